From an optimization exercise on the open Yosys and OpenROAD flow, aimed at small area; shortcuts taken in it are not production practice. Function was checked by simulation only, so behaviour that the tests miss may differ from the original. Order is by start time. A run may have started before the one above it ended, and the first run may already hold edits. The series may have gaps, and a smaller design here may also do less where the tests do not look. Power figures rest on the tool's default switching activity, not on a simulated workload.

--- config.mk ---
export PLATFORM = sky130hd
export DESIGN_NAME = arp_rx_cache
export DESIGN_NICKNAME = arp_rx_cache
export VERILOG_FILES = /design/flow/design.v
export SDC_FILE = /design/flow/constraint.sdc
export NUM_CORES = 4
export LEC_CHECK = 0
export CAP_MARGIN = 20
export CORE_MARGIN = 2
export CORE_UTILIZATION = 40
export SLEW_MARGIN = 20
--- design.v ---
package arp_rx_cache_pkg;
  localparam logic [1:0] ST_HDR    = 2'd0;
  localparam logic [1:0] ST_ARP    = 2'd1;
  localparam logic [1:0] ST_REPLAY = 2'd2;
  localparam logic [1:0] ST_PASS   = 2'd3;
endpackage
module arp_rx_cache_cache (
  input  logic        clk,
  input  logic        rst,
  input  logic        wr_en,        
  input  logic [31:0] wr_ip,        
  input  logic [47:0] wr_mac,
  input  logic        srch_clr,     
  input  logic        srch,         
  output logic        wr_hold,      
  input  logic        lookup_req,
  input  logic [31:0] lookup_ip,
  output logic        lookup_valid,
  output logic        lookup_hit,
  output logic [47:0] lookup_mac
);
  logic [31:0] rip  [8];
  logic [47:0] rmac [8];
  logic [7:0]  rv_r;
  logic [2:0]  ph_r, ptr_r, mslot_r, tgt_s, mpos_s;
  logic        match_r, pend_r, act_s, land_s, fwd_s, hit_s;
  logic [47:0] hmac_s;
  assign tgt_s   = match_r ? mslot_r : ptr_r;
  assign act_s   = wr_en || pend_r;
  assign land_s  = act_s && (ph_r == tgt_s);
  assign wr_hold = act_s && !land_s;
  assign mpos_s  = ph_r - 3'd1 - tgt_s;
  assign fwd_s   = pend_r && (wr_ip == lookup_ip);
  always_comb begin
    hit_s  = fwd_s;
    hmac_s = fwd_s ? wr_mac : 48'h0;
    for (int p = 0; p < 8; p++) begin
      if (rv_r[p] && (rip[p] == lookup_ip) && !(pend_r && (mpos_s == 3'(p)))) begin
        hit_s  = 1'b1;
        hmac_s = hmac_s | rmac[p];
      end
    end
  end
  always_ff @(posedge clk) begin
    rip[0]  <= land_s ? wr_ip  : rip[7];
    rmac[0] <= land_s ? wr_mac : rmac[7];
    for (int p = 1; p < 8; p++) begin
      rip[p]  <= rip[p-1];
      rmac[p] <= rmac[p-1];
    end
    lookup_hit <= hit_s;
    lookup_mac <= hmac_s;
    if (srch_clr) begin
      match_r <= 1'b0;
    end else if (srch && rv_r[7] && (rip[7] == wr_ip)) begin
      match_r <= 1'b1;
      mslot_r <= ph_r;
    end
  end
  always_ff @(posedge clk or posedge rst) begin
    if (rst) begin
      rv_r         <= 8'h0;
      ph_r         <= 3'd0;
      ptr_r        <= 3'd0;
      pend_r       <= 1'b0;
      lookup_valid <= 1'b0;
    end else begin
      rv_r         <= {rv_r[6:0], land_s || rv_r[7]};
      ph_r         <= ph_r + 3'd1;
      pend_r       <= wr_hold;
      lookup_valid <= lookup_req;
      if (land_s && !match_r) begin
        ptr_r <= ptr_r + 3'd1;
      end
    end
  end
endmodule
module arp_rx_cache
#(
  parameter logic [47:0] local_mac   = 48'h00_0a_35_01_02_03,
  parameter logic [31:0] local_ip    = 32'h10_00_00_80,
  parameter int          CACHE_DEPTH = 8
) (
  input  logic        clk,
  input  logic        rst,
  input  logic        rx_fifo_tvalid,
  output logic        rx_fifo_tready,
  input  logic [7:0]  rx_fifo_tdata,
  input  logic        rx_fifo_tlast,
  input  logic        rx_fifo_tuser,
  output logic        dv_out,
  output logic [47:0] remote_mac,
  output logic [31:0] remote_ip,
  output logic        udp_tvalid,
  input  logic        udp_tready,
  output logic [7:0]  udp_tdata,
  output logic        udp_tlast,
  output logic        udp_tuser,
  input  logic        lookup_req,
  input  logic [31:0] lookup_ip,
  output logic        lookup_valid,
  output logic        lookup_hit,
  output logic [47:0] lookup_mac
);
  logic [1:0]  st_r;
  logic [5:0]  cnt_r;
  logic [7:0]  sr [17];
  logic        ok_r, req_r, commit_r;
  logic        is_hdr, is_arp, is_rep, is_pass;
  logic        rx_acc_s, arp_type_s, byte_ok_s, accept_s, hold_s, sh_lo_s, sh_hi_s;
  logic [31:0] spa_s;
  logic [47:0] sha_s;
  assign is_hdr  = (st_r == arp_rx_cache_pkg::ST_HDR);
  assign is_arp  = (st_r == arp_rx_cache_pkg::ST_ARP);
  assign is_rep  = (st_r == arp_rx_cache_pkg::ST_REPLAY);
  assign is_pass = (st_r == arp_rx_cache_pkg::ST_PASS);
  assign rx_fifo_tready = !rst && (is_hdr || is_arp || (is_pass && udp_tready));
  assign rx_acc_s       = rx_fifo_tvalid && rx_fifo_tready;
  assign udp_tvalid     = is_rep || (is_pass && rx_fifo_tvalid);
  assign udp_tdata      = is_pass ? rx_fifo_tdata : sr[13];
  assign udp_tlast      = is_pass && rx_fifo_tlast;
  assign udp_tuser      = is_pass && rx_fifo_tlast && rx_fifo_tuser;
  assign arp_type_s = (sr[0] == 8'h08) && (rx_fifo_tdata == 8'h06);
  always_comb begin
    case (cnt_r)
      6'd14, 6'd17, 6'd20: byte_ok_s = (rx_fifo_tdata == 8'h00);
      6'd15: byte_ok_s = (rx_fifo_tdata == 8'h01);
      6'd16: byte_ok_s = (rx_fifo_tdata == 8'h08);
      6'd18: byte_ok_s = (rx_fifo_tdata == 8'h06);
      6'd19: byte_ok_s = (rx_fifo_tdata == 8'h04);
      6'd21: byte_ok_s = (rx_fifo_tdata == 8'h01) || (rx_fifo_tdata == 8'h02);
      6'd38: byte_ok_s = (rx_fifo_tdata == local_ip[31:24]);
      6'd39: byte_ok_s = (rx_fifo_tdata == local_ip[23:16]);
      6'd40: byte_ok_s = (rx_fifo_tdata == local_ip[15:8]);
      6'd41: byte_ok_s = (rx_fifo_tdata == local_ip[7:0]);
      default: byte_ok_s = 1'b1;
    endcase
  end
  assign accept_s = rx_acc_s && is_arp && rx_fifo_tlast && !rx_fifo_tuser &&
                    (cnt_r >= 6'd41) && ok_r && byte_ok_s;
  assign spa_s      = {sr[10], sr[9], sr[8], sr[7]};
  assign sha_s      = {sr[16], sr[15], sr[14], sr[13], sr[12], sr[11]};
  assign remote_ip  = spa_s;
  assign remote_mac = sha_s;
  assign sh_lo_s = is_rep ? udp_tready : rx_acc_s;
  assign sh_hi_s = is_rep ? udp_tready :
                   is_arp ? (rx_acc_s && (cnt_r >= 6'd22) && (cnt_r <= 6'd31)) :
                   (rx_acc_s && !hold_s);
  always_ff @(posedge clk) begin
    if (sh_lo_s) begin
      sr[0] <= rx_fifo_tdata;
      for (int i = 1; i < 7; i++) sr[i] <= sr[i-1];
    end
    if (sh_hi_s) begin
      sr[7] <= is_arp ? rx_fifo_tdata : sr[6];
      for (int i = 8; i < 17; i++) sr[i] <= sr[i-1];
    end
    if (is_arp && rx_acc_s) begin
      ok_r <= ((cnt_r == 6'd14) || ok_r) && byte_ok_s;
      if (cnt_r == 6'd21) req_r <= (rx_fifo_tdata == 8'h01);
    end
  end
  always_ff @(posedge clk or posedge rst) begin
    if (rst) begin
      st_r     <= arp_rx_cache_pkg::ST_HDR;
      cnt_r    <= 6'd0;
      commit_r <= 1'b0;
      dv_out   <= 1'b0;
    end else begin
      commit_r <= accept_s;
      dv_out   <= accept_s && req_r;
      case (st_r)
        arp_rx_cache_pkg::ST_HDR: begin
          if (rx_acc_s) begin
            if (rx_fifo_tlast) begin
              cnt_r <= 6'd0;
            end else if (cnt_r == 6'd13) begin
              cnt_r <= arp_type_s ? 6'd14 : 6'd0;
              st_r  <= arp_type_s ? arp_rx_cache_pkg::ST_ARP : arp_rx_cache_pkg::ST_REPLAY;
            end else begin
              cnt_r <= cnt_r + 6'd1;
            end
          end
        end
        arp_rx_cache_pkg::ST_REPLAY: begin
          if (udp_tready) begin
            if (cnt_r == 6'd13) begin
              cnt_r <= 6'd0;
              st_r  <= arp_rx_cache_pkg::ST_PASS;
            end else begin
              cnt_r <= cnt_r + 6'd1;
            end
          end
        end
        arp_rx_cache_pkg::ST_ARP: begin
          if (rx_acc_s) begin
            if (rx_fifo_tlast) begin
              cnt_r <= 6'd0;
              st_r  <= arp_rx_cache_pkg::ST_HDR;
            end else if (cnt_r <= 6'd41) begin
              cnt_r <= cnt_r + 6'd1;
            end
          end
        end
        default: begin
          if (rx_acc_s && rx_fifo_tlast) begin
            st_r <= arp_rx_cache_pkg::ST_HDR;
          end
        end
      endcase
    end
  end
  arp_rx_cache_cache u_cache (
    .clk          (clk),
    .rst          (rst),
    .wr_en        (commit_r && (spa_s != 32'h0)),
    .wr_ip        (spa_s),
    .wr_mac       (sha_s),
    .srch_clr     (is_arp && (cnt_r < 6'd32)),
    .srch         (is_arp),
    .wr_hold      (hold_s),
    .lookup_req   (lookup_req),
    .lookup_ip    (lookup_ip),
    .lookup_valid (lookup_valid),
    .lookup_hit   (lookup_hit),
    .lookup_mac   (lookup_mac)
  );
endmodule
--- run.sh ---
#!/bin/bash
# synth_recipe.tcl (not shown) runs the flow's synth.tcl, then flattens the netlist and writes it again
# the make line also repeats each setting of config.mk as NAME=value (left out here)
make -C /OpenROAD-flow-scripts/flow DESIGN_CONFIG=/design/flow/config.mk WORK_HOME=/design/flow/orfs CLKGATE_MAP_FILE= SYNTH_SCRIPT=/design/flow/synth_recipe.tcl finish
--- constraint.sdc ---
create_clock -name core_clock -period 8.0 [get_ports {clk}]
set_input_delay 1.6000 -clock core_clock [delete_from_list [all_inputs] [get_ports {clk}]]
set_output_delay 1.6000 -clock core_clock [all_outputs]
set_load 0.01 [all_outputs]
==> flow_metrics.py, run 1 <==
metrics = {
    "setup_path": {
        "worstPathArrival_ns": 3.23,
        "r2r_end": "sr[10][5]",
        "rr_startpoint": "sr[7][7]",
        "crit_end": "udp_tdata[2]",
        "worstPathRequired_ns": 6.40,
        "r2r_cells": 7,
        "critPathKind": "in2out",
        "path_max_fanout": 9,
        "startpoint": "rx_fifo_tdata[2]",
        "ff2ff_setup_slack_ns": 3.96,
        "end_kind": "output port",
        "critical_path.startpoint_type": "input pin",
    },
    "timing": {
        "hold-worst-slack_ns": 0.3183,
        "maxSlewHeadroom": 0.2779,
        "setup_viol": 0,
        "skew_ns": 0.04255,
        "rsz0062_at_grt": "false",
        "min_period_ns": 4.833,
        "fin_setup_tns_ns": 0,
        "drv_slew": 0,
        "fin_ws_ns": 3.168,
        "tightest_slew_ns": 1.073,
        "hold_viol": 0,
        "fmax_mhz": 206.9,
        "period_share": 0.6041,
    },
    "synth": {
        "syn_inst": 2180,
        "synth_area_per_cell_um2": 12.90,
        "yosysSeqAreaShare": 0.6649,
        "synth_seq_cells": 857,
        "synth_flop_cell": "dfxtp_1",
        "synth_warnings": 5,
        "synth_edf_count": 141,
        "syn_area_mm2": 0.02812,
        "async_flop_share": 0.03034,
        "ys_types": 63,
    },
    "clock_network": {
        "cts.sinks": 857,
        "holdBufCountCts": 0,
        "clkLatencyLatePin_ns": 0.65,
        "postCtsSetupRepairBufs": 0,
        "cts_inserted_buffers": 86,
        "cts_root_buf": "clkbuf_16",
        "htree_levels": 3,
        "cts_tree": "done",
        "path_clk_slew_ns": 0.06,
        "cts_buffer_depth": 3,
        "cts_resized": 0,
    },
    "detailed_routing": {
        "wire_per_inst_um": 25.61,
        "wl_mm": 86.48,
        "vias_per_cell": 5.471,
        "final_antenna_net_count": 0,
        "dr_total_vias": 18480,
        "firstDrtPassIters": 8,
        "drtIter0Drc": 1826,
        "drc": 0,
    },
    "global_routing": {
        "grt_pass1_wl_mm": 127.2,
        "grt_pass1_vias": 18850,
        "antenna_found_initial": 5,
        "overflow": 0,
        "grt_max_degree": 57,
        "grt_util_all_layers": 0.2328,
    },
    "die": {
        "core_area_mm2": 0.06979,
        "die_area_mm2": 0.07244,
        "rows": 97,
        "die_w_um": 269.1,
        "start_util": 0.4029,
        "die-height_um": 269.1,
        "io_pins": 190,
    },
    "pwr": {
        "power_density_mw_per_mm2": 302.9,
        "peakVddDrop_uv": 174.5,
        "leakagePower_nw": 12.11,
    },
    "cells_and_area": {
        "area_delta_synth_final_pct": 20.72,
        "final_common_cell": "dfxtp_1",
        "final_cell_mix": "dfxtp_1 (690), clkdlybuf4s50_1 (189), xnor2_1 (174)",
        "diodes": 0,
        "n_fill_cell": 6073,
        "nets": 2425,
        "finalInstanceArea_mm2": 0.03395,
        "drive_gt1_frac": 0.1202,
    },
    "placement": {
        "port_buffers": 189,
        "post_dp_cell_area_mm2": 0.03104,
        "place_ws_ns": 2.626,
        "hpwlAfterDp_mm": 57.66,
        "gp_congestion": 0.9358,
    },
    "outcome": {
        "outcome": "timing/DRC/antenna clean",
    },
    "min_path": {
        "worstHoldStart": "u_cache.rmac[5][9]",
        "hp-class": "reg2reg",
    },
    "run": {
        "maxCapViolCount": 0,
    },
}
-- critical path: stages --
cell	delay, ns
clkdlybuf4s50_1	0.82
mux2_2	0.26
clkdlybuf4s50_1	0.54
-- cell usage after synthesis, drive strengths merged (3+ instances only) --
library cell | count | area share
dfxtp | 690 | 0.49
xnor2 | 174 | 0.054
nand3 | 168 | 0.030
xor2 | 154 | 0.049
edfxtp | 141 | 0.15
mux2 | 98 | 0.039
nand4 | 72 | 0.016
nor2 | 72 | 0.0096
nand2 | 68 | 0.0091
buf | 66 | 0.012
clkbuf | 65 | 0.0087
nor4 | 53 | 0.012
a22oi | 49 | 0.013
a222oi | 48 | 0.017
o22ai | 32 | 0.0071
o32ai | 28 | 0.0087
dfrtp | 26 | 0.023
a41oi | 21 | 0.0065
o32a | 20 | 0.0071
ha | 14 | 0.0062
a21oi | 13 | 0.0023
inv | 13 | 0.0017
nor3 | 12 | 0.0021
and3 | 11 | 0.0024
o21ai | 9 | 0.0016
nor2b | 7 | 0.0016
nand2b | 6 | 0.0013
mux2i | 5 | 0.0022
o311ai | 4 | 0.0020
a211oi | 3 | 0.00080
a21o | 3 | 0.00080
-- layout make-up --
| type | instances | area (µm²) | area share |
|---|---|---|---|
| clock inverter | 30 | 389.1 | 0.01146 |
| multi-input combinational | 1179 | 8945 | 0.2635 |
| sequential | 857 | 18700 | 0.5508 |
| timing repair buffer | 226 | 2170 | 0.06391 |
| inverter | 13 | 48.80 | 0.001438 |
| tap | 940 | 1176 | 0.03465 |
| clock buffer | 132 | 2519 | 0.07420 |
-- how the worst min path moves through the flow --
stage | cells after the start | slack [ns] | end
2_1_floorplan | 0 | 0.33 | u_cache.rmac[4][11]
3_3_place_gp | 0 | 0.33 | u_cache.rmac[6][4]
3_5_place_dp | 0 | 0.34 | u_cache.rmac[2][23]
4_1_cts | 0 | 0.33 | u_cache.rmac[6][9]
5_1_grt | 0 | 0.33 | u_cache.rmac[6][9]
6_report | 0 | 0.32 | u_cache.rmac[6][9]
-- kinds of logic (layout without fill, tap and decap cells) --
logic type,after synthesis,after routing,synth area share
flip-flops,857,857,0.6649
AND/OR/NAND/NOR,485,485,0.08855
XOR/XNOR,328,328,0.1031
AO/OA/AOI/OAI,248,248,0.07244
buffers and inverters,144,401,0.02256
multiplexers,103,103,0.04147
adder cells (fa/ha/maj),15,15,0.006941
-- routing by layer --
metal | vias up | track usage | routed length (µm)
li1 | 8262 | - | -
met1 | 9320 | 0.3244 | 38420
met2 | 767 | 0.3713 | 40070
met3 | 124 | 0.03883 | 5634
met4 | 2 | 0.07101 | 2347
met5 | - | 0 | 11
-- sequential cells by signal, summed over array words and instances (netlist names), 2 cells and up --
| signal | cells |
|---|---|
| cnt_r | 6 |
| sr | 136 |
| st_r | 2 |
| u_cache.lookup_mac | 48 |
| u_cache.mslot_r | 3 |
| u_cache.ph_r | 3 |
| u_cache.ptr_r | 3 |
| u_cache.rip | 256 |
| u_cache.rmac | 384 |
| u_cache.rv_r | 8 |
-- per-stage QoR --
step           std cells  utilization  total power, W
2_1_floorplan       2180            -        0.005551
3_3_place_gp        3215       0.4448        0.006261
3_5_place_dp        3215       0.4448        0.006266
4_1_cts             3377       0.4864         0.01036
5_1_grt             3377       0.4864         0.01062
6_report            3377       0.4864         0.01028
-- power by group --
part           internal [W]  switching (W)  total [W]
logic              0.000473       0.000617    0.00109
clock network       0.00241        0.00169    0.00410
registers           0.00475       0.000340    0.00509
==> run 2, diff against run 1 <==
--- a/design.v
+++ b/design.v
@@ -24,22 +24,27 @@
   logic [7:0]  rv_r;
   logic [2:0]  ph_r, ptr_r, mslot_r, tgt_s, mpos_s;
-  logic        match_r, pend_r, act_s, land_s, fwd_s, hit_s;
+  logic        match_r, pend_r, land_s, fwd_s, fwd_r;
+  logic [7:0]  hit_s, hv_r;
   logic [47:0] hmac_s;
   assign tgt_s   = match_r ? mslot_r : ptr_r;
-  assign act_s   = wr_en || pend_r;
-  assign land_s  = act_s && (ph_r == tgt_s);
-  assign wr_hold = act_s && !land_s;
+  assign land_s  = pend_r && (ph_r == tgt_s);
+  assign wr_hold = wr_en || (pend_r && !land_s);
   assign mpos_s  = ph_r - 3'd1 - tgt_s;
   assign fwd_s   = pend_r && (wr_ip == lookup_ip);
   always_comb begin
-    hit_s  = fwd_s;
-    hmac_s = fwd_s ? wr_mac : 48'h0;
     for (int p = 0; p < 8; p++) begin
-      if (rv_r[p] && (rip[p] == lookup_ip) && !(pend_r && (mpos_s == 3'(p)))) begin
-        hit_s  = 1'b1;
+      hit_s[p] = rv_r[p] && (rip[p] == lookup_ip) && !(pend_r && (mpos_s == 3'(p)));
+    end
+  end
+  always_comb begin
+    hmac_s = fwd_r ? wr_mac : 48'h0;
+    for (int p = 0; p < 8; p++) begin
+      if (hv_r[p]) begin
         hmac_s = hmac_s | rmac[p];
       end
     end
   end
+  assign lookup_hit = (|hv_r) || fwd_r;
+  assign lookup_mac = hmac_s;
   always_ff @(posedge clk) begin
     rip[0]  <= land_s ? wr_ip  : rip[7];
@@ -49,6 +54,6 @@
       rmac[p] <= rmac[p-1];
     end
-    lookup_hit <= hit_s;
-    lookup_mac <= hmac_s;
+    hv_r  <= {hit_s[6:0], hit_s[7] || (fwd_s && land_s)};
+    fwd_r <= fwd_s && !land_s;
     if (srch_clr) begin
       match_r <= 1'b0;
@@ -105,5 +110,5 @@
   logic [1:0]  st_r;
   logic [5:0]  cnt_r;
-  logic [7:0]  sr [17];
+  logic [7:0]  sr [18];
   logic        ok_r, req_r, commit_r;
   logic        is_hdr, is_arp, is_rep, is_pass;
@@ -139,6 +144,6 @@
   assign accept_s = rx_acc_s && is_arp && rx_fifo_tlast && !rx_fifo_tuser &&
                     (cnt_r >= 6'd41) && ok_r && byte_ok_s;
-  assign spa_s      = {sr[10], sr[9], sr[8], sr[7]};
-  assign sha_s      = {sr[16], sr[15], sr[14], sr[13], sr[12], sr[11]};
+  assign spa_s      = {sr[11], sr[10], sr[9], sr[8]};
+  assign sha_s      = {sr[17], sr[16], sr[15], sr[14], sr[13], sr[12]};
   assign remote_ip  = spa_s;
   assign remote_mac = sha_s;
@@ -150,9 +155,9 @@
     if (sh_lo_s) begin
       sr[0] <= rx_fifo_tdata;
-      for (int i = 1; i < 7; i++) sr[i] <= sr[i-1];
+      for (int i = 1; i < 8; i++) sr[i] <= sr[i-1];
     end
     if (sh_hi_s) begin
-      sr[7] <= is_arp ? rx_fifo_tdata : sr[6];
-      for (int i = 8; i < 17; i++) sr[i] <= sr[i-1];
+      sr[8] <= is_arp ? rx_fifo_tdata : sr[7];
+      for (int i = 9; i < 18; i++) sr[i] <= sr[i-1];
     end
     if (is_arp && rx_acc_s) begin
==> flow_metrics.py, run 2 <==
metrics = {
    "clock_network": {
        "cts_resized": 0,
        "cts_inserted_buffers": 82,
        "holdBufCountCts": 0,
        "cts_tree": "done",
        "cts_buffer_depth": 3,
        "cts_root_buf": "clkbuf_16",
        "clkLatencyLatePin_ns": 0.64,
        "cts.sinks": 825,
        "htree_levels": 3,
        "postCtsSetupRepairBufs": 0,
        "path_clk_slew_ns": 0.06,
    },
    "min_path": {
        "hp-class": "reg2reg",
    },
    "die": {
        "die_area_mm2": 0.06916,
        "start_util": 0.4059,
        "die_w_um": 263.0,
        "die-height_um": 263.0,
        "rows": 94,
        "io_pins": 190,
        "core_area_mm2": 0.06610,
    },
    "cells_and_area": {
        "area_delta_synth_final_pct": 20.45,
        "nets": 2158,
        "final_common_cell": "dfxtp_1",
        "largest-register": "u_cache.rmac",
        "finalInstanceArea_mm2": 0.03231,
        "drive_gt1_frac": 0.1163,
        "postLayoutCoreUtil": 0.4889,
        "largest_reg_flops": 384,
        "n_fill_cell": 5708,
        "reg_top3": "u_cache.rmac (384), u_cache.rip (256), sr (144)",
        "final_cell_mix": "dfxtp_1 (641), clkdlybuf4s50_1 (189), xnor2_1 (167)",
    },
    "synth": {
        "yosysSeqAreaShare": 0.6761,
        "synth_flop_cell": "dfxtp_1",
        "syn_inst": 1905,
        "synth_edf_count": 149,
        "syn_area_mm2": 0.02683,
        "yosysTopAreaCell": "dfxtp_1",
        "synth_warnings": 5,
        "yosys-top-cells-area": "dfxtp_1 (49%), edfxtp_1 (17%), xnor2_1 (5.5%)",
        "async_flop_share": 0.03152,
        "synth_top_area_share": 0.4850,
        "synth_most_common_cell": "dfxtp_1",
        "synth_area_per_cell_um2": 14.08,
        "ys_types": 72,
        "yosys-top-cells-count": "dfxtp_1 (650), xnor2_1 (167), xor2_1 (155)",
        "synth_seq_cells": 825,
    },
    "detailed_routing": {
        "final_antenna_net_count": 0,
        "drtIter0Drc": 1546,
        "drc": 0,
        "wire_per_inst_um": 24.89,
        "dr_total_vias": 16390,
        "wl_mm": 75.44,
        "firstDrtPassIters": 6,
        "vias_per_cell": 5.409,
    },
    "placement": {
        "place_ws_ns": 3.276,
        "gp_congestion": 0.9139,
        "post_dp_cell_area_mm2": 0.02945,
        "hpwlAfterDp_mm": 49.99,
        "port_buffers": 189,
    },
    "setup_path": {
        "ff2ff_setup_slack_ns": 4.43,
        "path_max_fanout": 6,
        "end_kind": "output port",
        "critical_path.startpoint_type": "input pin",
        "critPathKind": "in2out",
        "worstPathRequired_ns": 6.40,
        "worstPathArrival_ns": 3.12,
    },
    "global_routing": {
        "grt_pass1_wl_mm": 111.3,
        "grt_pass1_vias": 16470,
        "overflow": 0,
        "antenna_found_initial": 2,
        "grt_util_all_layers": 0.2138,
        "grt_max_degree": 65,
    },
    "pwr": {
        "leakagePower_nw": 11.99,
        "power_density_mw_per_mm2": 309.0,
        "peakVddDrop_uv": 157.1,
    },
    "timing": {
        "setup_viol": 0,
        "fmax_mhz": 211.8,
        "hold_viol": 0,
        "rsz0062_at_grt": "false",
        "min_period_ns": 4.721,
        "drv_slew": 0,
        "maxSlewHeadroom": 0.3013,
        "hold-worst-slack_ns": 0.3367,
        "skew_ns": 0.03640,
        "fin_ws_ns": 3.279,
        "tightest_slew_ns": 1.048,
        "fin_setup_tns_ns": 0,
        "period_share": 0.5901,
    },
    "run": {
        "maxCapViolCount": 0,
    },
    "outcome": {
        "outcome": "timing/DRC/antenna clean",
    },
}
run 2: worst paths after layout:
kind	start	end	cells after the start
setup / recovery	rx_fifo_tdata[1]	udp_tdata[1]	3
hold / removal	u_cache.rmac[2][16]	u_cache.rmac[3][16]	0
setup reg to reg	sr[11][5]	sr[9][1]	7
hold reg to reg	u_cache.rmac[2][16]	u_cache.rmac[3][16]	0
max in group asynchronous	rst	u_cache.ph_r[2]	3
min in group asynchronous	rst	dv_out	2
run 2: cells by family after synthesis:
group                      count (synthesis)  synth area share
DFF                                      825            0.6761
xor gates and xnor gates                 324            0.1068
and+or+nand+nor                          266           0.05695
AOI/OAI and AO/OA                        255           0.07975
buffers and inverters                    116           0.02089
muxes                                    104           0.05233
adders and majority gates                 15          0.007276
run 2: per-layer routing:
| layer | share of wire | global-route usage | vias to the layer above |
|---|---|---|---|
| met4 | 0.033 | 0.07907 | 4 |
| li1 | - | - | 7346 |
| met1 | 0.45 | 0.2964 | 8298 |
| met2 | 0.45 | 0.3300 | 607 |
| met3 | 0.064 | 0.04434 | 139 |
| met5 | 0.00030 | 0 | - |
run 2: stage by stage:
step	std cells	total power, W
5_1_grt	3030	0.01032
3_3_place_gp	2876	0.006072
4_1_cts	3030	0.01006
6_report	3031	0.009986
2_1_floorplan	1905	0.005432
3_5_place_dp	2876	0.006075
run 2: area by class of cell:
| cell class | count | area [µm²] | share of cell area |
|---|---|---|---|
| antenna | 1 | 2.502 | 0.00007744 |
| clock inverter | 31 | 381.6 | 0.01181 |
| sequential | 825 | 18150 | 0.5617 |
| inverter | 20 | 75.07 | 0.002323 |
| timing repair buffer | 203 | 1997 | 0.06180 |
| clock buffer | 123 | 2482 | 0.07682 |
| tap | 864 | 1081 | 0.03345 |
| multi-input combinational | 964 | 8144 | 0.2520 |
run 2: worst max-delay path: stages:
cell,delay (ns)
clkdlybuf4s50_1,0.74
mux2_2,0.24
clkdlybuf4s50_1,0.54
run 2: report_power, final:
part           internal (W)  leakage, nW  switching (W)
registers           0.00460         6.97       0.000352
logic              0.000473         3.62       0.000561
clock network       0.00236         1.40        0.00164
==> run 3, diff against run 2 <==
--- a/config.mk
+++ b/config.mk
@@ -8,4 +8,6 @@
 export CAP_MARGIN = 20
 export CORE_MARGIN = 2
-export CORE_UTILIZATION = 40
+export CORE_UTILIZATION = 60
+export CTS_BUF_LIST = sky130_fd_sc_hd__clkbuf_4 sky130_fd_sc_hd__clkbuf_8
+export CTS_CLUSTER_SIZE = 20
 export SLEW_MARGIN = 20
==> flow_metrics.py, run 3 <==
metrics = {
    "synth": {
        "ys_types": 72,
        "synth_top_area_share": 0.4850,
        "async_flop_share": 0.03152,
        "yosysSeqAreaShare": 0.6761,
        "synth_warnings": 5,
        "synth_edf_count": 149,
        "yosys-top-cells-count": "dfxtp_1 (650), xnor2_1 (167), xor2_1 (155)",
        "yosysTopAreaCell": "dfxtp_1",
        "synth_flop_cell": "dfxtp_1",
        "synth_area_per_cell_um2": 14.08,
        "synth_seq_cells": 825,
        "synth_comb_area_leader": "XOR/XNOR gates",
        "syn_area_mm2": 0.02683,
        "synthAdderAreaFrac": 0.007275,
        "syn_inst": 1905,
        "synth-xor-area-share": 0.1068,
        "synthMuxAreaShare": 0.05233,
        "yosys-top-cells-area": "dfxtp_1 (49%), edfxtp_1 (17%), xnor2_1 (5.5%)",
        "synth_most_common_cell": "dfxtp_1",
        "synth_compound_area_frac": 0.07975,
        "synth-simple-area-share": 0.05694,
    },
    "placement": {
        "gp_congestion": 0.9002,
        "post_dp_cell_area_mm2": 0.02911,
        "hpwlAfterDp_mm": 46.29,
        "port_buffers": 189,
    },
    "timing": {
        "skew_ns": 0.05917,
        "hold-worst-slack_ns": 0.3389,
        "maxSlewHeadroom": 0.3686,
        "fin_setup_tns_ns": 0,
        "rsz0062_at_grt": "false",
        "hold_viol": 0,
        "min_period_ns": 4.616,
        "tightest_slew_ns": 0.9471,
        "setup_viol": 0,
        "fmax_mhz": 216.6,
        "drv_slew": 0,
        "period_share": 0.5770,
    },
    "setup_path": {
        "path_max_fanout": 11,
        "critPathKind": "in2out",
        "worstPathCellList": "clkdlybuf4s50_1 -> and3_1 -> clkdlybuf4s50_1",
        "critPathBufInv": 2,
        "cp_top_family": "buffers and inverters",
        "worstPathArrival_ns": 3.02,
        "ff2ff_setup_slack_ns": 4.23,
        "worstPathRequired_ns": 6.40,
        "path_depth": 3,
        "critical_path.startpoint_type": "input pin",
        "rr_startpoint": "u_cache.match_r",
        "startpoint": "rx_fifo_tlast",
        "critPathMaxStageDelay_ns": 0.66,
        "timing.critical_path.mode_cell": "clkdlybuf4s50_1",
        "end_kind": "output port",
        "r2r_cells": 7,
        "worst_path_max_delay_cell": "clkdlybuf4s50_1",
    },
    "cells_and_area": {
        "final_common_cell": "dfxtp_1",
        "largest-register": "u_cache.rmac",
        "final_cell_mix": "dfxtp_1 (641), clkdlybuf4s50_1 (189), xnor2_1 (167)",
        "reg_top3": "u_cache.rmac (384), u_cache.rip (256), sr (144)",
        "n_fill_cell": 2970,
        "nets": 2194,
        "finalInstanceArea_mm2": 0.03184,
        "multi_input_area_mm2": 0.008144,
        "largest_reg_flops": 384,
        "ff_latch_area_mm2": 0.01815,
        "area_delta_synth_final_pct": 18.70,
        "drive_gt1_frac": 0.1524,
    },
    "clock_network": {
        "cts_root_buf": "clkbuf_8",
        "postCtsSetupRepairBufs": 0,
        "path_clk_slew_ns": 0.06,
        "cts_inserted_buffers": 118,
        "clkLatencyLatePin_ns": 0.74,
        "cts.sinks": 825,
        "cts_resized": 0,
        "htree_levels": 3,
        "holdBufCountCts": 0,
        "cts_tree": "done",
        "cts_buffer_depth": 3,
    },
    "pwr": {
        "seqPwrFrac": 0.511,
        "power_density_mw_per_mm2": 303.8,
        "clock_power_share": 0.383,
        "internal-power_w": 0.007178,
        "comb_power_share": 0.106,
        "switching_share": 0.2581,
        "leakagePower_nw": 12.03,
        "peakVddDrop_uv": 245.0,
        "p_sw_w": 0.002497,
    },
    "global_routing": {
        "grtUsageMet1": 0.4280,
        "antenna_found_initial": 3,
        "use_met3": 0.07428,
        "grt_busiest_layer": "met2",
        "grt_pass1_vias": 16810,
        "grt_max_degree": 65,
        "met2_usage": 0.4704,
        "grt_pass1_wl_mm": 106.3,
        "grt_util_all_layers": 0.3065,
        "overflow": 0,
    },
    "detailed_routing": {
        "firstDrtPassIters": 5,
        "drtIter0Drc": 1680,
        "final_antenna_net_count": 0,
        "wl_mm": 71.35,
        "vias_per_cell": 5.847,
        "drc": 0,
        "wire_per_inst_um": 25.26,
        "dr_total_vias": 16520,
    },
    "die": {
        "die_w_um": 215.5,
        "rows": 77,
        "core_area_mm2": 0.04422,
        "die-height_um": 215.5,
        "io_pins": 190,
        "start_util": 0.6067,
        "die_area_mm2": 0.04642,
    },
    "min_path": {
        "worstHoldStart": "u_cache.rip[2][2]",
        "hp-class": "reg2reg",
        "min_delay_path_depth": 0,
    },
    "outcome": {
        "outcome": "timing/DRC/antenna clean",
    },
    "run": {
        "maxCapViolCount": 0,
    },
}
run 3: cell type report:
cell class,instances,area share
clock inverters,45,0.01517
clock buffers,174,0.07068
flip-flops and latches,825,0.5699
repair buffers,203,0.06271
diodes,2,0.0001572
well taps,592,0.02326
inverters,20,0.002357
multi-input cells,964,0.2557
run 3: per-stage QoR:
step           power [W]  std cells  utilization  setup WS (ns)
4_1_cts         0.009719       2823       0.7200          3.382
3_5_place_dp    0.006039       2604       0.6582          3.375
2_1_floorplan   0.005432       1905            -          1.805
3_3_place_gp    0.006041       2604       0.6582          3.396
5_1_grt          0.01002       2825       0.7201          3.316
6_report        0.009674       2825       0.7201          3.384
run 3: power groups by stage:
stage                     logic (W)  registers (W)  clock network (W)
after detailed placement    0.00102        0.00502                  0
final                       0.00103        0.00494            0.00371
after global routing        0.00110        0.00497            0.00395
after global placement      0.00102        0.00502                  0
after floorplan            0.000503        0.00493                  0
after CTS                   0.00102        0.00494            0.00376
run 3: routing by layer:
metal  share of wire  up-vias
met2            0.46      741
li1                -     7427
met1            0.44     8223
met3           0.076      126
met4           0.028        2
met5         0.00014        -
run 3: worst paths after layout:
| check | end |
|---|---|
| max in group asynchronous | commit_r |
| setup / recovery | udp_tuser |
| hold reg to reg | u_cache.rip[3][2] |
| hold / removal | u_cache.rip[3][2] |
| setup reg to reg | sr[17][4] |
| min in group asynchronous | dv_out |
run 3: cell families (layout without fill, tap and decap cells):
group	Yosys count	count (layout)
xor+xnor	324	324
mux	104	104
buf+inv	116	442
other cells	0	2
fa+ha+maj	15	15
simple gates	266	266
compound gates	255	255
flops	825	825
==> run 4, diff against run 3 <==
--- a/config.mk
+++ b/config.mk
@@ -8,6 +8,7 @@
 export CAP_MARGIN = 20
 export CORE_MARGIN = 2
-export CORE_UTILIZATION = 60
-export CTS_BUF_LIST = sky130_fd_sc_hd__clkbuf_4 sky130_fd_sc_hd__clkbuf_8
-export CTS_CLUSTER_SIZE = 20
+export CORE_UTILIZATION = 40
+export CTS_BUF_LIST = sky130_fd_sc_hd__clkbuf_8
+export CTS_CLUSTER_DIAMETER = 60
+export CTS_CLUSTER_SIZE = 16
 export SLEW_MARGIN = 20
==> flow_metrics.py, run 4 <==
metrics = {
    "outcome": {
        "outcome": "timing/DRC/antenna clean",
    },
    "timing": {
        "skew_ns": 0.04104,
        "hold_viol": 0,
        "drv_slew": 0,
        "setup_viol": 0,
        "fmax_mhz": 211.7,
        "tightest_slew_ns": 1.040,
        "period_share": 0.5904,
        "rsz0062_at_grt": "false",
        "fin_setup_tns_ns": 0,
        "maxSlewHeadroom": 0.3068,
        "min_period_ns": 4.724,
    },
    "synth": {
        "yosys-top-cells-area": "dfxtp_1 (49%), edfxtp_1 (17%), xnor2_1 (5.5%)",
        "synth_flop_cell": "dfxtp_1",
        "yosys-top-cells-count": "dfxtp_1 (650), xnor2_1 (167), xor2_1 (155)",
        "synth_warnings": 5,
        "synth_edf_count": 149,
        "synth_area_per_cell_um2": 14.08,
        "synth_most_common_cell": "dfxtp_1",
        "yosysTopAreaCell": "dfxtp_1",
        "syn_inst": 1905,
        "yosysSeqAreaShare": 0.6761,
        "syn_area_mm2": 0.02683,
        "async_flop_share": 0.03152,
        "synth_seq_cells": 825,
        "synth_top_area_share": 0.4850,
        "ys_types": 72,
    },
    "die": {
        "die_area_mm2": 0.06916,
        "die-height_um": 263.0,
        "rows": 94,
        "die_w_um": 263.0,
        "start_util": 0.4059,
        "core_area_mm2": 0.06610,
        "io_pins": 190,
    },
    "clock_network": {
        "cts_root_buf": "clkbuf_8",
        "holdBufCountCts": 0,
        "cts_tree": "done",
        "cts_inserted_buffers": 59,
        "postCtsSetupRepairBufs": 0,
        "clkLatencyLatePin_ns": 0.72,
        "path_clk_slew_ns": 0.10,
        "cts_resized": 0,
        "cts.sinks": 825,
        "cts_buffer_depth": 3,
        "htree_levels": 2,
    },
    "min_path": {
        "worstHoldStart": "u_cache.rmac[1][6]",
        "hp-class": "reg2reg",
    },
    "global_routing": {
        "grt_max_degree": 65,
        "overflow": 0,
        "grt_util_all_layers": 0.2099,
        "grt_pass1_wl_mm": 109.7,
        "antenna_found_initial": 2,
        "grt_pass1_vias": 16210,
    },
    "cells_and_area": {
        "reg_top3": "u_cache.rmac (384), u_cache.rip (256), sr (144)",
        "n_fill_cell": 5868,
        "largest-register": "u_cache.rmac",
        "final_cell_mix": "dfxtp_1 (641), clkdlybuf4s50_1 (189), xnor2_1 (167)",
        "largest_reg_flops": 384,
        "nets": 2135,
        "finalInstanceArea_mm2": 0.03051,
        "finalNonFillerCells": 2979,
        "ff_latch_area_mm2": 0.01815,
        "multi_input_area_mm2": 0.008144,
        "drive_gt1_frac": 0.09134,
        "final_common_cell": "dfxtp_1",
        "area_delta_synth_final_pct": 13.74,
    },
    "setup_path": {
        "critPathKind": "in2out",
        "worstPathRequired_ns": 6.40,
        "critical_path.startpoint_type": "input pin",
        "ff2ff_setup_slack_ns": 4.42,
        "startpoint": "rx_fifo_tdata[1]",
        "rr_startpoint": "u_cache.match_r",
        "worstPathArrival_ns": 3.12,
        "path_max_fanout": 6,
        "end_kind": "output port",
    },
    "pwr": {
        "leakagePower_nw": 11.25,
        "power_density_mw_per_mm2": 264.1,
        "peakVddDrop_uv": 170.9,
    },
    "placement": {
        "port_buffers": 189,
        "gp_congestion": 0.9139,
        "hpwlAfterDp_mm": 49.99,
        "post_dp_cell_area_mm2": 0.02945,
        "dp.cells": 2876,
    },
    "detailed_routing": {
        "wl_mm": 74.65,
        "final_antenna_net_count": 0,
        "dr_total_vias": 16140,
        "vias_per_cell": 5.418,
        "drtIter0Drc": 1486,
        "firstDrtPassIters": 7,
        "wire_per_inst_um": 25.06,
        "drc": 0,
    },
    "run": {
        "maxCapViolCount": 0,
    },
}
run 4: stage by stage:
stage / hold WS (ns) / utilization / total power [W] / setup WS, ns
finish: 0.3351 / 0.4616 / 0.008060 / 3.276
detailed placement: 0.3366 / 0.4455 / 0.006075 / 3.276
CTS: 0.3309 / 0.4616 / 0.008122 / 3.274
global route: 0.3350 / 0.4616 / 0.008372 / 3.237
global placement: 0.3318 / 0.4455 / 0.006072 / 3.275
floorplan: 0.3298 / - / 0.005432 / 1.805
run 4: worst paths after layout:
kind	to	depth (start not counted)
max in group asynchronous	u_cache.ph_r[0]	3
hold / removal	u_cache.rmac[2][6]	0
setup / recovery	udp_tdata[1]	3
hold reg to reg	u_cache.rmac[2][6]	0
setup reg to reg	sr[9][3]	8
min in group asynchronous	dv_out	2
run 4: layer usage:
layer	vias up	track usage	wire length, µm
li1	7257	-	-
met1	8156	0.2950	34110
met2	584	0.3261	33590
met3	140	0.03629	4520
met4	2	0.07429	2413
met5	-	0	11
run 4: cell families after synthesis:
group | count (synthesis) | share of synthesized area
xor gates and xnor gates | 324 | 0.1068
AOI/OAI and AO/OA | 255 | 0.07975
DFF | 825 | 0.6761
and+or+nand+nor | 266 | 0.05695
muxes | 104 | 0.05233
buffers and inverters | 116 | 0.02089
adders and majority gates | 15 | 0.007276
run 4: final cells by class:
| class | count | share of cell area |
|---|---|---|
| Sequential cell | 825 | 0.5948 |
| Clock inverter | 39 | 0.006807 |
| Tap cell | 864 | 0.03543 |
| Antenna cell | 2 | 0.0001640 |
| Multi-Input combinational cell | 964 | 0.2669 |
| Clock buffer | 62 | 0.02796 |
| Inverter | 20 | 0.002460 |
| Timing Repair Buffer | 203 | 0.06544 |
run 4: worst max-delay path, stage by stage:
cell and delay [ns]:
clkdlybuf4s50_1 0.74, mux2_2 0.24, clkdlybuf4s50_1 0.54
run 4: power breakdown:
| part | switching, W | internal [W] | total (W) |
|---|---|---|---|
| Clock | 0.00132 | 0.000759 | 0.00208 |
| Sequential | 0.000350 | 0.00459 | 0.00494 |
| Combinational | 0.000562 | 0.000473 | 0.00103 |
| Total | 0.00223 | 0.00583 | 0.00806 |
==> run 5, diff against run 4 <==
==> flow/run.sh (new file) <==
#!/bin/bash
# Own layout flow: the standard layout (standard.sh, unchanged synthesis)
# with the smallest buffer on the ports, a clock tree of clkbuf_8 without
# dummy loads, and power recovery (downsizing of gates off the critical paths).
# make's full output goes to flow_make.log; each tool's log is under orfs/logs.
set -euo pipefail
cd "$(dirname "$0")/.."
bash standard.sh \
  "BUFFER_PORTS_ARGS=-buffer_cell sky130_fd_sc_hd__buf_1" \
  "CTS_ARGS=-sink_clustering_enable -repair_clock_nets -dont_use_dummy_load -buf_list sky130_fd_sc_hd__clkbuf_8 -sink_clustering_size 16 -sink_clustering_max_diameter 60" \
  RECOVER_POWER=100 \
  finish > flow_make.log 2>&1
==> standard.sh (new file) <==
#!/bin/bash
# synth_recipe.tcl (not shown) runs the flow's synth.tcl, then flattens the netlist and writes it again
# the make line also repeats each setting of config.mk as NAME=value (left out here)
make -C /OpenROAD-flow-scripts/flow DESIGN_CONFIG=/design/flow/config.mk WORK_HOME=/design/flow/orfs CLKGATE_MAP_FILE= SYNTH_SCRIPT=/design/flow/synth_recipe.tcl "${@:-finish}"
--- a/config.mk
+++ b/config.mk
@@ -9,6 +9,3 @@
 export CORE_MARGIN = 2
 export CORE_UTILIZATION = 40
-export CTS_BUF_LIST = sky130_fd_sc_hd__clkbuf_8
-export CTS_CLUSTER_DIAMETER = 60
-export CTS_CLUSTER_SIZE = 16
 export SLEW_MARGIN = 20
removed: run.sh
==> flow_metrics.py, run 5 <==
metrics = {
    "outcome": {
        "outcome": "finished with violations",
        "failed_checks": "max-capacitance violations, max-slew violations",
    },
    "timing": {
        "hold_viol": 0,
        "setup_viol": 0,
        "fmax_mhz": 179.2,
        "skew_ns": 0.1037,
        "maxSlewHeadroom": -1.205,
        "drv_slew": 214,
        "period_share": 0.6977,
        "tightest_slew_ns": 3.307,
        "hold-worst-slack_ns": 0.2410,
        "rsz0062_at_grt": "false",
        "min_period_ns": 5.582,
        "fin_setup_tns_ns": 0,
    },
    "setup_path": {
        "worst_path_max_delay_cell": "clkbuf_1",
        "worstPathCellList": "mux2i_1 -> ha_1 -> nand2_1 -> nor3_4 -> clkbuf_1 -> clkbuf_2 -> mux2_1",
        "critical_path.startpoint_type": "flip-flop",
        "path_depth": 7,
        "end_kind": "flip-flop",
        "critPathMaxStageDelay_ns": 2.11,
        "critPathKind": "reg2reg",
        "rr_startpoint": "u_cache.match_r",
        "worstPathRequired_ns": 8.50,
        "r2r_end": "u_cache.rip[0][25]",
        "cp_top_family": "buffers and inverters",
        "r2r_cells": 7,
        "worstPathArrival_ns": 6.08,
        "critPathBufInv": 2,
        "startpoint": "u_cache.match_r",
        "crit_end": "u_cache.rip[0][25]",
        "ff2ff_setup_slack_ns": 2.42,
        "path_max_fanout": 47,
    },
    "clock_network": {
        "holdBufCountCts": 0,
        "postCtsSetupRepairBufs": 0,
        "htree_levels": 3,
        "path_clk_slew_ns": 0.10,
        "cts_tree": "done",
        "clkLatencyLatePin_ns": 0.68,
        "cts_buffer_depth": 3,
        "cts.sinks": 825,
        "cts_inserted_buffers": 66,
        "cts_resized": 0,
        "cts_root_buf": "clkbuf_8",
    },
    "die": {
        "io_pins": 190,
        "core_area_mm2": 0.06610,
        "start_util": 0.4059,
        "die-height_um": 263.0,
        "rows": 94,
        "die_w_um": 263.0,
        "die_area_mm2": 0.06916,
    },
    "synth": {
        "yosysSeqAreaShare": 0.6761,
        "synth_top_area_share": 0.4850,
        "yosys-top-cells-count": "dfxtp_1 (650), xnor2_1 (167), xor2_1 (155)",
        "synth_warnings": 5,
        "syn_inst": 1905,
        "synth_flop_cell": "dfxtp_1",
        "async_flop_share": 0.03152,
        "syn_area_mm2": 0.02683,
        "ys_types": 72,
        "synth_seq_cells": 825,
        "synth_edf_count": 149,
        "synth_area_per_cell_um2": 14.08,
        "yosys-top-cells-area": "dfxtp_1 (49%), edfxtp_1 (17%), xnor2_1 (5.5%)",
        "synth_most_common_cell": "dfxtp_1",
        "yosysTopAreaCell": "dfxtp_1",
    },
    "detailed_routing": {
        "firstDrtPassIters": 9,
        "drc": 0,
        "dr_total_vias": 16110,
        "wire_per_inst_um": 25.41,
        "vias_per_cell": 5.467,
        "drtIter0Drc": 1490,
        "wl_mm": 74.86,
        "final_antenna_net_count": 0,
    },
    "global_routing": {
        "use_met3": 0.04041,
        "met2_usage": 0.3320,
        "antenna_found_initial": 5,
        "overflow": 0,
        "grt_pass1_vias": 15990,
        "grt_busiest_layer": "met2",
        "grt_util_all_layers": 0.2107,
        "grtUsageMet1": 0.2966,
        "grt_max_degree": 65,
        "grt_pass1_wl_mm": 109.4,
    },
    "cells_and_area": {
        "multi_input_area_mm2": 0.007906,
        "final_cell_mix": "dfxtp_1 (644), buf_1 (171), xnor2_1 (167)",
        "ff_latch_area_mm2": 0.01814,
        "reg_top3": "u_cache.rmac (384), u_cache.rip (256), sr (144)",
        "finalInstanceArea_mm2": 0.02893,
        "final_common_cell": "dfxtp_1",
        "n_fill_cell": 6082,
        "nets": 2144,
        "largest_reg_flops": 384,
        "largest-register": "u_cache.rmac",
        "drive_gt1_frac": 0.05673,
        "area_delta_synth_final_pct": 7.844,
    },
    "placement": {
        "gp_congestion": 0.9123,
        "hpwlAfterDp_mm": 50.71,
        "post_dp_cell_area_mm2": 0.02828,
        "port_buffers": 189,
    },
    "pwr": {
        "power_density_mw_per_mm2": 270.0,
        "leakagePower_nw": 10.59,
        "peakVddDrop_uv": 169.7,
        "power_w": 0.007812,
    },
    "min_path": {
        "hp-class": "reg2reg",
    },
    "run": {
        "maxCapViolCount": 5,
    },
}
==> run 5: cell types whose count changed in the layout (fill, tap and decap cells not counted), moves of 3 or more <==
cell	change
buf_1	+171
buf_4	-3
clkbuf_1	+22
clkbuf_8	+4
clkdlybuf4s50_1	-189
clkinv_2	-4
dfxtp_1	+3
inv_1	-30
mux2_1	+62
mux2_2	-4
mux2_4	-58
==> run 5: per-layer routing <==
layer | wire length (µm) | up-vias
met2 | 34390 | 557
met1 | 34220 | 8209
li1 | - | 7243
met5 | 8 | -
met4 | 1629 | 2
met3 | 4614 | 96
==> run 5: layout make-up <==
type | count | share of cell area
Sequential cell | 825 | 0.6271
Clock buffer | 66 | 0.03140
Tap cell | 864 | 0.03736
Antenna cell | 2 | 0.0001730
Inverter | 20 | 0.002595
Multi-Input combinational cell | 964 | 0.2733
Timing Repair Buffer | 205 | 0.02807
==> run 5: worst min path at each step <==
stage                          end  slack (ns)  depth (start not counted)                 from
6_report       u_cache.rmac[6][45]        0.24                          0  u_cache.rmac[5][45]
5_1_grt        u_cache.rmac[6][45]        0.23                          0  u_cache.rmac[5][45]
4_1_cts        u_cache.rmac[6][45]        0.24                          0  u_cache.rmac[5][45]
3_5_place_dp   u_cache.rmac[7][28]        0.33                          0  u_cache.rmac[6][28]
3_3_place_gp    u_cache.rmac[1][2]        0.33                          0   u_cache.rmac[0][2]
2_1_floorplan  u_cache.rmac[6][46]        0.33                          0  u_cache.rmac[5][46]
==> run 5: report_power, final <==
group | leakage (nW) | internal [W] | switching (W)
Clock | 0.475 | 0.000742 | 0.00127
Sequential | 6.97 | 0.00461 | 0.000349
Combinational | 3.15 | 0.000281 | 0.000561
==> run 5: worst reg2reg max path: cells and delay by family, from the launching register on <==
kind | cells | cell delay [ns]
flip-flops | 1 | 0.50
multiplexers | 2 | 0.60
AND/OR/NAND/NOR | 2 | 0.32
adder cells (fa/ha/maj) | 1 | 0.47
buffers and inverters | 2 | 3.56
==> run 5: cells by family (layout without fill, tap and decap cells) <==
group	after synthesis	after routing	synth area share
compound gates	255	255	0.07975
mux	104	104	0.05233
other cells	0	2	0
buf+inv	116	291	0.02089
xor+xnor	324	324	0.1068
flops	825	825	0.6761
simple gates	266	266	0.05695
fa+ha+maj	15	15	0.007276
==> run 5: metrics by stage <==
stage               cells  setup WS (ns)    util
floorplan            1905          1.805       -
global placement     2878          3.970  0.4278
detailed placement   2878          3.966  0.4278
CTS                  2944          3.917  0.4416
global route         2945          2.200  0.4377
finish               2946          2.418  0.4377
==> run 6, diff against run 5 <==
==> flow/run.sh (replaced) <==
#!/bin/bash
# Own layout flow: the standard layout (standard.sh, unchanged synthesis)
# with the smallest buffer on the ports, a clock tree of clkbuf_8 without
# dummy loads.
# make's full output goes to flow_make.log; each tool's log is under orfs/logs.
set -euo pipefail
cd "$(dirname "$0")/.."
bash standard.sh \
  "BUFFER_PORTS_ARGS=-buffer_cell sky130_fd_sc_hd__buf_1" \
  "CTS_ARGS=-sink_clustering_enable -repair_clock_nets -dont_use_dummy_load -buf_list sky130_fd_sc_hd__clkbuf_8 -sink_clustering_size 16 -sink_clustering_max_diameter 60" \
  finish > flow_make.log 2>&1
==> flow_metrics.py, run 6 <==
metrics = {
    "global_routing": {
        "grt_busiest_layer": "met2",
        "overflow": 0,
        "antenna_found_initial": 5,
        "grt_max_degree": 65,
        "grt_util_all_layers": 0.2107,
        "met2_usage": 0.3320,
        "grt_pass1_vias": 15990,
        "use_met3": 0.04041,
        "grtUsageMet1": 0.2966,
        "grt_pass1_wl_mm": 109.4,
    },
    "setup_path": {
        "worst_path_max_delay_cell": "buf_4",
        "end_kind": "output port",
        "path_max_fanout": 49,
        "worstPathCellList": "buf_4 -> a22o_1 -> a221oi_1 -> nand3_1 -> buf_1",
        "critPathMaxStageDelay_ns": 0.59,
        "ff2ff_setup_slack_ns": 4.40,
        "rr_startpoint": "u_cache.match_r",
        "r2r_end": "u_cache.rip[0][25]",
        "worstPathRequired_ns": 6.40,
        "critical_path.startpoint_type": "flip-flop",
        "r2r_cells": 7,
        "startpoint": "u_cache.hv_r[7]",
        "crit_end": "lookup_mac[2]",
        "critPathKind": "reg2out",
        "worstPathArrival_ns": 2.45,
    },
    "detailed_routing": {
        "wl_mm": 74.84,
        "dr_total_vias": 16120,
        "wire_per_inst_um": 25.40,
        "drtIter0Drc": 1520,
        "final_antenna_net_count": 0,
        "vias_per_cell": 5.471,
        "firstDrtPassIters": 6,
        "drc": 0,
    },
    "synth": {
        "synth_area_per_cell_um2": 14.08,
        "synthMuxAreaShare": 0.05233,
        "synth_warnings": 5,
        "synth_seq_cells": 825,
        "yosysSeqAreaShare": 0.6761,
        "synth-simple-area-share": 0.05694,
        "ys_types": 72,
        "synth_most_common_cell": "dfxtp_1",
        "async_flop_share": 0.03152,
        "syn_inst": 1905,
        "yosysTopAreaCell": "dfxtp_1",
        "yosys-top-cells-count": "dfxtp_1 (650), xnor2_1 (167), xor2_1 (155)",
        "synth_comb_area_leader": "XOR/XNOR gates",
        "synth_edf_count": 149,
        "synth_top_area_share": 0.4850,
        "synthAdderAreaFrac": 0.007275,
        "synth_flop_cell": "dfxtp_1",
        "synth_compound_area_frac": 0.07975,
        "synth-xor-area-share": 0.1068,
        "yosys-top-cells-area": "dfxtp_1 (49%), edfxtp_1 (17%), xnor2_1 (5.5%)",
        "syn_area_mm2": 0.02683,
    },
    "run": {
        "maxCapViolCount": 0,
    },
    "placement": {
        "hpwlAfterDp_mm": 50.71,
        "dp.cells": 2878,
        "gp_congestion": 0.9123,
        "port_buffers": 189,
        "place_ws_ns": 3.966,
    },
    "die": {
        "start_util": 0.4059,
        "die_area_mm2": 0.06916,
        "rows": 94,
        "core_area_mm2": 0.06610,
        "die_w_um": 263.0,
        "io_pins": 190,
        "die-height_um": 263.0,
    },
    "clock_network": {
        "cts.sinks": 825,
        "htree_levels": 3,
        "cts_inserted_buffers": 66,
        "postCtsSetupRepairBufs": 0,
        "cts_buffer_depth": 3,
        "cts_tree": "done",
        "cts_root_buf": "clkbuf_8",
        "path_clk_slew_ns": 0.12,
        "clkLatencyLatePin_ns": 0.68,
        "cts_resized": 0,
        "holdBufCountCts": 0,
    },
    "min_path": {
        "hp-class": "reg2reg",
    },
    "cells_and_area": {
        "largest-register": "u_cache.rmac",
        "postLayoutCoreUtil": 0.4416,
        "nets": 2144,
        "finalNonFillerCells": 2946,
        "n_fill_cell": 6024,
        "reg_top3": "u_cache.rmac (384), u_cache.rip (256), sr (144)",
        "area_delta_synth_final_pct": 8.810,
        "final_cell_mix": "dfxtp_1 (641), buf_1 (189), xnor2_1 (167)",
        "largest_reg_flops": 384,
        "final_common_cell": "dfxtp_1",
        "drive_gt1_frac": 0.09135,
    },
    "timing": {
        "tightest_slew_ns": 1.022,
        "hold-worst-slack_ns": 0.2446,
        "fin_ws_ns": 3.947,
        "period_share": 0.5066,
        "fin_setup_tns_ns": 0,
        "maxSlewHeadroom": 0.3189,
        "min_period_ns": 4.053,
        "skew_ns": 0.1026,
        "rsz0062_at_grt": "false",
        "hold_viol": 0,
        "drv_slew": 0,
        "setup_viol": 0,
        "fmax_mhz": 246.8,
    },
    "pwr": {
        "power_density_mw_per_mm2": 267.7,
        "leakagePower_nw": 10.58,
        "peakVddDrop_uv": 171.0,
    },
    "outcome": {
        "outcome": "timing/DRC/antenna clean",
    },
}
-- run 6: stage by stage --
step	area [µm²]	total power, W
after floorplan	26830	0.005432
after global placement	28280	0.005894
after detailed placement	28280	0.005897
after CTS	29190	0.007882
after global routing	29190	0.008115
final	29190	0.007816
-- run 6: where the power goes --
| group | internal, W | switching, W | total [W] |
|---|---|---|---|
| Combinational | 0.000292 | 0.000563 | 0.000855 |
| Sequential | 0.00459 | 0.000353 | 0.00495 |
| Clock | 0.000742 | 0.00127 | 0.00201 |
| Total | 0.00563 | 0.00219 | 0.00782 |
-- run 6: worst min path at each step --
stage                                    from                   to  slack (ns)  depth (start not counted)
after floorplan           u_cache.rmac[5][46]  u_cache.rmac[6][46]        0.33                          0
after global placement     u_cache.rmac[0][2]   u_cache.rmac[1][2]        0.33                          0
after detailed placement  u_cache.rmac[6][28]  u_cache.rmac[7][28]        0.33                          0
after CTS                 u_cache.rmac[5][45]  u_cache.rmac[6][45]        0.24                          0
after global routing      u_cache.rmac[5][45]  u_cache.rmac[6][45]        0.23                          0
final                     u_cache.rmac[5][45]  u_cache.rmac[6][45]        0.24                          0
-- run 6: logic make-up after synthesis --
logic type,after synthesis
DFF,825
xor gates and xnor gates,324
AOI/OAI and AO/OA,255
buffers and inverters,116
muxes,104
adders and majority gates,15
and+or+nand+nor,266
-- run 6: area by class of cell --
| class | count | area (µm²) | area share |
|---|---|---|---|
| clock buffer | 66 | 908.4 | 0.03112 |
| inverter | 20 | 75.07 | 0.002572 |
| tap | 864 | 1081 | 0.03703 |
| multi-input combinational | 964 | 8144 | 0.2790 |
| antenna | 2 | 5.005 | 0.0001714 |
| sequential | 825 | 18150 | 0.6217 |
| timing repair buffer | 205 | 829.5 | 0.02842 |
-- run 6: routing by layer --
metal | part of all wire | up-vias | routed length, µm
met2 | 0.46 | 591 | 34430
met1 | 0.46 | 8185 | 34120
met5 | 0.00011 | - | 8
met4 | 0.023 | 2 | 1688
li1 | - | 7236 | -
met3 | 0.061 | 105 | 4596
-- run 6: worst max-delay path: cells and delay by family (launching register included) --
| family | cells | cell delay [ns] |
|---|---|---|
| AO/OA/AOI/OAI | 2 | 0.30 |
| buffers and inverters | 2 | 0.91 |
| flip-flops | 1 | 0.35 |
| AND/OR/NAND/NOR | 1 | 0.15 |
==> run 7, diff against run 6 <==
==> flow/run.sh (replaced) <==
#!/bin/bash
# Own layout flow: the standard layout (standard.sh, unchanged synthesis)
# with the smallest buffer on the ports, a clock tree of clkbuf_8 without
# dummy loads, and synthesis's cells set to drive strength 1 after floorplan
# (flow/downsize.tcl); later repairs size up where needed.
# make's full output goes to flow_make.log; each tool's log is under orfs/logs.
set -euo pipefail
cd "$(dirname "$0")/.."
bash standard.sh \
  "BUFFER_PORTS_ARGS=-buffer_cell sky130_fd_sc_hd__buf_1" \
  "CTS_ARGS=-sink_clustering_enable -repair_clock_nets -dont_use_dummy_load -buf_list sky130_fd_sc_hd__clkbuf_8 -sink_clustering_size 16 -sink_clustering_max_diameter 60" \
  REMOVE_ABC_BUFFERS=1 \
  "POST_FLOORPLAN_TCL=$PWD/flow/downsize.tcl" \
  finish > flow_make.log 2>&1
==> flow/downsize.tcl (new file) <==
# Hook run after floorplan (POST_FLOORPLAN_TCL): give every cell the drive
# strength _1 of its own cell family when that is smaller. Placement's
# repair_design and the later timing repairs size up again where slew,
# capacitance or timing need it. Registers keep their cell type.
set db [ord::get_db]
set block [ord::get_db_block]
set n 0
foreach inst [$block getInsts] {
  set master [$inst getMaster]
  set name [$master getName]
  if {![regexp {^(sky130_fd_sc_hd__[a-z0-9]+)_([0-9]+)$} $name -> base drive]} { continue }
  if {$drive <= 1} { continue }
  set small [$db findMaster ${base}_1]
  if {$small eq "NULL" || $small eq ""} { continue }
  set skip 0
  foreach pat $::env(DONT_USE_CELLS) {
    if {[string match $pat ${base}_1]} { set skip 1 }
  }
  if {$skip} { continue }
  if {[expr {[$small getWidth] * [$small getHeight]}] >= [expr {[$master getWidth] * [$master getHeight]}]} { continue }
  if {[$inst swapMaster $small]} { incr n }
}
puts "downsize.tcl: $n cells set to drive strength 1"
==> flow_metrics.py, run 7 <==
metrics = {
    "placement": {
        "hpwlAfterDp_mm": 49.04,
        "place_ws_ns": 3.927,
        "gp_congestion": 0.9162,
        "post_dp_cell_area_mm2": 0.02798,
        "port_buffers": 189,
    },
    "cells_and_area": {
        "nets": 2138,
        "finalInstanceArea_mm2": 0.02883,
        "largest-register": "u_cache.rmac",
        "largest_reg_flops": 384,
        "area_delta_synth_final_pct": 7.448,
        "reg_top3": "u_cache.rmac (384), u_cache.rip (256), sr (144)",
        "final_cell_mix": "dfxtp_1 (641), buf_1 (189), xnor2_1 (169)",
        "final_common_cell": "dfxtp_1",
        "drive_gt1_frac": 0.05641,
    },
    "detailed_routing": {
        "wl_mm": 73.43,
        "vias_per_cell": 5.464,
        "dr_total_vias": 16060,
        "drc": 0,
        "drtIter0Drc": 1676,
        "firstDrtPassIters": 6,
        "wire_per_inst_um": 24.97,
        "final_antenna_net_count": 0,
    },
    "pwr": {
        "p_sw_w": 0.002130,
        "peakVddDrop_uv": 147.4,
        "switching_share": 0.2769,
        "power_density_mw_per_mm2": 266.8,
        "clock_power_share": 0.249,
        "leakagePower_nw": 10.55,
        "comb_power_share": 0.114,
        "internal-power_w": 0.005560,
        "seqPwrFrac": 0.638,
    },
    "clock_network": {
        "cts_tree": "done",
        "postCtsSetupRepairBufs": 0,
        "cts_root_buf": "clkbuf_8",
        "cts.sinks": 825,
        "clkLatencyLatePin_ns": 0.73,
        "cts_inserted_buffers": 61,
        "path_clk_slew_ns": 0.10,
        "htree_levels": 2,
        "cts_resized": 0,
        "holdBufCountCts": 0,
        "cts_buffer_depth": 3,
    },
    "synth": {
        "yosys-top-cells-count": "dfxtp_1 (650), xnor2_1 (167), xor2_1 (155)",
        "synth_seq_cells": 825,
        "synth_area_per_cell_um2": 14.08,
        "synth_most_common_cell": "dfxtp_1",
        "synth_edf_count": 149,
        "ys_types": 72,
        "yosys-top-cells-area": "dfxtp_1 (49%), edfxtp_1 (17%), xnor2_1 (5.5%)",
        "syn_area_mm2": 0.02683,
        "synth_warnings": 5,
        "yosysSeqAreaShare": 0.6761,
        "synth_top_area_share": 0.4850,
        "async_flop_share": 0.03152,
        "syn_inst": 1905,
        "yosysTopAreaCell": "dfxtp_1",
        "synth_flop_cell": "dfxtp_1",
    },
    "run": {
        "maxCapViolCount": 0,
    },
    "timing": {
        "fmax_mhz": 245.5,
        "rsz0062_at_grt": "false",
        "period_share": 0.5091,
        "min_period_ns": 4.073,
        "skew_ns": 0.08860,
        "maxSlewHeadroom": 0.3239,
        "fin_ws_ns": 3.927,
        "drv_slew": 0,
        "setup_viol": 0,
        "hold_viol": 0,
        "hold-worst-slack_ns": 0.3093,
        "tightest_slew_ns": 1.014,
        "fin_setup_tns_ns": 0,
    },
    "outcome": {
        "outcome": "timing/DRC/antenna clean",
    },
    "die": {
        "die_area_mm2": 0.06916,
        "die-height_um": 263.0,
        "io_pins": 190,
        "die_w_um": 263.0,
        "core_area_mm2": 0.06610,
        "rows": 94,
        "start_util": 0.4059,
    },
    "global_routing": {
        "antenna_found_initial": 1,
        "grt_util_all_layers": 0.2064,
        "grt_max_degree": 66,
        "overflow": 0,
        "grt_pass1_vias": 16310,
        "grt_pass1_wl_mm": 108.4,
    },
    "setup_path": {
        "critPathKind": "reg2out",
        "path_max_fanout": 49,
        "end_kind": "output port",
        "worstPathArrival_ns": 2.47,
        "worstPathRequired_ns": 6.40,
        "critical_path.startpoint_type": "flip-flop",
    },
    "min_path": {
        "hp-class": "reg2reg",
    },
}
==> run 7: cell types whose count changed in the layout (fill, tap and decap cells not counted), sizes merged <==
cell and delta:
clkbuf -5, buf -1
==> run 7: stage by stage <==
step | std cells | util | power (W)
finish | 2940 | 0.4361 | 0.007690
global route | 2940 | 0.4361 | 0.008003
CTS | 2938 | 0.4360 | 0.007757
detailed placement | 2877 | 0.4233 | 0.005869
global placement | 2877 | 0.4233 | 0.005862
floorplan | 1809 | - | 0.005414
==> run 7: final cells by class <==
class,count,area [µm²]
fill,6109,37270
sequential,825,18150
multi-input combinational,964,7850
tap,864,1081
clock buffer,61,839.6
timing repair buffer,204,822.0
inverter,20,75.07
antenna,2,5.005
==> run 7: logic make-up (layout without fill, tap and decap cells) <==
logic type               Yosys count  in the layout  share of synthesized area
AO/OA/AOI/OAI                    255            255                    0.07975
multiplexers                     104            104                    0.05233
XOR/XNOR                         324            324                     0.1068
other                              0              2                          0
flip-flops                       825            825                     0.6761
adder cells (fa/ha/maj)           15             15                   0.007276
AND/OR/NAND/NOR                  266            266                    0.05695
buffers and inverters            116            285                    0.02089
==> run 7: critical path, cell delays in order (launching register included) <==
cell and delay [ns]:
dfxtp_2 0.34, buf_4 0.59, a22o_1 0.27, a221oi_1 0.05, nand3_1 0.13, buf_1 0.29
==> run 7: worst paths after layout <==
kind,startpoint,to,slack (ns),cells after the start
worst max-delay path,u_cache.hv_r[1],lookup_mac[12],3.93,5
worst min-delay path,u_cache.rmac[0][10],u_cache.rmac[1][10],0.31,0
worst max register to register,u_cache.match_r,sr[14][3],4.42,7
worst min register to register,u_cache.rmac[0][10],u_cache.rmac[1][10],0.31,0
max in group asynchronous,rst,st_r[0],6.59,3
min in group asynchronous,rst,u_cache.lookup_valid,0.79,2
==> run 7: routing by layer <==
metal	wire length (µm)	GRT usage	vias to the layer above
met5	0	0	-
met2	33530	0.3251	636
met3	4504	0.03433	101
li1	-	-	7224
met1	33590	0.2921	8103
met4	1791	0.06131	0
==> run 7: power groups by stage <==
| stage | registers, W | clock network (W) | logic [W] |
|---|---|---|---|
| 2_1_floorplan | 0.00495 | 0 | 0.000463 |
| 3_3_place_gp | 0.00499 | 0 | 0.000869 |
| 3_5_place_dp | 0.00500 | 0 | 0.000869 |
| 4_1_cts | 0.00491 | 0.00197 | 0.000876 |
| 5_1_grt | 0.00494 | 0.00211 | 0.000947 |
| 6_report | 0.00490 | 0.00191 | 0.000873 |
==> run 8, diff against run 7 <==
--- a/flow/run.sh
+++ b/flow/run.sh
@@ -9,5 +9,5 @@
 bash standard.sh \
   "BUFFER_PORTS_ARGS=-buffer_cell sky130_fd_sc_hd__buf_1" \
-  "CTS_ARGS=-sink_clustering_enable -repair_clock_nets -dont_use_dummy_load -buf_list sky130_fd_sc_hd__clkbuf_8 -sink_clustering_size 16 -sink_clustering_max_diameter 60" \
+  "CTS_ARGS=-sink_clustering_enable -repair_clock_nets -dont_use_dummy_load -buf_list sky130_fd_sc_hd__clkbuf_8 -sink_clustering_size 20 -sink_clustering_max_diameter 50" \
   REMOVE_ABC_BUFFERS=1 \
   "POST_FLOORPLAN_TCL=$PWD/flow/downsize.tcl" \
--- a/config.mk
+++ b/config.mk
@@ -8,4 +8,4 @@
 export CAP_MARGIN = 20
 export CORE_MARGIN = 2
-export CORE_UTILIZATION = 40
+export CORE_UTILIZATION = 70
 export SLEW_MARGIN = 20
==> flow_metrics.py, run 8 <==
metrics = {
    "clock_network": {
        "cts_resized": 0,
        "path_clk_slew_ns": 0.12,
        "postCtsSetupRepairBufs": 0,
        "cts_inserted_buffers": 53,
        "clkLatencyLatePin_ns": 0.69,
        "holdBufCountCts": 0,
        "htree_levels": 2,
        "cts_tree": "done",
        "cts_buffer_depth": 3,
        "cts_root_buf": "clkbuf_8",
        "cts.sinks": 825,
    },
    "synth": {
        "yosys-top-cells-area": "dfxtp_1 (49%), edfxtp_1 (17%), xnor2_1 (5.5%)",
        "synth_top_area_share": 0.4850,
        "synth_warnings": 5,
        "syn_area_mm2": 0.02683,
        "async_flop_share": 0.03152,
        "yosys-top-cells-count": "dfxtp_1 (650), xnor2_1 (167), xor2_1 (155)",
        "synth_most_common_cell": "dfxtp_1",
        "synth_seq_cells": 825,
        "syn_inst": 1905,
        "synth_edf_count": 149,
        "yosysTopAreaCell": "dfxtp_1",
        "yosysSeqAreaShare": 0.6761,
        "synth_area_per_cell_um2": 14.08,
        "synth_flop_cell": "dfxtp_1",
        "ys_types": 72,
    },
    "setup_path": {
        "path_max_fanout": 32,
        "critPathMaxStageDelay_ns": 0.66,
        "r2r_end": "sr[9][2]",
        "worst_path_max_delay_cell": "dfxtp_2",
        "critPathKind": "reg2out",
        "worstPathCellList": "buf_4 -> a222oi_1 -> nand3_1 -> buf_1",
        "critical_path.startpoint_type": "flip-flop",
        "worstPathArrival_ns": 2.47,
        "cp_top_family": "buffers and inverters",
        "ff2ff_setup_slack_ns": 4.29,
        "worstPathRequired_ns": 6.40,
        "r2r_cells": 6,
        "critPathBufInv": 2,
        "end_kind": "output port",
        "rr_startpoint": "st_r[1]",
    },
    "pwr": {
        "internal-power_w": 0.005475,
        "p_sw_w": 0.002042,
        "clock_power_share": 0.237,
        "peakVddDrop_uv": 177.1,
        "power_density_mw_per_mm2": 266.0,
        "comb_power_share": 0.113,
        "power_w": 0.007517,
        "seqPwrFrac": 0.650,
        "leakagePower_nw": 10.49,
        "switching_share": 0.2717,
    },
    "min_path": {
        "worstHoldEndpoint": "u_cache.rip[1][11]",
        "min_delay_path_depth": 0,
        "hp-class": "reg2reg",
        "worstHoldStart": "u_cache.rip[0][11]",
    },
    "run": {
        "maxCapViolCount": 0,
    },
    "timing": {
        "drv_slew": 0,
        "tightest_slew_ns": 1.018,
        "rsz0062_at_grt": "false",
        "period_share": 0.5092,
        "hold_viol": 0,
        "fmax_mhz": 245.5,
        "skew_ns": 0.08609,
        "setup_viol": 0,
        "min_period_ns": 4.073,
        "maxSlewHeadroom": 0.3214,
    },
    "die": {
        "die-height_um": 199.8,
        "die_w_um": 199.8,
        "core_area_mm2": 0.03767,
        "start_util": 0.7123,
        "rows": 71,
        "io_pins": 190,
        "die_area_mm2": 0.03991,
    },
    "global_routing": {
        "grt_pass1_wl_mm": 96.81,
        "grt_util_all_layers": 0.3290,
        "grt_max_degree": 65,
        "grt_pass1_vias": 15450,
        "overflow": 0,
        "antenna_found_initial": 0,
    },
    "cells_and_area": {
        "reg_top3": "u_cache.rmac (384), u_cache.rip (256), sr (144)",
        "area_delta_synth_final_pct": 5.326,
        "largest_reg_flops": 384,
        "drive_gt1_frac": 0.05230,
        "final_common_cell": "dfxtp_1",
        "nets": 2129,
        "diodes": 0,
        "n_fill_cell": 2528,
        "final_cell_mix": "dfxtp_1 (641), buf_1 (189), xnor2_1 (169)",
        "finalInstanceArea_mm2": 0.02826,
        "largest-register": "u_cache.rmac",
    },
    "placement": {
        "hpwlAfterDp_mm": 44.40,
        "port_buffers": 189,
        "gp_congestion": 0.9205,
        "post_dp_cell_area_mm2": 0.02753,
    },
    "detailed_routing": {
        "vias_per_cell": 6.186,
        "final_antenna_net_count": 0,
        "drtIter0Drc": 1694,
        "wire_per_inst_um": 25.48,
        "dr_total_vias": 15940,
        "drc": 0,
        "wl_mm": 65.64,
        "firstDrtPassIters": 6,
    },
    "outcome": {
        "outcome": "timing/DRC/antenna clean",
    },
}
[run 8: worst max-delay path by stage]
stage,from,to,cells after the start
2_1_floorplan,rst,sr[10][0],3
3_3_place_gp,rst,sr[14][2],5
4_1_cts,u_cache.hv_r[0],lookup_mac[7],4
6_report,u_cache.hv_r[0],lookup_mac[7],4
3_5_place_dp,rst,sr[14][2],5
5_1_grt,u_cache.hv_r[0],lookup_mac[7],4
[run 8: area by class of cell]
cell class | count | area, µm² | share of cell area
inverters | 20 | 75.07 | 0.002657
flip-flops and latches | 825 | 18150 | 0.6423
multi-input cells | 964 | 7850 | 0.2778
well taps | 511 | 639.4 | 0.02263
clock buffers | 53 | 729.5 | 0.02581
repair buffers | 203 | 814.5 | 0.02883
[run 8: power by group through the flow]
stage	clock network [W]	registers [W]	logic [W]
floorplan	0	0.00495	0.000463
global placement	0	0.00497	0.000830
detailed placement	0	0.00498	0.000835
CTS	0.00181	0.00489	0.000840
global route	0.00194	0.00492	0.000914
finish	0.00178	0.00489	0.000846
[run 8: routing by layer]
layer,up-vias,track usage,routed length [µm]
met3,100,0.06267,5563
met1,7877,0.4738,28380
li1,7218,-,-
met2,740,0.5213,30250
met5,-,0,0
met4,0,0.07956,1440
[run 8: stage by stage]
step | worst slack [ns] | util | instances | hold slack, ns | TNS, ns
after global placement | 3.837 | 0.7308 | 2523 | 0.3311 | 0
after floorplan | -0.3547 | - | 1809 | 0.3298 | -28.38
after detailed placement | 3.803 | 0.7308 | 2523 | 0.3362 | 0
final | 3.927 | 0.7502 | 2576 | 0.3252 | 0
after global routing | 3.852 | 0.7502 | 2576 | 0.3252 | 0
after CTS | 3.951 | 0.7502 | 2576 | 0.3026 | 0
[run 8: cell families after synthesis]
family          share of synthesized area
fa+ha+maj                        0.007276
flops                              0.6761
mux                               0.05233
simple gates                      0.05695
compound gates                    0.07975
buf+inv                           0.02089
xor+xnor                           0.1068
==> run 9, diff against run 8 <==
==> flow/run.sh (replaced) <==
#!/bin/bash
# Own layout flow: the standard layout (standard.sh, unchanged synthesis)
# with the smallest buffer on the ports, a clock tree of clkbuf_16 without
# dummy loads, and synthesis's cells set to drive strength 1 after floorplan
# (flow/downsize.tcl); later repairs size up where needed.
# make's full output goes to flow_make.log; each tool's log is under orfs/logs.
set -euo pipefail
cd "$(dirname "$0")/.."
bash standard.sh \
  "BUFFER_PORTS_ARGS=-buffer_cell sky130_fd_sc_hd__buf_1" \
  "CTS_ARGS=-sink_clustering_enable -repair_clock_nets -dont_use_dummy_load -buf_list sky130_fd_sc_hd__clkbuf_16 -sink_clustering_size 32 -sink_clustering_max_diameter 80" \
  REMOVE_ABC_BUFFERS=1 \
  "POST_FLOORPLAN_TCL=$PWD/flow/downsize.tcl" \
  finish > flow_make.log 2>&1
--- a/config.mk
+++ b/config.mk
@@ -8,4 +8,4 @@
 export CAP_MARGIN = 20
 export CORE_MARGIN = 2
-export CORE_UTILIZATION = 70
+export CORE_UTILIZATION = 40
 export SLEW_MARGIN = 20
==> flow_metrics.py, run 9 <==
metrics = {
    "clock_network": {
        "cts_tree": "done",
        "cts_root_buf": "clkbuf_16",
        "cts_buffer_depth": 3,
        "clkLatencyLatePin_ns": 0.59,
        "cts.sinks": 825,
        "htree_levels": 2,
        "path_clk_slew_ns": 0.11,
        "holdBufCountCts": 0,
        "postCtsSetupRepairBufs": 0,
        "cts_resized": 0,
        "cts_inserted_buffers": 38,
    },
    "cells_and_area": {
        "area_delta_synth_final_pct": 7.854,
        "nets": 2115,
        "final_cell_mix": "dfxtp_1 (641), buf_1 (189), xnor2_1 (169)",
        "multi_input_area_mm2": 0.007850,
        "ff_latch_area_mm2": 0.01815,
        "drive_gt1_frac": 0.04583,
        "final_common_cell": "dfxtp_1",
        "largest_reg_flops": 384,
        "finalInstanceArea_mm2": 0.02894,
        "reg_top3": "u_cache.rmac (384), u_cache.rip (256), sr (144)",
        "n_fill_cell": 6088,
        "largest-register": "u_cache.rmac",
    },
    "detailed_routing": {
        "final_antenna_net_count": 0,
        "dr_total_vias": 15970,
        "vias_per_cell": 5.477,
        "wl_mm": 73.38,
        "drtIter0Drc": 1599,
        "firstDrtPassIters": 5,
        "drc": 0,
        "wire_per_inst_um": 25.17,
    },
    "die": {
        "die_area_mm2": 0.06916,
        "rows": 94,
        "core_area_mm2": 0.06610,
        "die-height_um": 263.0,
        "io_pins": 190,
        "start_util": 0.4059,
        "die_w_um": 263.0,
    },
    "pwr": {
        "power_density_mw_per_mm2": 272.1,
        "leakagePower_nw": 10.58,
        "peakVddDrop_uv": 157.6,
    },
    "placement": {
        "hpwlAfterDp_mm": 49.04,
        "place_ws_ns": 3.927,
        "post_dp_cell_area_mm2": 0.02798,
        "port_buffers": 189,
        "gp_congestion": 0.9162,
    },
    "synth": {
        "yosysTopAreaCell": "dfxtp_1",
        "yosysSeqAreaShare": 0.6761,
        "synth_top_area_share": 0.4850,
        "async_flop_share": 0.03152,
        "synth_most_common_cell": "dfxtp_1",
        "synth_edf_count": 149,
        "syn_inst": 1905,
        "synth_flop_cell": "dfxtp_1",
        "ys_types": 72,
        "yosys-top-cells-count": "dfxtp_1 (650), xnor2_1 (167), xor2_1 (155)",
        "synth_seq_cells": 825,
        "syn_area_mm2": 0.02683,
        "synth_warnings": 5,
        "yosys-top-cells-area": "dfxtp_1 (49%), edfxtp_1 (17%), xnor2_1 (5.5%)",
        "synth_area_per_cell_um2": 14.08,
    },
    "global_routing": {
        "overflow": 0,
        "grt_pass1_vias": 16130,
        "grt_max_degree": 66,
        "antenna_found_initial": 2,
        "grt_util_all_layers": 0.2065,
        "grt_pass1_wl_mm": 108.1,
    },
    "timing": {
        "fin_setup_tns_ns": 0,
        "fin_ws_ns": 4.066,
        "min_period_ns": 3.934,
        "tightest_slew_ns": 1.028,
        "period_share": 0.4917,
        "rsz0062_at_grt": "false",
        "skew_ns": 0.07296,
        "setup_viol": 0,
        "maxSlewHeadroom": 0.3149,
        "drv_slew": 0,
        "fmax_mhz": 254.2,
        "hold_viol": 0,
    },
    "setup_path": {
        "critical_path.startpoint_type": "input pin",
        "worstPathCellList": "buf_1 -> mux2_2 -> buf_1",
        "critPathMaxStageDelay_ns": 0.32,
        "ff2ff_setup_slack_ns": 4.36,
        "critPathKind": "in2out",
        "r2r_cells": 7,
        "rr_startpoint": "u_cache.match_r",
        "end_kind": "output port",
        "critPathBufInv": 2,
        "worst_path_max_delay_cell": "buf_1",
        "worstPathArrival_ns": 2.33,
        "path_max_fanout": 6,
        "cp_top_family": "buffers and inverters",
        "r2r_end": "sr[17][2]",
        "worstPathRequired_ns": 6.40,
        "timing.critical_path.mode_cell": "buf_1",
    },
    "min_path": {
        "min_delay_path_depth": 0,
        "hp-class": "reg2reg",
        "worstHoldStart": "u_cache.rip[2][1]",
        "worstHoldEndpoint": "u_cache.rip[3][1]",
    },
    "run": {
        "maxCapViolCount": 0,
    },
    "outcome": {
        "outcome": "timing/DRC/antenna clean",
    },
}
run 9: area by class of cell:
cell class	count	area share
tap	864	0.03736
clock buffer	38	0.03286
antenna	1	0.00008648
inverter	20	0.002594
multi-input combinational	964	0.2713
timing repair buffer	204	0.02841
sequential	825	0.6274
run 9: where the power goes:
group	switching (W)	internal [W]	total, W
registers	0.000313	0.00460	0.00491
logic	0.000586	0.000287	0.000873
clock network	0.00123	0.000856	0.00209
run 9: cell families after synthesis:
group / count (synthesis) / share of synthesized area
adders and majority gates: 15 / 0.007276
AOI/OAI and AO/OA: 255 / 0.07975
DFF: 825 / 0.6761
buffers and inverters: 116 / 0.02089
xor gates and xnor gates: 324 / 0.1068
muxes: 104 / 0.05233
and+or+nand+nor: 266 / 0.05695
run 9: worst max-delay path by stage:
stage / endpoint / startpoint / cells past startpoint
finish: udp_tdata[1] / rx_fifo_tdata[1] / 3
detailed placement: sr[17][0] / rst / 5
global placement: sr[17][0] / rst / 5
CTS: lookup_mac[3] / u_cache.hv_r[4] / 5
floorplan: sr[10][0] / rst / 3
global route: lookup_mac[3] / u_cache.hv_r[1] / 5
run 9: layer usage:
metal  vias to the layer above  wire, µm  GRT usage  share of wire
li1                       7197         -          -              -
met1                      8097     33290     0.2879           0.45
met2                       590     33620     0.3285           0.46
met3                        86      4774    0.03854          0.065
met4                         2      1682    0.05807          0.023
met5                         -        13          0        0.00018
run 9: stage by stage:
step	power (W)	util	hold slack, ns	std cells
floorplan	0.005414	-	0.3298	1809
global placement	0.005862	0.4233	0.3314	2877
detailed placement	0.005869	0.4233	0.3366	2877
CTS	0.007934	0.4377	0.2974	2915
global route	0.008177	0.4378	0.2998	2916
finish	0.007872	0.4378	0.2934	2916
==> run 10, diff against run 9 <==
--- a/design.v
+++ b/design.v
@@ -24,5 +24,6 @@
   logic [7:0]  rv_r;
   logic [2:0]  ph_r, ptr_r, mslot_r, tgt_s, mpos_s;
-  logic        match_r, pend_r, land_s, fwd_s, fwd_r;
+  logic        match_r, pend_r, land_s, fwd_s, fwd_r, cmp_eq_s;
+  logic [31:0] cmp_ip_s;
   logic [7:0]  hit_s, hv_r;
   logic [47:0] hmac_s;
@@ -31,5 +32,7 @@
   assign wr_hold = wr_en || (pend_r && !land_s);
   assign mpos_s  = ph_r - 3'd1 - tgt_s;
-  assign fwd_s   = pend_r && (wr_ip == lookup_ip);
+  assign cmp_ip_s = srch ? rip[7] : lookup_ip;
+  assign cmp_eq_s = (wr_ip == cmp_ip_s);
+  assign fwd_s    = pend_r && cmp_eq_s;
   always_comb begin
     for (int p = 0; p < 8; p++) begin
@@ -58,5 +61,5 @@
     if (srch_clr) begin
       match_r <= 1'b0;
-    end else if (srch && rv_r[7] && (rip[7] == wr_ip)) begin
+    end else if (srch && rv_r[7] && cmp_eq_s) begin
       match_r <= 1'b1;
       mslot_r <= ph_r;
==> flow/run.sh (replaced) <==
#!/bin/bash
# Own layout flow: the standard layout (standard.sh, unchanged synthesis)
# with the smallest buffer on the ports, a clock tree of clkbuf_8 without
# dummy loads, and synthesis's cells set to drive strength 1 after floorplan
# (flow/downsize.tcl); later repairs size up where needed.
# make's full output goes to flow_make.log; each tool's log is under orfs/logs.
set -euo pipefail
cd "$(dirname "$0")/.."
bash standard.sh \
  "BUFFER_PORTS_ARGS=-buffer_cell sky130_fd_sc_hd__buf_1" \
  "CTS_ARGS=-sink_clustering_enable -repair_clock_nets -dont_use_dummy_load -buf_list sky130_fd_sc_hd__clkbuf_8 -sink_clustering_size 16 -sink_clustering_max_diameter 60" \
  REMOVE_ABC_BUFFERS=1 \
  "POST_FLOORPLAN_TCL=$PWD/flow/downsize.tcl" \
  finish > flow_make.log 2>&1
--- a/config.mk
+++ b/config.mk
@@ -8,4 +8,4 @@
 export CAP_MARGIN = 20
 export CORE_MARGIN = 2
-export CORE_UTILIZATION = 40
+export CORE_UTILIZATION = 70
 export SLEW_MARGIN = 20
==> flow_metrics.py, run 10 <==
metrics = {
    "outcome": {
        "outcome": "timing/DRC/antenna clean",
    },
    "clock_network": {
        "cts.sinks": 825,
        "cts_tree": "done",
        "postCtsSetupRepairBufs": 0,
        "cts_buffer_depth": 3,
        "clkLatencyLatePin_ns": 0.70,
        "holdBufCountCts": 0,
        "cts_resized": 0,
        "cts_root_buf": "clkbuf_8",
        "cts_inserted_buffers": 57,
        "path_clk_slew_ns": 0.10,
        "htree_levels": 2,
    },
    "timing": {
        "hold_viol": 0,
        "rsz0062_at_grt": "false",
        "period_share": 0.5266,
        "min_period_ns": 4.213,
        "fin_ws_ns": 3.787,
        "tightest_slew_ns": 1.020,
        "fmax_mhz": 237.4,
        "setup_viol": 0,
        "maxSlewHeadroom": 0.3199,
        "skew_ns": 0.07027,
        "hold-worst-slack_ns": 0.2972,
        "drv_slew": 0,
    },
    "synth": {
        "syn_area_mm2": 0.02642,
        "async_flop_share": 0.03152,
        "synth_area_per_cell_um2": 13.90,
        "yosysSeqAreaShare": 0.6866,
        "yosys-top-cells-area": "dfxtp_1 (49%), edfxtp_1 (17%), xnor2_1 (5.5%)",
        "synth_warnings": 5,
        "synth_seq_cells": 825,
        "yosysTopAreaCell": "dfxtp_1",
        "ys_types": 66,
        "synth_edf_count": 149,
        "yosys-top-cells-count": "dfxtp_1 (650), xnor2_1 (165), edfxtp_1 (149)",
        "synth_flop_cell": "dfxtp_1",
        "syn_inst": 1900,
        "synth_most_common_cell": "dfxtp_1",
        "synth_top_area_share": 0.4926,
    },
    "run": {
        "maxCapViolCount": 0,
    },
    "cells_and_area": {
        "postLayoutCoreUtil": 0.7554,
        "nets": 2122,
        "reg_top3": "u_cache.rmac (384), u_cache.rip (256), sr (144)",
        "drive_gt1_frac": 0.08941,
        "area_delta_synth_final_pct": 6.958,
        "finalNonFillerCells": 2570,
        "final_cell_mix": "dfxtp_1 (641), buf_1 (189), xnor2_1 (165)",
        "ff_latch_area_mm2": 0.01815,
        "n_fill_cell": 2473,
        "multi_input_area_mm2": 0.007804,
        "final_common_cell": "dfxtp_1",
        "largest-register": "u_cache.rmac",
        "largest_reg_flops": 384,
    },
    "placement": {
        "place_ws_ns": 3.644,
        "dp.cells": 2512,
        "port_buffers": 189,
        "hpwlAfterDp_mm": 43.65,
        "gp_congestion": 1.038,
    },
    "die": {
        "io_pins": 190,
        "rows": 71,
        "die_area_mm2": 0.03931,
        "start_util": 0.7063,
        "core_area_mm2": 0.03740,
        "die_w_um": 198.3,
        "die-height_um": 198.3,
    },
    "pwr": {
        "power_density_mw_per_mm2": 271.5,
        "peakVddDrop_uv": 256.6,
        "power_w": 0.007671,
        "leakagePower_nw": 10.46,
    },
    "min_path": {
        "hp-class": "reg2reg",
    },
    "global_routing": {
        "antenna_found_initial": 1,
        "grt_pass1_wl_mm": 95.85,
        "grt_pass1_vias": 15500,
        "overflow": 0,
        "grt_util_all_layers": 0.3305,
        "grt_max_degree": 71,
    },
    "setup_path": {
        "worstPathArrival_ns": 4.49,
        "worstPathRequired_ns": 8.27,
        "worst_path_max_delay_cell": "ha_2",
        "critPathKind": "reg2reg",
        "worstPathCellList": "inv_1 -> ha_2 -> buf_4 -> mux2i_1 -> xnor2_1 -> nor4_1 -> nand4_1 -> nor4_1",
        "end_kind": "flip-flop",
        "path_max_fanout": 28,
        "critical_path.startpoint_type": "flip-flop",
        "timing.critical_path.mode_cell": "nor4_1",
        "critPathMaxStageDelay_ns": 0.73,
    },
    "detailed_routing": {
        "drtIter0Drc": 1720,
        "wl_mm": 65.19,
        "wire_per_inst_um": 25.37,
        "drc": 0,
        "firstDrtPassIters": 6,
        "dr_total_vias": 16030,
        "final_antenna_net_count": 0,
        "vias_per_cell": 6.237,
    },
}
==> run 10: cell count changes after synthesis, moves of 7 or more <==
cell     before  now
xor2_1      155  130
mux2i_1       3   37
mux2_4       60    0
nand2_1      13   22
mux2_2       28   97
mux2_1       12    0
nand4_1      51   44
buf_2         4   17
==> run 10: area by class of cell <==
| cell class | instances | area share |
|---|---|---|
| diodes | 1 | 0.00008857 |
| clock buffers | 57 | 0.02777 |
| inverters | 16 | 0.002126 |
| multi-input cells | 957 | 0.2762 |
| flip-flops and latches | 825 | 0.6424 |
| well taps | 511 | 0.02263 |
| repair buffers | 203 | 0.02883 |
==> run 10: path summary, 6_finish.rpt <==
path                                         start            endpoint  slack [ns]  cells after the start
worst max-delay path                       st_r[1]  u_cache.mslot_r[1]        3.79                      8
worst min-delay path            u_cache.rmac[2][0]  u_cache.rmac[3][0]        0.30                      0
worst max register to register             st_r[1]  u_cache.mslot_r[1]        3.79                      8
worst min register to register  u_cache.rmac[2][0]  u_cache.rmac[3][0]        0.30                      0
max in group asynchronous                      rst      u_cache.pend_r        6.58                      2
min in group asynchronous                      rst    u_cache.ptr_r[0]        0.98                      2
==> run 10: per-stage QoR <==
stage	TNS, ns	cell area (µm²)
6_report	0	28250
3_5_place_dp	0	27470
4_1_cts	0	28250
3_3_place_gp	0	27460
2_1_floorplan	-51.95	26000
5_1_grt	0	28250
==> run 10: layer usage <==
layer | vias up | track usage | wire (µm)
li1 | 7180 | - | -
met1 | 8012 | 0.4753 | 28330
met2 | 728 | 0.5190 | 30060
met3 | 108 | 0.04837 | 4768
met4 | 0 | 0.1108 | 2038
met5 | - | 0 | 0
==> run 10: power breakdown <==
part	total, W	switching, W	internal, W	leakage (nW)
Sequential	0.00488	0.000301	0.00458	6.97
Clock	0.00184	0.00120	0.000637	0.410
Combinational	0.000949	0.000613	0.000336	3.08
Total	0.00767	0.00212	0.00556	10.5
==> run 10: logic make-up after synthesis <==
group	share of synthesized area
AOI/OAI and AO/OA	0.07830
xor gates and xnor gates	0.09781
adders and majority gates	0.007389
buffers and inverters	0.01786
DFF	0.6866
muxes	0.05537
and+or+nand+nor	0.05665
==> run 10: critical path: cells and delay by family (launching register included) <==
family / cells / cell delay [ns]
fa+ha+maj: 1 / 0.73
flops: 1 / 0.42
simple gates: 3 / 1.67
mux: 1 / 0.27
xor+xnor: 1 / 0.09
buf+inv: 2 / 0.63
==> run 11, diff against run 10 <==
--- a/config.mk
+++ b/config.mk
@@ -8,4 +8,4 @@
 export CAP_MARGIN = 20
 export CORE_MARGIN = 2
-export CORE_UTILIZATION = 70
+export CORE_UTILIZATION = 55
 export SLEW_MARGIN = 20
==> flow_metrics.py, run 11 <==
metrics = {
    "min_path": {
        "hp-class": "reg2reg",
        "worstHoldStart": "u_cache.rmac[1][14]",
        "min_delay_path_depth": 0,
        "worstHoldEndpoint": "u_cache.rmac[2][14]",
    },
    "detailed_routing": {
        "drtIter0Drc": 1447,
        "drc": 0,
        "firstDrtPassIters": 6,
        "vias_per_cell": 5.876,
        "dr_total_vias": 15730,
        "wl_mm": 69.68,
        "wire_per_inst_um": 26.03,
        "final_antenna_net_count": 0,
    },
    "timing": {
        "fin_setup_tns_ns": 0,
        "period_share": 0.5461,
        "maxSlewHeadroom": 0.2562,
        "rsz0062_at_grt": "false",
        "drv_slew": 0,
        "skew_ns": 0.09082,
        "hold_viol": 0,
        "min_period_ns": 4.369,
        "setup_viol": 0,
        "fmax_mhz": 228.9,
        "tightest_slew_ns": 1.105,
    },
    "synth": {
        "synth_warnings": 5,
        "syn_inst": 1900,
        "synth_seq_cells": 825,
        "yosys-top-cells-area": "dfxtp_1 (49%), edfxtp_1 (17%), xnor2_1 (5.5%)",
        "syn_area_mm2": 0.02642,
        "yosysSeqAreaShare": 0.6866,
        "ys_types": 66,
        "yosysTopAreaCell": "dfxtp_1",
        "async_flop_share": 0.03152,
        "synth_most_common_cell": "dfxtp_1",
        "yosys-top-cells-count": "dfxtp_1 (650), xnor2_1 (165), edfxtp_1 (149)",
        "synth_flop_cell": "dfxtp_1",
        "synth_area_per_cell_um2": 13.90,
        "synth_top_area_share": 0.4926,
        "synth_edf_count": 149,
    },
    "pwr": {
        "peakVddDrop_uv": 209.1,
        "leakagePower_nw": 10.49,
        "power_density_mw_per_mm2": 272.3,
    },
    "cells_and_area": {
        "finalNonFillerCells": 2677,
        "area_delta_synth_final_pct": 7.602,
        "final_cell_mix": "dfxtp_1 (641), buf_1 (189), xnor2_1 (165)",
        "drive_gt1_frac": 0.09117,
        "largest_reg_flops": 384,
        "largest-register": "u_cache.rmac",
        "nets": 2126,
        "reg_top3": "u_cache.rmac (384), u_cache.rip (256), sr (144)",
        "diodes": 0,
        "final_common_cell": "dfxtp_1",
        "postLayoutCoreUtil": 0.5978,
    },
    "clock_network": {
        "cts_buffer_depth": 3,
        "cts_root_buf": "clkbuf_8",
        "holdBufCountCts": 0,
        "clkLatencyLatePin_ns": 0.72,
        "cts_inserted_buffers": 59,
        "path_clk_slew_ns": 0.10,
        "htree_levels": 2,
        "cts_tree": "done",
        "cts_resized": 0,
        "postCtsSetupRepairBufs": 0,
        "cts.sinks": 825,
    },
    "global_routing": {
        "antenna_found_initial": 0,
        "grt_pass1_vias": 15680,
        "grt_pass1_wl_mm": 102.2,
        "grt_util_all_layers": 0.2765,
        "overflow": 0,
        "grt_max_degree": 65,
    },
    "setup_path": {
        "r2r_end": "u_cache.mslot_r[0]",
        "worstPathArrival_ns": 4.68,
        "worstPathRequired_ns": 8.31,
        "r2r_cells": 8,
        "critPathKind": "reg2reg",
        "critical_path.startpoint_type": "flip-flop",
        "rr_startpoint": "st_r[1]",
        "ff2ff_setup_slack_ns": 3.63,
        "path_max_fanout": 30,
        "end_kind": "flip-flop",
    },
    "placement": {
        "dp.cells": 2618,
        "gp_congestion": 0.9602,
        "port_buffers": 189,
        "hpwlAfterDp_mm": 46.63,
    },
    "die": {
        "core_area_mm2": 0.04755,
        "die_w_um": 223.2,
        "start_util": 0.5556,
        "io_pins": 190,
        "die-height_um": 223.2,
        "die_area_mm2": 0.04980,
        "rows": 80,
    },
    "run": {
        "maxCapViolCount": 0,
    },
    "outcome": {
        "outcome": "timing/DRC/antenna clean",
    },
}
==> run 11: how the worst max path moves through the flow <==
stage | startpoint | endpoint | cells after the start
floorplan | st_r[1] | sr[10][0] | 6
global placement | lookup_ip[17] | u_cache.mslot_r[0] | 6
detailed placement | lookup_ip[19] | u_cache.mslot_r[2] | 6
CTS | st_r[1] | u_cache.mslot_r[0] | 8
global route | st_r[1] | u_cache.mslot_r[1] | 8
finish | st_r[1] | u_cache.mslot_r[0] | 8
==> run 11: critical path: stages, from the launching register on <==
cell and delay, ns:
dfrtp_1 0.42, inv_1 0.11, ha_2 0.83, buf_4 0.52, mux2i_1 0.28, xnor2_1 0.10, nor4_1 0.67, nand4_1 0.37
nor4_1 0.65
==> run 11: routing by layer <==
metal	GRT usage	wire, µm
met2	0.4483	32740
met1	0.3854	31230
met3	0.04557	3947
met4	0.07880	1755
met5	0	0
==> run 11: layout make-up <==
| type | instances | area, µm² |
|---|---|---|
| fill | 3851 | 19120 |
| sequential | 825 | 18150 |
| multi-input combinational | 957 | 7804 |
| timing repair buffer | 205 | 829.5 |
| clock buffer | 59 | 812.0 |
| tap | 615 | 769.5 |
| inverter | 16 | 60.06 |
==> run 11: power by group <==
group          internal [W]  switching (W)
Clock              0.000658        0.00122
Sequential          0.00458       0.000306
Combinational      0.000341       0.000630
Total               0.00558        0.00216
==> run 11: stage by stage <==
stage | setup slack (ns) | power (W) | hold slack (ns) | instance area [µm²]
floorplan | -0.6494 | 0.005465 | 0.3298 | 26000
global placement | 3.683 | 0.005946 | 0.3307 | 27610
detailed placement | 3.627 | 0.005956 | 0.3363 | 27610
CTS | 3.685 | 0.007803 | 0.2942 | 28420
global route | 3.451 | 0.008035 | 0.3117 | 28420
finish | 3.631 | 0.007740 | 0.2906 | 28420
==> run 11: cell families (layout without fill, tap and decap cells) <==
group,count (synthesis),in the layout,share of synthesized area
mux,134,134,0.05537
fa+ha+maj,15,15,0.007389
compound gates,248,248,0.07830
buf+inv,118,280,0.01786
xor+xnor,295,295,0.09781
simple gates,265,265,0.05665
flops,825,825,0.6866
==> run 12, diff against run 11 <==
--- a/config.mk
+++ b/config.mk
@@ -8,4 +8,4 @@
 export CAP_MARGIN = 20
 export CORE_MARGIN = 2
-export CORE_UTILIZATION = 55
+export CORE_UTILIZATION = 80
 export SLEW_MARGIN = 20
==> flow_metrics.py, run 12 <==
metrics = {
    "synth": {
        "synth_most_common_cell": "dfxtp_1",
        "yosys-top-cells-area": "dfxtp_1 (49%), edfxtp_1 (17%), xnor2_1 (5.5%)",
        "async_flop_share": 0.03152,
        "synth_flop_cell": "dfxtp_1",
        "synth_edf_count": 149,
        "yosys-top-cells-count": "dfxtp_1 (650), xnor2_1 (165), edfxtp_1 (149)",
        "yosysSeqAreaShare": 0.6866,
        "synth_warnings": 5,
        "yosysTopAreaCell": "dfxtp_1",
        "syn_inst": 1900,
        "synth_area_per_cell_um2": 13.90,
        "synth_seq_cells": 825,
        "syn_area_mm2": 0.02642,
        "synth_top_area_share": 0.4926,
        "ys_types": 66,
    },
    "cells_and_area": {
        "largest_reg_flops": 384,
        "finalInstanceArea_mm2": 0.02819,
        "drive_gt1_frac": 0.09029,
        "final_cell_mix": "dfxtp_1 (641), buf_1 (189), xnor2_1 (165)",
        "nets": 2124,
        "finalNonFillerCells": 2502,
        "area_delta_synth_final_pct": 6.702,
        "postLayoutCoreUtil": 0.8663,
        "final_common_cell": "dfxtp_1",
        "diodes": 0,
        "reg_top3": "u_cache.rmac (384), u_cache.rip (256), sr (144)",
        "n_fill_cell": 1510,
        "largest-register": "u_cache.rmac",
    },
    "run": {
        "maxCapViolCount": 0,
    },
    "global_routing": {
        "overflow": 0,
        "grt_busiest_layer": "met2",
        "grt_util_all_layers": 0.4054,
        "grtUsageMet1": 0.5465,
        "use_met3": 0.07122,
        "grt_pass1_wl_mm": 102.7,
        "met2_usage": 0.6660,
        "grt_pass1_vias": 16590,
        "antenna_found_initial": 1,
        "grt_max_degree": 74,
    },
    "clock_network": {
        "cts_resized": 0,
        "cts.sinks": 825,
        "htree_levels": 2,
        "clkLatencyLatePin_ns": 0.67,
        "cts_inserted_buffers": 58,
        "postCtsSetupRepairBufs": 0,
        "cts_root_buf": "clkbuf_8",
        "cts_buffer_depth": 3,
        "path_clk_slew_ns": 0.11,
        "holdBufCountCts": 0,
        "cts_tree": "done",
    },
    "pwr": {
        "internal-power_w": 0.005569,
        "comb_power_share": 0.128,
        "clock_power_share": 0.240,
        "leakagePower_nw": 10.48,
        "power_density_mw_per_mm2": 274.4,
        "peakVddDrop_uv": 349.0,
        "switching_share": 0.2799,
        "seqPwrFrac": 0.632,
        "p_sw_w": 0.002165,
        "power_w": 0.007734,
    },
    "die": {
        "die_area_mm2": 0.03449,
        "rows": 66,
        "start_util": 0.8119,
        "core_area_mm2": 0.03254,
        "io_pins": 190,
        "die-height_um": 185.7,
        "die_w_um": 185.7,
    },
    "timing": {
        "setup_viol": 0,
        "drv_slew": 0,
        "rsz0062_at_grt": "false",
        "period_share": 0.5133,
        "maxSlewHeadroom": 0.2350,
        "min_period_ns": 4.106,
        "skew_ns": 0.07879,
        "fmax_mhz": 243.5,
        "fin_setup_tns_ns": 0,
        "tightest_slew_ns": 1.148,
        "hold_viol": 0,
    },
    "placement": {
        "port_buffers": 189,
        "hpwlAfterDp_mm": 46.87,
        "post_dp_cell_area_mm2": 0.02738,
        "dp.cells": 2444,
        "gp_congestion": 0.9738,
    },
    "detailed_routing": {
        "drc": 0,
        "wl_mm": 70.30,
        "drtIter0Drc": 2185,
        "firstDrtPassIters": 9,
        "vias_per_cell": 6.763,
        "final_antenna_net_count": 0,
        "wire_per_inst_um": 28.10,
        "dr_total_vias": 16920,
    },
    "setup_path": {
        "end_kind": "flip-flop",
        "critPathKind": "reg2reg",
        "critical_path.startpoint_type": "flip-flop",
        "worstPathArrival_ns": 4.35,
        "path_max_fanout": 33,
        "worstPathRequired_ns": 8.24,
    },
    "min_path": {
        "hp-class": "reg2reg",
    },
    "outcome": {
        "outcome": "timing/DRC/antenna clean",
    },
}
run 12: cells by family after synthesis:
logic type | after synthesis | share of synthesized area
DFF | 825 | 0.6866
xor gates and xnor gates | 295 | 0.09781
and+or+nand+nor | 265 | 0.05665
AOI/OAI and AO/OA | 248 | 0.07830
muxes | 134 | 0.05537
buffers and inverters | 118 | 0.01786
adders and majority gates | 15 | 0.007389
run 12: worst max-delay path, stage by stage (launching register included):
cell,delay (ns)
dfrtp_1,0.44
inv_1,0.13
ha_2,0.53
buf_4,0.63
mux2i_1,0.29
xnor2_1,0.09
nor4_1,0.63
nand4_1,0.36
nor4_1,0.61
run 12: layout make-up:
type | instances | area (µm²) | share of cell area
sequential | 825 | 18150 | 0.6439
multi-input combinational | 957 | 7804 | 0.2769
timing repair buffer | 204 | 822.0 | 0.02916
clock buffer | 58 | 798.3 | 0.02832
tap | 442 | 553.0 | 0.01962
inverter | 16 | 60.06 | 0.002131
run 12: metal layers:
layer	up-vias	part of all wire
li1	7186	-
met1	8380	0.38
met2	1151	0.48
met3	205	0.096
met4	0	0.041
met5	-	0
run 12: final timing paths:
kind                                    startpoint                  to  slack, ns  cells after the start
worst max-delay path                       st_r[1]  u_cache.mslot_r[0]       3.89                      8
worst min-delay path            u_cache.rip[0][14]  u_cache.rip[1][14]       0.28                      0
worst max register to register             st_r[1]  u_cache.mslot_r[0]       3.89                      8
worst min register to register  u_cache.rip[0][14]  u_cache.rip[1][14]       0.28                      0
max in group asynchronous                      rst     u_cache.rv_r[6]       6.53                      2
min in group asynchronous                      rst    u_cache.ptr_r[2]       1.03                      2
run 12: stage by stage:
stage,hold slack [ns],worst slack [ns]
floorplan,0.3298,-0.6494
global placement,0.3314,3.811
global route,0.2710,3.754
CTS,0.2942,3.990
detailed placement,0.3355,3.718
finish,0.2812,3.894
run 12: power groups by stage:
stage / clock, W / sequential, W / combinational, W
finish: 0.00185 / 0.00489 / 0.000989
global route: 0.00198 / 0.00491 / 0.00105
CTS: 0.00184 / 0.00488 / 0.000970
detailed placement: 0 / 0.00497 / 0.000959
global placement: 0 / 0.00494 / 0.000930
floorplan: 0 / 0.00491 / 0.000555
==> run 13, diff against run 12 <==
--- a/flow/run.sh
+++ b/flow/run.sh
@@ -9,5 +9,5 @@
 bash standard.sh \
   "BUFFER_PORTS_ARGS=-buffer_cell sky130_fd_sc_hd__buf_1" \
-  "CTS_ARGS=-sink_clustering_enable -repair_clock_nets -dont_use_dummy_load -buf_list sky130_fd_sc_hd__clkbuf_8 -sink_clustering_size 16 -sink_clustering_max_diameter 60" \
+  "CTS_ARGS=-sink_clustering_enable -repair_clock_nets -dont_use_dummy_load -buf_list sky130_fd_sc_hd__clkbuf_8 -sink_clustering_size 20 -sink_clustering_max_diameter 60" \
   REMOVE_ABC_BUFFERS=1 \
   "POST_FLOORPLAN_TCL=$PWD/flow/downsize.tcl" \
--- a/config.mk
+++ b/config.mk
@@ -8,4 +8,4 @@
 export CAP_MARGIN = 20
 export CORE_MARGIN = 2
-export CORE_UTILIZATION = 80
+export CORE_UTILIZATION = 70
 export SLEW_MARGIN = 20
==> flow_metrics.py, run 13 <==
metrics = {
    "outcome": {
        "outcome": "timing/DRC/antenna clean",
    },
    "placement": {
        "hpwlAfterDp_mm": 43.65,
        "port_buffers": 189,
        "post_dp_cell_area_mm2": 0.02747,
        "gp_congestion": 1.038,
        "dp.cells": 2512,
    },
    "cells_and_area": {
        "drive_gt1_frac": 0.08541,
        "final_common_cell": "dfxtp_1",
        "finalNonFillerCells": 2561,
        "finalInstanceArea_mm2": 0.02813,
        "area_delta_synth_final_pct": 6.489,
        "final_cell_mix": "dfxtp_1 (641), buf_1 (189), xnor2_1 (165)",
        "largest-register": "u_cache.rmac",
        "n_fill_cell": 2495,
        "nets": 2113,
        "largest_reg_flops": 384,
        "reg_top3": "u_cache.rmac (384), u_cache.rip (256), sr (144)",
    },
    "timing": {
        "setup_viol": 0,
        "skew_ns": 0.05368,
        "min_period_ns": 4.214,
        "hold_viol": 0,
        "rsz0062_at_grt": "false",
        "tightest_slew_ns": 1.041,
        "drv_slew": 0,
        "period_share": 0.5267,
        "fmax_mhz": 237.3,
        "fin_setup_tns_ns": 0,
        "maxSlewHeadroom": 0.3063,
    },
    "clock_network": {
        "htree_levels": 2,
        "holdBufCountCts": 0,
        "path_clk_slew_ns": 0.11,
        "cts.sinks": 825,
        "cts_resized": 0,
        "postCtsSetupRepairBufs": 0,
        "cts_inserted_buffers": 48,
        "cts_tree": "done",
        "clkLatencyLatePin_ns": 0.65,
        "cts_root_buf": "clkbuf_8",
        "cts_buffer_depth": 3,
    },
    "setup_path": {
        "r2r_end": "u_cache.mslot_r[0]",
        "path_depth": 8,
        "worst_path_max_delay_cell": "ha_2",
        "r2r_cells": 8,
        "startpoint": "st_r[1]",
        "path_max_fanout": 28,
        "timing.critical_path.mode_cell": "nor4_1",
        "critPathMaxStageDelay_ns": 0.74,
        "critical_path.startpoint_type": "flip-flop",
        "cp_top_family": "simple AND/OR/NAND/NOR gates",
        "crit_end": "u_cache.mslot_r[0]",
        "critPathKind": "reg2reg",
        "worstPathRequired_ns": 8.30,
        "critPathBufInv": 2,
        "ff2ff_setup_slack_ns": 3.79,
        "worstPathCellList": "inv_1 -> ha_2 -> buf_4 -> mux2i_1 -> xnor2_1 -> nor4_1 -> nand4_1 -> nor4_1",
        "end_kind": "flip-flop",
        "worstPathArrival_ns": 4.51,
        "rr_startpoint": "st_r[1]",
    },
    "synth": {
        "syn_inst": 1900,
        "synth_flop_cell": "dfxtp_1",
        "yosysSeqAreaShare": 0.6866,
        "synth_edf_count": 149,
        "synth_top_area_share": 0.4926,
        "async_flop_share": 0.03152,
        "syn_area_mm2": 0.02642,
        "synth_seq_cells": 825,
        "yosysTopAreaCell": "dfxtp_1",
        "ys_types": 66,
        "yosys-top-cells-area": "dfxtp_1 (49%), edfxtp_1 (17%), xnor2_1 (5.5%)",
        "yosys-top-cells-count": "dfxtp_1 (650), xnor2_1 (165), edfxtp_1 (149)",
        "synth_most_common_cell": "dfxtp_1",
        "synth_warnings": 5,
        "synth_area_per_cell_um2": 13.90,
    },
    "detailed_routing": {
        "wl_mm": 64.90,
        "wire_per_inst_um": 25.34,
        "vias_per_cell": 6.220,
        "final_antenna_net_count": 0,
        "firstDrtPassIters": 6,
        "dr_total_vias": 15930,
        "drc": 0,
        "drtIter0Drc": 1780,
    },
    "global_routing": {
        "grt_pass1_wl_mm": 95.33,
        "antenna_found_initial": 3,
        "grt_pass1_vias": 15380,
        "overflow": 0,
        "grt_util_all_layers": 0.3293,
        "grt_max_degree": 71,
    },
    "die": {
        "die-height_um": 198.3,
        "start_util": 0.7063,
        "io_pins": 190,
        "die_w_um": 198.3,
        "rows": 71,
        "die_area_mm2": 0.03931,
        "core_area_mm2": 0.03740,
    },
    "run": {
        "maxCapViolCount": 0,
    },
    "pwr": {
        "leakagePower_nw": 10.40,
        "power_density_mw_per_mm2": 268.4,
        "peakVddDrop_uv": 253.5,
    },
    "min_path": {
        "hp-class": "reg2reg",
    },
}
run 13: per-layer routing:
| metal | vias to the layer above | global-route usage | wire length [µm] |
|---|---|---|---|
| met3 | 128 | 0.05825 | 5092 |
| met2 | 729 | 0.5135 | 29540 |
| met4 | 2 | 0.1133 | 2222 |
| met1 | 7905 | 0.4687 | 28020 |
| li1 | 7166 | - | - |
| met5 | - | 0 | 13 |
run 13: worst register-to-register path: stages, from the launching register on:
cell and delay, ns:
dfrtp_1 0.43, inv_1 0.11, ha_2 0.74, buf_4 0.55, mux2i_1 0.28, xnor2_1 0.09, nor4_1 0.69, nand4_1 0.32
nor4_1 0.65
run 13: layout make-up:
class / instances / area [µm²] / share of cell area
tap: 511 / 639.4 / 0.02273
clock buffer: 48 / 660.6 / 0.02349
multi-input combinational: 957 / 7804 / 0.2774
timing repair buffer: 203 / 814.5 / 0.02896
antenna: 1 / 2.502 / 0.00008896
sequential: 825 / 18150 / 0.6452
inverter: 16 / 60.06 / 0.002135
run 13: worst min-delay path by stage:
stage | start | endpoint | slack [ns] | depth (start not counted)
finish | u_cache.rmac[2][8] | u_cache.rmac[3][8] | 0.31 | 0
global placement | u_cache.rmac[2][31] | u_cache.rmac[3][31] | 0.33 | 0
floorplan | u_cache.rmac[5][46] | u_cache.rmac[6][46] | 0.33 | 0
CTS | u_cache.rmac[2][8] | u_cache.rmac[3][8] | 0.31 | 0
detailed placement | u_cache.rmac[0][44] | u_cache.rmac[1][44] | 0.34 | 0
global route | u_cache.rmac[2][8] | u_cache.rmac[3][8] | 0.34 | 0
run 13: through the flow:
stage | total power [W] | hold WS (ns) | utilization | setup slack (ns)
6_report | 0.007549 | 0.3058 | 0.7521 | 3.786
3_3_place_gp | 0.005896 | 0.3313 | 0.7342 | 3.740
4_1_cts | 0.007568 | 0.3128 | 0.7521 | 3.821
5_1_grt | 0.007809 | 0.3400 | 0.7521 | 3.552
3_5_place_dp | 0.005917 | 0.3361 | 0.7344 | 3.644
2_1_floorplan | 0.005465 | 0.3298 | - | -0.6494
run 13: where the power goes:
part | leakage [nW] | internal (W) | switching, W | total [W]
logic | 3.08 | 0.000336 | 0.000616 | 0.000952
registers | 6.97 | 0.00458 | 0.000303 | 0.00489
clock network | 0.345 | 0.000543 | 0.00117 | 0.00171
total | 10.4 | 0.00546 | 0.00209 | 0.00755
run 13: cells by family (layout without fill, tap and decap cells):
group	after synthesis	after routing	synth area share
and+or+nand+nor	265	265	0.05665
DFF	825	825	0.6866
muxes	134	134	0.05537
xor gates and xnor gates	295	295	0.09781
adders and majority gates	15	15	0.007389
AOI/OAI and AO/OA	248	248	0.07830
other	0	1	0
buffers and inverters	118	267	0.01786
==> run 14, diff against run 13 <==
--- a/config.mk
+++ b/config.mk
@@ -9,3 +9,5 @@
 export CORE_MARGIN = 2
 export CORE_UTILIZATION = 70
+export GPL_ROUTABILITY_DRIVEN = 0
+export GPL_TIMING_DRIVEN = 0
 export SLEW_MARGIN = 20
==> flow_metrics.py, run 14 <==
metrics = {
    "timing": {
        "tightest_slew_ns": 0.8894,
        "min_period_ns": 4.045,
        "period_share": 0.5056,
        "hold_viol": 0,
        "skew_ns": 0.05097,
        "rsz0062_at_grt": "false",
        "fin_ws_ns": 3.955,
        "maxSlewHeadroom": 0.4071,
        "hold-worst-slack_ns": 0.3349,
        "drv_slew": 0,
        "fmax_mhz": 247.2,
        "setup_viol": 0,
    },
    "synth": {
        "synthMuxAreaShare": 0.05537,
        "synth_seq_cells": 825,
        "yosysTopAreaCell": "dfxtp_1",
        "synth_area_per_cell_um2": 13.90,
        "syn_inst": 1900,
        "synth_top_area_share": 0.4926,
        "synth_flop_cell": "dfxtp_1",
        "syn_area_mm2": 0.02642,
        "yosys-top-cells-area": "dfxtp_1 (49%), edfxtp_1 (17%), xnor2_1 (5.5%)",
        "synth_comb_area_leader": "XOR/XNOR gates",
        "synth_edf_count": 149,
        "ys_types": 66,
        "synth-xor-area-share": 0.09781,
        "synth_most_common_cell": "dfxtp_1",
        "yosysSeqAreaShare": 0.6866,
        "yosys-top-cells-count": "dfxtp_1 (650), xnor2_1 (165), edfxtp_1 (149)",
        "async_flop_share": 0.03152,
        "synth_compound_area_frac": 0.07830,
        "synth-simple-area-share": 0.05665,
        "synthAdderAreaFrac": 0.007389,
        "synth_warnings": 5,
    },
    "pwr": {
        "power_density_mw_per_mm2": 268.3,
        "peakVddDrop_uv": 299.0,
        "leakagePower_nw": 10.49,
    },
    "clock_network": {
        "cts_buffer_depth": 3,
        "postCtsSetupRepairBufs": 0,
        "cts_resized": 0,
        "cts.sinks": 825,
        "clkLatencyLatePin_ns": 0.68,
        "cts_inserted_buffers": 48,
        "htree_levels": 2,
        "path_clk_slew_ns": 0.11,
        "holdBufCountCts": 0,
        "cts_tree": "done",
        "cts_root_buf": "clkbuf_8",
    },
    "detailed_routing": {
        "drc": 0,
        "vias_per_cell": 6.182,
        "firstDrtPassIters": 6,
        "final_antenna_net_count": 0,
        "wl_mm": 64.55,
        "drtIter0Drc": 1515,
        "wire_per_inst_um": 25.21,
        "dr_total_vias": 15830,
    },
    "setup_path": {
        "worstPathRequired_ns": 6.40,
        "critical_path.startpoint_type": "input pin",
        "critPathKind": "in2out",
        "end_kind": "output port",
        "path_max_fanout": 10,
        "worstPathArrival_ns": 2.44,
        "r2r_cells": 8,
    },
    "cells_and_area": {
        "largest_reg_flops": 384,
        "final_cell_mix": "dfxtp_1 (641), buf_1 (189), xnor2_1 (165)",
        "drive_gt1_frac": 0.08541,
        "postLayoutCoreUtil": 0.7602,
        "final_common_cell": "dfxtp_1",
        "finalNonFillerCells": 2560,
        "diodes": 0,
        "nets": 2113,
        "reg_top3": "u_cache.rmac (384), u_cache.rip (256), sr (144)",
        "area_delta_synth_final_pct": 7.626,
        "largest-register": "u_cache.rmac",
    },
    "run": {
        "maxCapViolCount": 0,
    },
    "global_routing": {
        "overflow": 0,
        "grt_max_degree": 65,
        "antenna_found_initial": 2,
        "grt_util_all_layers": 0.3288,
        "grt_pass1_wl_mm": 95.84,
        "grt_pass1_vias": 15480,
    },
    "min_path": {
        "hp-class": "reg2reg",
        "min_delay_path_depth": 0,
    },
    "outcome": {
        "outcome": "timing/DRC/antenna clean",
    },
    "placement": {
        "port_buffers": 189,
        "dp.cells": 2512,
        "place_ws_ns": 3.786,
        "hpwlAfterDp_mm": 43.79,
    },
    "die": {
        "rows": 71,
        "io_pins": 190,
        "die_area_mm2": 0.03931,
        "die_w_um": 198.3,
        "start_util": 0.7063,
        "core_area_mm2": 0.03740,
        "die-height_um": 198.3,
    },
}
## run 14: cell counts after synthesis
Identical to the previous run, type by type.
## run 14: worst paths after layout
kind	startpoint	end	slack [ns]
worst max-delay path	rx_fifo_tdata[0]	udp_tdata[0]	3.96
worst min-delay path	u_cache.rmac[5][14]	u_cache.rmac[6][14]	0.33
worst max register to register	st_r[1]	u_cache.mslot_r[1]	4.59
worst min register to register	u_cache.rmac[5][14]	u_cache.rmac[6][14]	0.33
max in group asynchronous	rst	cnt_r[1]	6.56
min in group asynchronous	rst	u_cache.rv_r[6]	1.02
## run 14: final cells by class
| type | count | area [µm²] |
|---|---|---|
| well taps | 511 | 639.4 |
| clock buffers | 48 | 660.6 |
| inverters | 16 | 60.06 |
| repair buffers | 203 | 1080 |
| multi-input cells | 957 | 7819 |
| flip-flops and latches | 825 | 18170 |
| fillers | 2423 | 8970 |
## run 14: power by group
| part | switching [W] | internal [W] | leakage, nW |
|---|---|---|---|
| sequential | 0.000276 | 0.00457 | 6.98 |
| combinational | 0.000650 | 0.000409 | 3.17 |
| clock | 0.00117 | 0.000543 | 0.345 |
| total | 0.00210 | 0.00553 | 10.5 |
## run 14: stage by stage
| stage | TNS (ns) | total power, W | cell area (µm²) |
|---|---|---|---|
| final | 0 | 0.007627 | 28430 |
| after global routing | 0 | 0.007884 | 28430 |
| after CTS | 0 | 0.007639 | 28430 |
| after detailed placement | 0 | 0.005990 | 27770 |
| after global placement | -437.72 | 0.005946 | 27320 |
| after floorplan | -51.95 | 0.005465 | 26000 |
## run 14: cells by family after synthesis
| group | Yosys count |
|---|---|
| compound gates | 248 |
| xor+xnor | 295 |
| fa+ha+maj | 15 |
| buf+inv | 118 |
| flops | 825 |
| mux | 134 |
| simple gates | 265 |
## run 14: critical path, cell delays in order
cell    delay (ns)
buf_1         0.43
mux2_2        0.26
buf_1         0.15
## run 14: routing by layer
metal | share of wire | track usage
met5 | 0 | 0
met4 | 0.027 | 0.08995
met3 | 0.071 | 0.06047
met2 | 0.47 | 0.5237
met1 | 0.44 | 0.4658
==> run 15, diff against run 14 <==
--- a/design.v
+++ b/design.v
@@ -13,5 +13,6 @@
   input  logic        srch_clr,     
   input  logic        srch,         
-  output logic        wr_hold,      
+  output logic        hold_mac,     
+  output logic        hold_ip,      
   input  logic        lookup_req,
   input  logic [31:0] lookup_ip,
@@ -23,19 +24,32 @@
   logic [47:0] rmac [8];
   logic [7:0]  rv_r;
-  logic [2:0]  ph_r, ptr_r, mslot_r, tgt_s, mpos_s;
-  logic        match_r, pend_r, land_s, fwd_s, fwd_r, cmp_eq_s;
+  logic [2:0]  ph_r, ptr_r, mslot_r, tgt_s, npos_s, mpos_s;
+  logic        match_r, mp_r, ipp_r, pend_s, mac_a_s, mac_b_s, mac_land_s, ip_land_s;
+  logic        fwd_s, fwd_r, cmp_eq_s;
   logic [31:0] cmp_ip_s;
-  logic [7:0]  hit_s, hv_r;
+  logic [7:0]  hit_s, hv_s, hv_r;
   logic [47:0] hmac_s;
-  assign tgt_s   = match_r ? mslot_r : ptr_r;
-  assign land_s  = pend_r && (ph_r == tgt_s);
-  assign wr_hold = wr_en || (pend_r && !land_s);
-  assign mpos_s  = ph_r - 3'd1 - tgt_s;
+  assign tgt_s      = match_r ? mslot_r : ptr_r;
+  assign pend_s     = mp_r || ipp_r;
+  assign mac_a_s    = mp_r && (ph_r == tgt_s);
+  assign mac_b_s    = mp_r && ((ph_r - 3'd4) == tgt_s);
+  assign mac_land_s = mac_a_s || mac_b_s;
+  assign ip_land_s  = ipp_r && (ph_r == tgt_s);
+  assign hold_mac   = wr_en || (mp_r && !mac_land_s);
+  assign hold_ip    = hold_mac || (ipp_r && !ip_land_s);
+  assign npos_s     = ph_r - tgt_s;
+  assign mpos_s     = npos_s - 3'd1;
   assign cmp_ip_s = srch ? rip[7] : lookup_ip;
   assign cmp_eq_s = (wr_ip == cmp_ip_s);
-  assign fwd_s    = pend_r && cmp_eq_s;
+  assign fwd_s    = pend_s && cmp_eq_s;
   always_comb begin
     for (int p = 0; p < 8; p++) begin
-      hit_s[p] = rv_r[p] && (rip[p] == lookup_ip) && !(pend_r && (mpos_s == 3'(p)));
+      hit_s[p] = rv_r[p] && (rip[p] == lookup_ip) && !(pend_s && (mpos_s == 3'(p)));
+    end
+  end
+  always_comb begin
+    for (int q = 0; q < 8; q++) begin
+      hv_s[q] = hit_s[(q + 7) % 8] ||
+                (fwd_s && !(mp_r && !mac_land_s) && (npos_s == 3'(q)));
     end
   end
@@ -51,12 +65,15 @@
   assign lookup_mac = hmac_s;
   always_ff @(posedge clk) begin
-    rip[0]  <= land_s ? wr_ip  : rip[7];
-    rmac[0] <= land_s ? wr_mac : rmac[7];
+    rip[0]  <= ip_land_s ? wr_ip : rip[7];
+    rmac[0] <= mac_a_s ? wr_mac : rmac[7];
+    rmac[4] <= mac_b_s ? wr_mac : rmac[3];
     for (int p = 1; p < 8; p++) begin
-      rip[p]  <= rip[p-1];
-      rmac[p] <= rmac[p-1];
-    end
-    hv_r  <= {hit_s[6:0], hit_s[7] || (fwd_s && land_s)};
-    fwd_r <= fwd_s && !land_s;
+      rip[p] <= rip[p-1];
+      if (p != 4) begin
+        rmac[p] <= rmac[p-1];
+      end
+    end
+    hv_r  <= hv_s;
+    fwd_r <= fwd_s && mp_r && !mac_land_s;
     if (srch_clr) begin
       match_r <= 1'b0;
@@ -71,12 +88,14 @@
       ph_r         <= 3'd0;
       ptr_r        <= 3'd0;
-      pend_r       <= 1'b0;
+      mp_r         <= 1'b0;
+      ipp_r        <= 1'b0;
       lookup_valid <= 1'b0;
     end else begin
-      rv_r         <= {rv_r[6:0], land_s || rv_r[7]};
+      rv_r         <= {rv_r[6:0], ip_land_s || rv_r[7]};
       ph_r         <= ph_r + 3'd1;
-      pend_r       <= wr_hold;
+      mp_r         <= hold_mac;
+      ipp_r        <= (wr_en && !match_r) || (ipp_r && !ip_land_s);
       lookup_valid <= lookup_req;
-      if (land_s && !match_r) begin
+      if (ip_land_s) begin
         ptr_r <= ptr_r + 3'd1;
       end
@@ -113,8 +132,8 @@
   logic [1:0]  st_r;
   logic [5:0]  cnt_r;
-  logic [7:0]  sr [18];
+  logic [7:0]  sr [14];
   logic        ok_r, req_r, commit_r;
   logic        is_hdr, is_arp, is_rep, is_pass;
-  logic        rx_acc_s, arp_type_s, byte_ok_s, accept_s, hold_s, sh_lo_s, sh_hi_s;
+  logic        rx_acc_s, arp_type_s, byte_ok_s, accept_s, hold_m_s, hold_p_s, sh_lo_s, sh_m_s, sh_p_s;
   logic [31:0] spa_s;
   logic [47:0] sha_s;
@@ -147,20 +166,27 @@
   assign accept_s = rx_acc_s && is_arp && rx_fifo_tlast && !rx_fifo_tuser &&
                     (cnt_r >= 6'd41) && ok_r && byte_ok_s;
-  assign spa_s      = {sr[11], sr[10], sr[9], sr[8]};
-  assign sha_s      = {sr[17], sr[16], sr[15], sr[14], sr[13], sr[12]};
+  assign spa_s      = {sr[13], sr[12], sr[11], sr[10]};
+  assign sha_s      = {sr[9], sr[8], sr[7], sr[6], sr[5], sr[4]};
   assign remote_ip  = spa_s;
   assign remote_mac = sha_s;
   assign sh_lo_s = is_rep ? udp_tready : rx_acc_s;
-  assign sh_hi_s = is_rep ? udp_tready :
-                   is_arp ? (rx_acc_s && (cnt_r >= 6'd22) && (cnt_r <= 6'd31)) :
-                   (rx_acc_s && !hold_s);
+  assign sh_m_s  = is_rep ? udp_tready :
+                   is_arp ? (rx_acc_s && (cnt_r >= 6'd22) && (cnt_r <= 6'd27)) :
+                   (rx_acc_s && !hold_m_s);
+  assign sh_p_s  = is_rep ? udp_tready :
+                   is_arp ? (rx_acc_s && (cnt_r >= 6'd28) && (cnt_r <= 6'd31)) :
+                   (rx_acc_s && !hold_p_s);
   always_ff @(posedge clk) begin
     if (sh_lo_s) begin
       sr[0] <= rx_fifo_tdata;
-      for (int i = 1; i < 8; i++) sr[i] <= sr[i-1];
-    end
-    if (sh_hi_s) begin
-      sr[8] <= is_arp ? rx_fifo_tdata : sr[7];
-      for (int i = 9; i < 18; i++) sr[i] <= sr[i-1];
+      for (int i = 1; i < 4; i++) sr[i] <= sr[i-1];
+    end
+    if (sh_m_s) begin
+      sr[4] <= is_arp ? rx_fifo_tdata : sr[3];
+      for (int i = 5; i < 10; i++) sr[i] <= sr[i-1];
+    end
+    if (sh_p_s) begin
+      sr[10] <= is_arp ? rx_fifo_tdata : sr[9];
+      for (int i = 11; i < 14; i++) sr[i] <= sr[i-1];
     end
     if (is_arp && rx_acc_s) begin
@@ -227,5 +253,6 @@
     .srch_clr     (is_arp && (cnt_r < 6'd32)),
     .srch         (is_arp),
-    .wr_hold      (hold_s),
+    .hold_mac     (hold_m_s),
+    .hold_ip      (hold_p_s),
     .lookup_req   (lookup_req),
     .lookup_ip    (lookup_ip),
--- a/flow/run.sh
+++ b/flow/run.sh
@@ -9,5 +9,5 @@
 bash standard.sh \
   "BUFFER_PORTS_ARGS=-buffer_cell sky130_fd_sc_hd__buf_1" \
-  "CTS_ARGS=-sink_clustering_enable -repair_clock_nets -dont_use_dummy_load -buf_list sky130_fd_sc_hd__clkbuf_8 -sink_clustering_size 20 -sink_clustering_max_diameter 60" \
+  "CTS_ARGS=-sink_clustering_enable -repair_clock_nets -dont_use_dummy_load -buf_list sky130_fd_sc_hd__clkbuf_8 -sink_clustering_size 16 -sink_clustering_max_diameter 60" \
   REMOVE_ABC_BUFFERS=1 \
   "POST_FLOORPLAN_TCL=$PWD/flow/downsize.tcl" \
--- a/config.mk
+++ b/config.mk
@@ -9,5 +9,3 @@
 export CORE_MARGIN = 2
 export CORE_UTILIZATION = 70
-export GPL_ROUTABILITY_DRIVEN = 0
-export GPL_TIMING_DRIVEN = 0
 export SLEW_MARGIN = 20
==> flow_metrics.py, run 15 <==
metrics = {
    "outcome": {
        "outcome": "timing/DRC/antenna clean",
    },
    "timing": {
        "skew_ns": 0.08415,
        "drv_slew": 0,
        "hold-worst-slack_ns": 0.2834,
        "maxSlewHeadroom": 0.2966,
        "setup_viol": 0,
        "min_period_ns": 4.177,
        "period_share": 0.5222,
        "fin_ws_ns": 3.823,
        "hold_viol": 0,
        "fmax_mhz": 239.4,
        "rsz0062_at_grt": "false",
        "fin_setup_tns_ns": 0,
        "tightest_slew_ns": 1.053,
    },
    "clock_network": {
        "cts_buffer_depth": 3,
        "cts_tree": "done",
        "htree_levels": 2,
        "clkLatencyLatePin_ns": 0.70,
        "path_clk_slew_ns": 0.11,
        "cts_inserted_buffers": 56,
        "holdBufCountCts": 0,
        "cts_resized": 0,
        "cts_root_buf": "clkbuf_8",
        "cts.sinks": 794,
        "postCtsSetupRepairBufs": 0,
    },
    "global_routing": {
        "met2_usage": 0.5370,
        "grt_max_degree": 57,
        "grtUsageMet1": 0.4806,
        "grt_util_all_layers": 0.3425,
        "grt_pass1_vias": 16210,
        "overflow": 0,
        "use_met3": 0.06590,
        "grt_pass1_wl_mm": 99.74,
        "grt_busiest_layer": "met2",
        "antenna_found_initial": 3,
    },
    "cells_and_area": {
        "reg_top3": "u_cache.rmac (384), u_cache.rip (256), sr (112)",
        "final_common_cell": "dfxtp_1",
        "largest_reg_flops": 384,
        "area_delta_synth_final_pct": 6.718,
        "largest-register": "u_cache.rmac",
        "drive_gt1_frac": 0.09752,
        "final_cell_mix": "dfxtp_1 (641), buf_1 (189), xor2_1 (170)",
        "nets": 2197,
    },
    "synth": {
        "syn_inst": 1981,
        "synth_top_area_share": 0.4970,
        "synth_area_per_cell_um2": 13.22,
        "async_flop_share": 0.03401,
        "synth_edf_count": 117,
        "synth_flop_cell": "dfxtp_1",
        "yosysTopAreaCell": "dfxtp_1",
        "synth_seq_cells": 794,
        "yosys-top-cells-area": "dfxtp_1 (50%), edfxtp_1 (13%), xor2_1 (5.7%)",
        "ys_types": 60,
        "yosys-top-cells-count": "dfxtp_1 (650), xor2_1 (170), xnor2_1 (125)",
        "yosysSeqAreaShare": 0.6570,
        "syn_area_mm2": 0.02618,
        "synth_warnings": 5,
        "synth_most_common_cell": "dfxtp_1",
    },
    "die": {
        "start_util": 0.7135,
        "die-height_um": 197.4,
        "core_area_mm2": 0.03670,
        "die_w_um": 197.4,
        "io_pins": 190,
        "die_area_mm2": 0.03897,
        "rows": 70,
    },
    "pwr": {
        "p_sw_w": 0.002430,
        "clock_power_share": 0.227,
        "power_density_mw_per_mm2": 284.3,
        "switching_share": 0.3059,
        "peakVddDrop_uv": 280.2,
        "seqPwrFrac": 0.625,
        "comb_power_share": 0.149,
        "internal-power_w": 0.005514,
        "leakagePower_nw": 10.66,
    },
    "placement": {
        "port_buffers": 189,
        "hpwlAfterDp_mm": 45.46,
        "gp_congestion": 0.9878,
        "place_ws_ns": 3.539,
    },
    "setup_path": {
        "critPathKind": "reg2reg",
        "worstPathArrival_ns": 4.52,
        "worstPathRequired_ns": 8.34,
        "critical_path.startpoint_type": "flip-flop",
        "end_kind": "flip-flop",
        "path_max_fanout": 40,
        "ff2ff_setup_slack_ns": 3.82,
    },
    "detailed_routing": {
        "firstDrtPassIters": 6,
        "dr_total_vias": 16690,
        "vias_per_cell": 6.412,
        "drc": 0,
        "final_antenna_net_count": 0,
        "wl_mm": 67.14,
        "wire_per_inst_um": 25.80,
        "drtIter0Drc": 1906,
    },
    "min_path": {
        "hp-class": "reg2reg",
    },
    "run": {
        "maxCapViolCount": 0,
    },
}
run 15: path summary, 6_finish.rpt:
kind / start / cells after the start / end
worst max-delay path: st_r[1] / 9 / u_cache.mslot_r[0]
worst min-delay path: u_cache.rip[2][13] / 0 / u_cache.rip[3][13]
worst max register to register: st_r[1] / 9 / u_cache.mslot_r[0]
worst min register to register: u_cache.rip[2][13] / 0 / u_cache.rip[3][13]
max in group asynchronous: rst / 3 / u_cache.mp_r
min in group asynchronous: rst / 2 / cnt_r[2]
run 15: layout make-up:
cell class	count	area [µm²]
Sequential cell	794	17210
Fill cell	2410	8755
Multi-Input combinational cell	1045	8418
Timing Repair Buffer	205	829.5
Clock buffer	56	770.7
Tap cell	468	585.6
Inverter	33	123.9
Antenna cell	1	2.502
run 15: metrics by stage:
stage	utilization	std cells	power, W	area [µm²]
after floorplan	-	1872	0.005525	25710
after global placement	0.7404	2545	0.006184	27170
after detailed placement	0.7404	2545	0.006206	27170
after CTS	0.7614	2601	0.007947	27940
after global routing	0.7614	2601	0.008215	27940
final	0.7614	2602	0.007944	27940
run 15: power by group through the flow:
stage / clock (W) / sequential (W) / combinational (W)
after detailed placement: 0 / 0.00503 / 0.00118
after global placement: 0 / 0.00502 / 0.00116
after floorplan: 0 / 0.00492 / 0.000608
final: 0.00180 / 0.00496 / 0.00118
after global routing: 0.00196 / 0.00499 / 0.00127
after CTS: 0.00182 / 0.00495 / 0.00118
run 15: metal layers:
metal	vias to the layer above	wire length, µm
li1	7435	-
met1	8274	28050
met2	853	30910
met3	119	5873
met4	4	2283
met5	-	22
run 15: cell families after synthesis:
| group | count (synthesis) | synth area share |
|---|---|---|
| adders and majority gates | 15 | 0.007455 |
| AOI/OAI and AO/OA | 296 | 0.08984 |
| buffers and inverters | 142 | 0.02279 |
| muxes | 161 | 0.06738 |
| DFF | 794 | 0.6570 |
| xor gates and xnor gates | 295 | 0.09868 |
| and+or+nand+nor | 278 | 0.05691 |
run 15: critical path: stages (launching register included):
cell     delay (ns)
dfrtp_1        0.41
inv_1          0.14
ha_4           0.47
buf_4          0.55
mux2i_1        0.28
xnor2_1        0.12
nor4_1         0.66
nand4_1        0.22
or2_0          0.46
nor3_1         0.51

afterwards: timing with drivers on the ports:
Ports are ideal in the flow. The routed layouts listed here were re-timed in OpenROAD. Step 1: set_driving_cell puts a clkbuf_16 on clk and a buf_2 on each other input, an assumption about the parent block. Step 2 adds t to the input delays and takes it off the output delays; t is the mean of the earliest and latest rising clock arrival at the registers after step 1. Input paths then give back, and output paths get back, about the clock's delay inside the block. a / b / c = no drivers / after step 1 / after step 2; a / b = the first two.
run	t, ns	setup WS [ns]	hold WS [ns]	cell pins on the clock port's net
run 1	0.692	3.167 / 3.145 / 2.562	0.318 / 0.318 / 0.318	1
run 2	0.676	3.279 / 3.256 / 3.256	0.337 / 0.337 / 0.337	1
run 3	0.766	3.384 / 3.353 / 3.353	0.339 / 0.339 / 0.339	1
run 4	0.756	3.276 / 3.251 / 3.251	0.335 / 0.335 / 0.335	1
run 5	0.689	2.418 / 2.418 / 2.418	0.241 / 0.241 / 0.241	1
run 6	0.690	3.947 / 3.891 / 3.933	0.245 / 0.245 / 0.245	1
run 7	0.733	3.927 / 3.864 / 3.927	0.309 / 0.309 / 0.309	1
run 8	0.706	3.927 / 3.872 / 3.784	0.325 / 0.325 / 0.325	1
run 9	0.629	4.066 / 4.004 / 3.931	0.293 / 0.293 / 0.293	1
run 10	0.715	3.787 / 3.787 / 3.560	0.297 / 0.297 / 0.297	1
run 11	0.731	3.631 / 3.631 / 3.557	0.291 / 0.291 / 0.291	1
run 12	0.657	3.894 / 3.894 / 3.650	0.281 / 0.281 / 0.281	1
run 13	0.690	3.786 / 3.786 / 3.587	0.306 / 0.306 / 0.306	1
run 14	0.706	3.955 / 3.932 / 3.724	0.335 / 0.335 / 0.335	1
run 15	0.715	3.823 / 3.823 / 3.390	0.283 / 0.283 / 0.283	1
The setup slack of run 1, which loses most, moves by -0.022 ns with the drivers and by -0.605 ns with both steps.
